Background: an optimization exercise with open tools, aiming at small area, a short achievable clock period and few clock cycles per item. Do not read the settings as production practice.
RTL that was checked went through simulation tests only; none was proved equivalent to the original.
Runs are listed by start time; runs that overlapped did not see each other's results, and the first one shown may already differ from the original design.
The series may have gaps, and a smaller design here may also do less where the tests do not look.
The RTL of runs 5 and 6 was laid out without a check of its function.

==> run.sh <==
#!/bin/bash
# synth_recipe.tcl (not shown) runs the flow's synth.tcl, then flattens the netlist and writes it again
# the make line also repeats each setting of config.mk as NAME=value (left out here)
make -C /OpenROAD-flow-scripts/flow DESIGN_CONFIG=/design/flow/config.mk WORK_HOME=/design/flow/orfs CLKGATE_MAP_FILE= SYNTH_SCRIPT=/design/flow/synth_recipe.tcl finish
==> design.v <==
package lsc_pkg;
  localparam int ENTRIES = 32;
  localparam int IDX_W   = (ENTRIES > 1) ? $clog2(ENTRIES) : 1;
  localparam int CNT_W   = $clog2(ENTRIES + 1);
  localparam int KEY_W   = 32;
  localparam int STAMP_W = 32;
  localparam int SLOT_W  = 5;
  localparam logic OP_ADD   = 1'b0;
  localparam logic OP_CLEAR = 1'b1;
  typedef logic [IDX_W-1:0]   idx_t;
  typedef logic [CNT_W-1:0]   cnt_t;
  typedef logic [KEY_W-1:0]   key_t;
  typedef logic [STAMP_W-1:0] stamp_t;
  typedef logic [SLOT_W-1:0]  slot_t;
  typedef struct packed {
    logic   valid;
    key_t   key;
    stamp_t stamp;
  } entry_t;
  typedef struct packed {
    logic shift;
    logic clear;
    logic write;
  } cell_ctl_t;
  typedef enum logic [1:0] {
    ST_IDLE,
    ST_SCAN,
    ST_WRITE,
    ST_RESULT
  } state_t;
endpackage
module lsc_cell (
  input  logic                  clk,
  input  logic                  rst,
  input  logic                  ctl_shift,
  input  logic                  ctl_clear,
  input  logic                  ctl_write,
  input  logic                  sel,
  input  lsc_pkg::key_t         wr_key,
  input  lsc_pkg::stamp_t       wr_stamp,
  input  logic                  nb_valid,
  input  lsc_pkg::key_t         nb_key,
  input  lsc_pkg::stamp_t       nb_stamp,
  output logic                  ent_valid,
  output lsc_pkg::key_t         ent_key,
  output lsc_pkg::stamp_t       ent_stamp
);
  logic            valid;
  lsc_pkg::key_t   key;
  lsc_pkg::stamp_t stamp;
  always_ff @(posedge clk) begin
    if (rst) begin
      valid <= 1'b0;
    end else if (ctl_clear) begin
      valid <= 1'b0;
    end else if (ctl_shift) begin
      valid <= nb_valid;
    end else if (ctl_write && sel) begin
      valid <= 1'b1;
    end
  end
  always_ff @(posedge clk) begin
    if (ctl_shift) begin
      key   <= nb_key;
      stamp <= nb_stamp;
    end else if (ctl_write && sel) begin
      key   <= wr_key;
      stamp <= wr_stamp;
    end
  end
  assign ent_valid = valid;
  assign ent_key   = key;
  assign ent_stamp = stamp;
endmodule
module lru_sample_cache_slot_manager (
  input  logic                 clk,
  input  logic                 rst,
  input  logic                 req_valid,
  output logic                 req_ready,
  input  logic                 req_op,
  input  logic [31:0]          req_key,
  input  logic [31:0]          req_now_time,
  output logic                 rsp_valid,
  input  logic                 rsp_ready,
  output logic [4:0]           rsp_slot,
  output logic                 rsp_hit,
  output logic                 rsp_evicted
);
  lsc_pkg::state_t    state, state_next;
  lsc_pkg::cell_ctl_t ctl;
  logic [lsc_pkg::ENTRIES-1:0]                 ent_valid;
  lsc_pkg::key_t [lsc_pkg::ENTRIES-1:0]        ent_key;
  lsc_pkg::stamp_t [lsc_pkg::ENTRIES-1:0]      ent_stamp;
  logic [lsc_pkg::ENTRIES-1:0] sel;
  lsc_pkg::key_t   key;
  lsc_pkg::stamp_t now_time;
  lsc_pkg::idx_t   cnt;
  logic            stop;
  lsc_pkg::cnt_t   used;
  lsc_pkg::idx_t   oldest;
  lsc_pkg::stamp_t oldest_stamp;
  logic            found;
  lsc_pkg::idx_t   found_at;
  lsc_pkg::idx_t   victim_slot;
  lsc_pkg::idx_t   res_idx;
  logic            res_hit;
  logic            res_evicted;
  logic            req_acc;
  logic            rsp_free;
  logic            last;
  lsc_pkg::idx_t   wr_idx;
  logic            full;
  assign req_acc  = req_valid && req_ready;
  assign rsp_free = !rsp_valid || rsp_ready;
  assign last     = (cnt == lsc_pkg::idx_t'(lsc_pkg::ENTRIES - 1));
  assign full     = (used == lsc_pkg::cnt_t'(lsc_pkg::ENTRIES));
  always_comb begin
    if (found) begin
      wr_idx = found_at;
    end else if (full) begin
      wr_idx = oldest;
    end else begin
      wr_idx = used[lsc_pkg::IDX_W-1:0];
    end
  end
  always_comb begin
    for (int i = 0; i < lsc_pkg::ENTRIES; i++) begin
      sel[i] = (wr_idx == lsc_pkg::idx_t'(i));
    end
  end
  for (genvar g = 0; g < lsc_pkg::ENTRIES; g++) begin : g_cell
    lsc_cell u_cell (
      .clk      (clk),
      .rst      (rst),
      .ctl_shift (ctl.shift),
      .ctl_clear (ctl.clear),
      .ctl_write (ctl.write),
      .sel       (sel[g]),
      .wr_key    (key),
      .wr_stamp  (now_time),
      .nb_valid  (ent_valid[(g + 1) % lsc_pkg::ENTRIES]),
      .nb_key    (ent_key[(g + 1) % lsc_pkg::ENTRIES]),
      .nb_stamp  (ent_stamp[(g + 1) % lsc_pkg::ENTRIES]),
      .ent_valid (ent_valid[g]),
      .ent_key   (ent_key[g]),
      .ent_stamp (ent_stamp[g])
    );
  end
  always_ff @(posedge clk) begin
    if (rst) begin
      state <= lsc_pkg::ST_IDLE;
    end else begin
      state <= state_next;
    end
  end
  always_comb begin
    state_next = state;
    ctl        = '0;
    req_ready  = 1'b0;
    unique case (state)
      lsc_pkg::ST_IDLE: begin
        req_ready = 1'b1;
        if (req_valid) begin
          if (req_op == lsc_pkg::OP_CLEAR) begin
            ctl.clear  = 1'b1;
            state_next = lsc_pkg::ST_RESULT;
          end else begin
            state_next = lsc_pkg::ST_SCAN;
          end
        end
      end
      lsc_pkg::ST_SCAN: begin
        ctl.shift = 1'b1;
        if (last) begin
          state_next = lsc_pkg::ST_WRITE;
        end
      end
      lsc_pkg::ST_WRITE: begin
        ctl.write  = 1'b1;
        state_next = lsc_pkg::ST_RESULT;
      end
      lsc_pkg::ST_RESULT: begin
        if (rsp_free) begin
          state_next = lsc_pkg::ST_IDLE;
        end
      end
      default: begin
        state_next = lsc_pkg::ST_IDLE;
      end
    endcase
  end
  always_ff @(posedge clk) begin
    if (req_acc) begin
      key          <= req_key;
      now_time     <= req_now_time;
      cnt          <= '0;
      stop         <= 1'b0;
      used         <= lsc_pkg::cnt_t'(lsc_pkg::ENTRIES);
      oldest       <= '0;
      oldest_stamp <= ent_stamp[0];
      found        <= 1'b0;
      found_at     <= '0;
    end else if (state == lsc_pkg::ST_SCAN) begin
      cnt <= cnt + 1'b1;
      if (!stop) begin
        if (ent_valid[0]) begin
          if (cnt == '0 || ent_stamp[0] < oldest_stamp) begin
            oldest       <= cnt;
            oldest_stamp <= ent_stamp[0];
          end
          if (!found && ent_key[0] == key) begin
            found    <= 1'b1;
            found_at <= cnt;
          end
        end else begin
          stop <= 1'b1;
          used <= lsc_pkg::cnt_t'(cnt);
        end
      end
    end
  end
  always_ff @(posedge clk) begin
    if (rst) begin
      victim_slot <= '0;
    end else if (state == lsc_pkg::ST_WRITE) begin
      victim_slot <= oldest;
    end
  end
  always_ff @(posedge clk) begin
    if (req_acc && req_op == lsc_pkg::OP_CLEAR) begin
      res_idx     <= '0;
      res_hit     <= 1'b0;
      res_evicted <= 1'b0;
    end else if (state == lsc_pkg::ST_WRITE) begin
      res_idx     <= found ? found_at : (full ? oldest : used[lsc_pkg::IDX_W-1:0]);
      res_hit     <= found;
      res_evicted <= !found && full;
    end
  end
  always_ff @(posedge clk) begin
    if (rst) begin
      rsp_valid <= 1'b0;
    end else if (state == lsc_pkg::ST_RESULT && rsp_free) begin
      rsp_valid <= 1'b1;
    end else if (rsp_ready) begin
      rsp_valid <= 1'b0;
    end
  end
  always_ff @(posedge clk) begin
    if (state == lsc_pkg::ST_RESULT && rsp_free) begin
      rsp_slot    <= (!res_hit && res_evicted) ? lsc_pkg::slot_t'(victim_slot)
                                               : lsc_pkg::slot_t'(res_idx);
      rsp_hit     <= res_hit;
      rsp_evicted <= res_evicted;
    end
  end
endmodule
==> constraint.sdc <==
create_clock -name core_clock -period 5.0 [get_ports {clk}]
set_input_delay 1.0000 -clock core_clock [delete_from_list [all_inputs] [get_ports {clk}]]
set_output_delay 1.0000 -clock core_clock [all_outputs]
set_load 0.01 [all_outputs]
==> config.mk <==
export PLATFORM = sky130hd
export DESIGN_NAME = lru_sample_cache_slot_manager
export DESIGN_NICKNAME = lru_sample_cache_slot_manager
export VERILOG_FILES = /design/flow/design.v
export SDC_FILE = /design/flow/constraint.sdc
export NUM_CORES = 4
export LEC_CHECK = 0
export CAP_MARGIN = 20
export CORE_MARGIN = 2
export CORE_UTILIZATION = 40
export SLEW_MARGIN = 20
==> impl_metrics.csv, run 1 <==
group,metric,value,unit
run_status,outcome,"complete, no violations",
sta,worst_pin_slew,1160,ps
drt,drtAntennaViolNets,0,
cts,numClockSinks,2221,
drt,vias,51800,
drt,wl_per_cell,19.8,um
finish,fillCellCount,19400,
grt,track_usage,18.6,%
finish,layout.nets,7399,
logic_synthesis,synthesis.nets,7405,
setup_path,r2r_cells,8,
cts,cts_setup_buffers,0,
cts,clkLatencyLatePin,870,ps
logic_synthesis,async_flop_share,0,%
finish,layout_commonest_cell,"nand2_1",
placed_design,gp_congestion,0.787,
logic_synthesis,yosys_register_bits,2221,
setup_path,start_kind,"flop",
min_path,min_to,"g_cell[13].u_cell.valid",
drt,drc,0,
sta,finClkSkew,58.7,ps
logic_synthesis,syn_area_per_cell,11.8,um2
floorplan,die_w,469,um
logic_synthesis,seq_area_frac_synth,76.4,%
finish,drive_gt1_share,6.89,%
job,maxCapViolations,0,
finish,area_delta_synth_final,13.4,%
cts,clkSlewWorstSetupHoldPaths,60,ps
sta,fin_crit,3750,ps
setup_path,worst_ep_arrival_time,4450,ps
sta,rsz0062_at_grt,"no",
placed_design,port_buffers,77,
cts,cts_tree,"done",
min_path,min_path_cells,2,
logic_synthesis,synth-edff-count,2151,
placed_design,place_ws,1310,ps
min_path,min_from,"g_cell[14].u_cell.valid",
placed_design,placed_cell_area,91100,um2
setup_path,cp.required,5700,ps
logic_synthesis,netlist_area,86400,um2
cts,hold_buffers,0,
logic_synthesis,yosysWarnings,2,
floorplan,die_area,220000,um2
sta,finalHoldViolCount,0,
floorplan,boundaryPins,78,
cts,htreeDepth,4,
logic_synthesis,synth_flop_cell,"edfxtp_1",
sta,fmaxAchievable,267,MHz
floorplan,row_count,170,
sta,drv_slew,0,
cts,root_buffer,"clkbuf_16",
grt,grt_max_degree,260,
cts,numCtsBuffers,217,
setup_path,r2r-start,"state[1]",
drt,viasPerCell,5.02,
logic_synthesis,synthCells,7297,
sta,fin_ws,1250,ps
cts,cts_resized,0,
setup_path,r2r_end,"g_cell[7].u_cell.key[10]",
setup_path,worstSetupPathType,"reg2reg",
sta,setup_viol,0,
drt,routed_wl,204000,um
floorplan,die_y,469,um
floorplan,core-area,215000,um2
setup_path,worst-path-max-fanout,183,
finish,regArea,66000,um2
min_path,min_path_type,"reg2reg",
logic_synthesis,yosysUniqueCellTypes,57,
grt,overflow,0,
finish,final_cells,10300,
finish,layout_common_cells,"nand2_1, edfxtp_1, clkbuf_16, buf_4, clkdlybuf4s50_1",
finish,final_area,98000,um2
setup_path,end_kind,"flop",
grt,grt_pass1_wl,312000,um
placed_design,hpwl,109000,um
floorplan,initial_core_util,40.3,%
setup_path,ff2ff_setup_slack,1250,ps
sta,relSlewSlack,22.7,%
placed_design,dpl.cell_count,9909,
grt,grt_pass1_vias,50800,
sta,holdWs,469,ps
sta,post-route-period-util,74.9,%
drt,first_pass_iters,8,
grt,antenna_found_initial,2,
cts,clk_path_buf_depth,3,
finish,multi_input_area,18900,um2
drt,first_iter_violations,5254,
[stage by stage]
stage | util (%) | TNS, ps
final | 45.7 | 0
after global routing | 45.7 | 0
after CTS | 45.7 | 0
after detailed placement | 42.4 | 0
after global placement | 42.4 | 0
after floorplan | - | -445770
[state kept, by name (all words and copies together) (netlist names), 2 cells and up]
name,count
victim_slot,5
key,32
oldest,5
oldest_stamp,32
now_time,32
used,6
g_cell.u_cell.key,1024
rsp_slot,5
g_cell.u_cell.stamp,1024
g_cell.u_cell.valid,32
cnt,5
state,2
found_at,5
res_idx,5
[cell usage after synthesis (3+ instances only)]
| library cell | n | share of area (%) |
|---|---|---|
| nor2b_1 | 4 | 0.029 |
| nor4_1 | 7 | 0.051 |
| buf_6 | 3 | 0.039 |
| and3_1 | 13 | 0.094 |
| xor2_1 | 30 | 0.30 |
| dfxtp_1 | 70 | 1.6 |
| mux2i_1 | 17 | 0.20 |
| nand2b_1 | 23 | 0.17 |
| edfxtp_1 | 2151 | 75 |
| a211oi_1 | 7 | 0.061 |
| or3_1 | 6 | 0.043 |
| o311a_1 | 17 | 0.20 |
| mux2_2 | 5 | 0.065 |
| buf_1 | 217 | 0.94 |
| nand3_1 | 5 | 0.029 |
| o21ai_0 | 47 | 0.27 |
| nand2_1 | 4197 | 18 |
| o211ai_1 | 5 | 0.043 |
| and4_1 | 4 | 0.041 |
| nand4_1 | 8 | 0.058 |
| o21a_1 | 3 | 0.026 |
| a21oi_1 | 19 | 0.11 |
| inv_1 | 41 | 0.18 |
| xnor2_1 | 5 | 0.051 |
| o31ai_1 | 5 | 0.043 |
| nor2_1 | 55 | 0.24 |
| buf_2 | 4 | 0.023 |
| nor3_1 | 5 | 0.029 |
| ha_1 | 39 | 0.56 |
| a31oi_1 | 13 | 0.094 |
| clkbuf_1 | 238 | 1.0 |
[per-layer routing]
layer,part of all wire (%),track usage [%]
met5,0.0064,0
met4,3.5,6.90
met3,5.9,3.00
met2,46,29.5
met1,44,25.8
[logic make-up after synthesis]
kind of cell    synth area share (%)
mux                            0.262
xor+xnor                       0.355
flops                           76.4
compound gates                  1.05
buf+inv                         2.22
fa+ha+maj                      0.565
simple gates                    19.2
[layout make-up]
type	count	share of cell area (%)
clock inverters	126	1.15
multi-input cells	4573	19.3
clock buffers	278	5.87
repair buffers	237	2.60
diodes	1	0.00255
well taps	2838	3.62
inverters	41	0.165
flip-flops and latches	2221	67.3
[worst max-delay path by stage]
stage / slack (ps) / to / from
finish: 1250 / g_cell[7].u_cell.key[10] / state[1]
global route: 1030 / g_cell[13].u_cell.key[8] / state[1]
CTS: 1300 / g_cell[0].u_cell.key[30] / used[1]
detailed placement: 1310 / g_cell[0].u_cell.key[7] / used[1]
global placement: 920 / found_at[1] / key[15]
floorplan: -1860 / g_cell[14].u_cell.key[0] / used[0]
[critical path: stages (launching register included)]
cell,delay (ps)
dfxtp_1,320
inv_1,150
ha_4,170
buf_4,630
buf_4,920
buf_12,390
buf_16,460
nand2_1,130
nand2_1,110
Testbench counts, summed over its fixed seeds: cycles 140,008, items 4,000.
Power of run 1 is not shown: the default activity estimate is doubtful for this run.
==> inputs of run 2 (changes only) <==
==> design.v (replaced) <==
package lsc_pkg;
  localparam int ENTRIES = 32;
  localparam int IDX_W   = 5;
  localparam int KEY_W   = 32;
  localparam int STAMP_W = 32;
  localparam int QDEPTH  = 4;    
  localparam logic OP_ADD   = 1'b0;
  localparam logic OP_CLEAR = 1'b1;
endpackage
module lsc_cell (
  input  logic                         clk,
  input  logic                         we_key,
  input  logic                         we_stamp,
  input  logic [lsc_pkg::KEY_W-1:0]    wr_key,
  input  logic [lsc_pkg::STAMP_W-1:0]  wr_stamp,
  input  logic [lsc_pkg::KEY_W-1:0]    cmp_key,
  input  logic [lsc_pkg::STAMP_W-1:0]  cmp_stamp,
  output logic                         key_eq,      
  output logic                         stamp_lt,    
  output logic                         stamp_le     
);
  logic [lsc_pkg::KEY_W-1:0]   key;
  logic [lsc_pkg::STAMP_W-1:0] stamp;
  always_ff @(posedge clk) begin
    if (we_key) key <= wr_key;
  end
  always_ff @(posedge clk) begin
    if (we_stamp) stamp <= wr_stamp;
  end
  assign key_eq   = (cmp_key == key);
  assign stamp_lt = (cmp_stamp < stamp);
  assign stamp_le = (cmp_stamp <= stamp);
endmodule
module lru_sample_cache_slot_manager (
  input  logic                 clk,
  input  logic                 rst,
  input  logic                 req_valid,
  output logic                 req_ready,
  input  logic                 req_op,
  input  logic [31:0]          req_key,
  input  logic [31:0]          req_now_time,
  output logic                 rsp_valid,
  input  logic                 rsp_ready,
  output logic [4:0]           rsp_slot,
  output logic                 rsp_hit,
  output logic                 rsp_evicted
);
  localparam int N = lsc_pkg::ENTRIES;
  localparam int Q = lsc_pkg::QDEPTH;
  logic        a_v;
  logic        a_op;
  logic [31:0] a_key;
  logic [31:0] a_t;
  logic        req_acc;
  assign req_acc = req_valid && req_ready;
  always_ff @(posedge clk) begin
    if (rst) a_v <= 1'b0;
    else     a_v <= req_acc;
  end
  always_ff @(posedge clk) begin
    if (req_acc) begin
      a_op  <= req_op;
      a_key <= req_key;
      a_t   <= req_now_time;
    end
  end
  logic         b_v;
  logic         b_op;
  logic [31:0]  b_key;
  logic [31:0]  b_t;
  logic [N-1:0] b_eq, b_lt, b_le;
  logic         b_same, b_tlt, b_tle;
  logic [N-1:0] valid;
  logic [N-1:0] sel;        
  logic [N-1:0] wsel;       
  logic [N-1:0] eq_a, lt_a, le_a;
  for (genvar g = 0; g < N; g++) begin : g_cell
    lsc_cell u_cell (
      .clk       (clk),
      .we_key    (sel[g]),
      .we_stamp  (sel[g]),
      .wr_key    (b_key),
      .wr_stamp  (b_t),
      .cmp_key   (a_key),
      .cmp_stamp (a_t),
      .key_eq    (eq_a[g]),
      .stamp_lt  (lt_a[g]),
      .stamp_le  (le_a[g])
    );
  end
  always_ff @(posedge clk) begin
    if (rst) b_v <= 1'b0;
    else     b_v <= a_v;
  end
  always_ff @(posedge clk) begin
    b_op   <= a_op;
    b_key  <= a_key;
    b_t    <= a_t;
    b_eq   <= eq_a;
    b_lt   <= lt_a;
    b_le   <= le_a;
    b_same <= (a_key == b_key);
    b_tlt  <= (a_t <  b_t);
    b_tle  <= (a_t <= b_t);
  end
  logic [N-1:0] match, lt, le;
  always_comb begin
    for (int k = 0; k < N; k++) begin
      match[k] = valid[k] && (wsel[k] ? b_same : b_eq[k]);
      lt[k]    = wsel[k] ? b_tlt : b_lt[k];
      le[k]    = wsel[k] ? b_tle : b_le[k];
    end
  end
  wire  [N*N-1:0] older;
  logic [N-1:0]   oldest;
  for (genvar i = 0; i < N; i++) begin : g_row
    for (genvar k = 0; k < N; k++) begin : g_col
      if (i < k) begin : g_bit
        logic ob;
        always_ff @(posedge clk) begin
          if (sel[i])      ob <= le[k];
          else if (sel[k]) ob <= !lt[i];
        end
        assign older[i*N+k] = ob;
      end else begin : g_none
        assign older[i*N+k] = 1'b0;
      end
    end
  end
  always_comb begin
    logic [N-1:0] o;
    for (int i = 0; i < N; i++) begin
      o[i] = 1'b1;
      for (int k = 0; k < N; k++) begin
        if (k > i) o[i] = o[i] &  older[i*N+k];
        if (k < i) o[i] = o[i] & !older[k*N+i];
      end
    end
    oldest = o;
  end
  logic         found, full, is_add, is_clr;
  logic [N-1:0] fill;
  logic [4:0]   match_idx, oldest_idx, fill_idx;
  assign found  = |match;
  assign full   = valid[N-1];
  assign is_add = b_v && (b_op == lsc_pkg::OP_ADD);
  assign is_clr = b_v && (b_op == lsc_pkg::OP_CLEAR);
  always_comb begin
    for (int k = 0; k < N; k++) begin
      fill[k] = !valid[k] && (k == 0 || valid[k-1]);
    end
  end
  always_comb begin
    logic [4:0] mi, oi, fi;
    mi = '0;
    oi = '0;
    fi = '0;
    for (int k = 0; k < N; k++) begin
      if (match[k])  mi = mi | 5'(k);
      if (oldest[k]) oi = oi | 5'(k);
      if (fill[k])   fi = fi | 5'(k);
    end
    match_idx  = mi;
    oldest_idx = oi;
    fill_idx   = fi;
  end
  always_comb begin
    if (!is_add)    sel = '0;
    else if (found) sel = match;
    else if (full)  sel = oldest;
    else            sel = fill;
  end
  always_ff @(posedge clk) begin
    if (rst) wsel <= '0;
    else     wsel <= sel;
  end
  always_ff @(posedge clk) begin
    if (rst || is_clr) valid <= '0;
    else               valid <= valid | sel;
  end
  logic [6:0] res;
  always_comb begin
    if (!is_add)    res = 7'd0;
    else if (found) res = {match_idx, 1'b1, 1'b0};
    else if (full)  res = {oldest_idx, 1'b0, 1'b1};
    else            res = {fill_idx, 1'b0, 1'b0};
  end
  logic [Q-1:0] q_v;
  logic [6:0]   q_d [Q];
  logic [Q-1:0] nv;
  logic [6:0]   nd  [Q];
  logic         pop;
  assign pop = q_v[0] && rsp_ready;
  always_comb begin
    logic [Q-1:0] tv;
    logic [6:0]   td [Q];
    for (int i = 0; i < Q; i++) begin
      if (pop) begin
        tv[i] = (i + 1 < Q) ? q_v[(i + 1) % Q] : 1'b0;
        td[i] = q_d[(i + 1) % Q];
      end else begin
        tv[i] = q_v[i];
        td[i] = q_d[i];
      end
    end
    for (int i = 0; i < Q; i++) begin
      nv[i] = tv[i];
      nd[i] = td[i];
      if (b_v && !tv[i] && (i == 0 || tv[(i + Q - 1) % Q])) begin
        nv[i] = 1'b1;
        nd[i] = res;
      end
    end
  end
  always_ff @(posedge clk) begin
    if (rst) q_v <= '0;
    else     q_v <= nv;
  end
  always_ff @(posedge clk) begin
    for (int i = 0; i < Q; i++) q_d[i] <= nd[i];
  end
  assign rsp_valid   = q_v[0];
  assign rsp_slot    = q_d[0][6:2];
  assign rsp_hit     = q_d[0][1];
  assign rsp_evicted = q_d[0][0];
  logic [2:0] inflight, inflight_next;
  logic       ready_r;
  assign inflight_next = inflight + 3'(req_acc) - 3'(pop);
  always_ff @(posedge clk) begin
    if (rst) begin
      inflight <= '0;
      ready_r  <= 1'b1;
    end else begin
      inflight <= inflight_next;
      ready_r  <= (inflight_next < 3'(Q));
    end
  end
  assign req_ready = ready_r;
endmodule
==> run 2 against run 1 <==
Effect of this change:
- critical path type unchanged
- via count is 73% higher
- worst hold slack worse by 49 ps
- core utilization is 0.21 points higher
- critical endpoint is now g_cell[19].u_cell.stamp[25]
- worst setup slack worse by 670 ps
- register-to-register slack worse by 670 ps
==> impl_metrics.csv, run 2 <==
group,metric,value,unit
run_status,outcome,"complete, no violations",
job,maxCapViolations,0,
logic_synthesis,synth_flop_cell,"edfxtp_1",
logic_synthesis,synth_area_leaders,"edfxtp_1, ha_1, xor2_1, dfxtp_1, inv_1",
logic_synthesis,synth.most_common_cell,"edfxtp_1",
logic_synthesis,async_flop_share,0,%
cts,clkSlewWorstSetupHoldPaths,60,ps
drt,viasPerCell,5.81,
grt,grt_pass1_wl,645000,um
min_path,min_path_type,"reg2reg",
cts,htreeDepth,5,
drt,first_pass_iters,6,
logic_synthesis,netlist_top_cells_count,"edfxtp_1, inv_1, ha_1",
setup_path,crit_path_max_incr_delay,920,ps
grt,grt_pass1_vias,87200,
finish,layout.nets,11900,
logic_synthesis,synthesis.nets,11500,
finish,reg_top3,"g_cell.u_cell.key (1024), g_cell.u_cell.stamp (1024), g_row.g_col.g_bit.ob (496)",
sta,rsz0062_at_grt,"no",
setup_path,crit_family,"simple AND/OR/NAND/NOR gates",
sta,finClkSkew,79.9,ps
grt,antenna_found_initial,42,
setup_path,worstSetupPathType,"reg2reg",
logic_synthesis,synth_xor_area_share,6.89,%
drt,first_iter_violations,11700,
cts,numClockSinks,2873,
logic_synthesis,synth_simple_gate_area_share,8.47,%
logic_synthesis,syn_area_per_cell,13.0,um2
placed_design,dpl.cell_count,14800,
placed_design,port_buffers,77,
drt,vias,89600,
logic_synthesis,synth_top_area_share,58.9,%
logic_synthesis,yosysUniqueCellTypes,76,
cts,clk_path_buf_depth,4,
logic_synthesis,netlist_area,135000,um2
floorplan,die_area,341000,um2
sta,holdWs,421,ps
grt,track_usage,26.6,%
setup_path,crit_chain,"mux2_2 > nand2_1 > nand4_1 > or4_1 > nor2_8 > nand2_1 > a21o_2 > clkinv_2 > buf_4",
sta,fin_setup_tns,0,ps
finish,layout_common_cells,"edfxtp_1, inv_1, ha_1, xor2_1, nand2_1",
cts,root_buffer,"clkbuf_16",
logic_synthesis,yosysWarnings,6,
sta,setup_viol,0,
floorplan,row_count,212,
floorplan,core-area,334000,um2
logic_synthesis,synth-edff-count,2637,
grt,overflow,0,
cts,cts_resized,0,
drt,routed_wl,461000,um
floorplan,initial_core_util,40.3,%
logic_synthesis,yosys_register_bits,2873,
logic_synthesis,synth_top_area_cell,"edfxtp_1",
logic_synthesis,yosys-mux-area-fraction,1.84,%
finish,drive_gt1_share,9.49,%
drt,drtAntennaViolNets,0,
sta,relSlewSlack,13.3,%
setup_path,cp_common_cell,"nand2_1",
setup_path,start_kind,"flop",
setup_path,cp.required,5580,ps
logic_synthesis,seq_area_frac_synth,62.4,%
cts,numCtsBuffers,308,
logic_synthesis,synth-compound-area-share,6.23,%
logic_synthesis,synth_adder_area_share,9.85,%
drt,wl_per_cell,29.9,um
floorplan,die_y,584,um
logic_synthesis,synthCells,10400,
cts,clkLatencyLatePin,960,ps
sta,drv_slew,0,
sta,worst_pin_slew,1290,ps
finish,area_delta_synth_final,14.0,%
placed_design,gp_congestion,0.934,
cts,hold_buffers,0,
cts,cts_tree,"done",
sta,finalHoldViolCount,0,
setup_path,worst-path-max-fanout,26,
setup_path,worst_ep_arrival_time,5000,ps
setup_path,worst-path-buf-inv,2,
sta,fin_crit,4420,ps
finish,layout_commonest_cell,"edfxtp_1",
cts,cts_setup_buffers,0,
sta,fmaxAchievable,226,MHz
drt,drc,0,
floorplan,die_w,584,um
logic_synthesis,synth_comb_area_leader,"adder cells",
setup_path,end_kind,"flop",
placed_design,hpwl,292000,um
finish,final_cells,15400,
grt,grt_max_degree,65,
sta,post-route-period-util,88.4,%
floorplan,boundaryPins,78,
setup_path,slowest_stage,"or4_1",
## run 2: final cells by class
| class | instances | area (um2) |
|---|---|---|
| multi-input cells | 5981 | 45000 |
| inverters | 1115 | 4230 |
| flip-flops and latches | 2873 | 84000 |
| fillers | 29600 | 181000 |
| diodes | 22 | 55.1 |
| well taps | 4387 | 5490 |
| clock inverters | 143 | 1500 |
| repair buffers | 470 | 4450 |
| clock buffers | 419 | 8580 |
## run 2: worst register-to-register path, stage by stage (launching register included)
cell and delay [ps]:
dfxtp_1 650, mux2_2 470, nand2_1 140, nand4_1 170
or4_1 920, nor2_8 480, nand2_1 100, a21o_2 250
clkinv_2 520, buf_4 380
## run 2: cells by family after synthesis
group | after synthesis
XOR/XNOR | 1058
flip-flops | 2873
adder cells (fa/ha/maj) | 1058
AO/OA/AOI/OAI | 1415
multiplexers | 239
buffers and inverters | 1513
AND/OR/NAND/NOR | 2211
## run 2: path summary, 6_finish.rpt
path / cells past startpoint / startpoint / slack [ps] / to
min: 0 / a_op / 420 / b_op
min reg2reg: 0 / a_op / 420 / b_op
max reg2reg: 9 / b_same / 580 / g_cell[19].u_cell.stamp[25]
max: 9 / b_same / 580 / g_cell[19].u_cell.stamp[25]
## run 2: metal layers
metal / track usage (%) / vias to the layer above / wire (um)
met1: 36.4 / 45500 / 187000
li1: - / 38400 / -
met2: 42.0 / 4738 / 208000
met3: 3.73 / 940 / 42000
met4: 12.1 / 6 / 23400
met5: 0 / - / 44
## run 2: per-stage QoR
stage	cell area, um2	worst slack (ps)	utilization (%)
4_1_cts	153000	721	45.8
3_3_place_gp	143000	805	42.8
2_1_floorplan	135000	781	-
5_1_grt	153000	523	45.9
6_report	153000	582	45.9
3_5_place_dp	143000	745	42.8
Testbench counts for the RTL of run 2, summed over its fixed seeds: cycles 4,024, items 4,000.
Power of run 2 is not shown: the default activity estimate is doubtful for this run.
==> inputs of run 3 (changes only) <==
--- a/design.v
+++ b/design.v
@@ -29,5 +29,32 @@
   end
-  assign key_eq   = (cmp_key == key);
-  assign stamp_lt = (cmp_stamp < stamp);
-  assign stamp_le = (cmp_stamp <= stamp);
+  assign key_eq = (cmp_key == key);
+  logic [31:0] l0, e0;
+  logic [15:0] l1, e1;
+  logic [7:0]  l2, e2;
+  logic [3:0]  l3, e3;
+  logic [1:0]  l4, e4;
+  always_comb begin
+    for (int i = 0; i < 32; i++) begin
+      l0[i] = !cmp_stamp[i] && stamp[i];
+      e0[i] = !(cmp_stamp[i] ^ stamp[i]);
+    end
+    for (int i = 0; i < 16; i++) begin
+      l1[i] = l0[2*i+1] || (e0[2*i+1] && l0[2*i]);
+      e1[i] = e0[2*i+1] && e0[2*i];
+    end
+    for (int i = 0; i < 8; i++) begin
+      l2[i] = l1[2*i+1] || (e1[2*i+1] && l1[2*i]);
+      e2[i] = e1[2*i+1] && e1[2*i];
+    end
+    for (int i = 0; i < 4; i++) begin
+      l3[i] = l2[2*i+1] || (e2[2*i+1] && l2[2*i]);
+      e3[i] = e2[2*i+1] && e2[2*i];
+    end
+    for (int i = 0; i < 2; i++) begin
+      l4[i] = l3[2*i+1] || (e3[2*i+1] && l3[2*i]);
+      e4[i] = e3[2*i+1] && e3[2*i];
+    end
+  end
+  assign stamp_lt = l4[1] || (e4[1] && l4[0]);
+  assign stamp_le = stamp_lt || (e4[1] && e4[0]);
 endmodule
@@ -71,6 +98,12 @@
   logic [N-1:0] b_eq, b_lt, b_le;
-  logic         b_same, b_tlt, b_tle;
+  logic         b_same1, b_tlt1, b_tle1;    
+  logic         b_same2, b_tlt2, b_tle2;    
+  logic         c_clr;
+  logic [N-1:0] c_sel;       
+  logic [4:0]   c_idx;       
+  logic [31:0]  c_key;
+  logic [31:0]  c_t;
+  logic [N-1:0] c_lt, c_le;  
+  logic [N-1:0] d_sel;       
   logic [N-1:0] valid;
-  logic [N-1:0] sel;        
-  logic [N-1:0] wsel;       
   logic [N-1:0] eq_a, lt_a, le_a;
@@ -79,6 +112,6 @@
       .clk       (clk),
-      .we_key    (sel[g]),
-      .we_stamp  (sel[g]),
-      .wr_key    (b_key),
-      .wr_stamp  (b_t),
+      .we_key    (c_sel[g]),
+      .we_stamp  (c_sel[g]),
+      .wr_key    (c_key),
+      .wr_stamp  (c_t),
       .cmp_key   (a_key),
@@ -95,18 +128,22 @@
   always_ff @(posedge clk) begin
-    b_op   <= a_op;
-    b_key  <= a_key;
-    b_t    <= a_t;
-    b_eq   <= eq_a;
-    b_lt   <= lt_a;
-    b_le   <= le_a;
-    b_same <= (a_key == b_key);
-    b_tlt  <= (a_t <  b_t);
-    b_tle  <= (a_t <= b_t);
-  end
-  logic [N-1:0] match, lt, le;
+    b_op    <= a_op;
+    b_key   <= a_key;
+    b_t     <= a_t;
+    b_eq    <= eq_a;
+    b_lt    <= lt_a;
+    b_le    <= le_a;
+    b_same1 <= (a_key == b_key);
+    b_tlt1  <= (a_t <  b_t);
+    b_tle1  <= (a_t <= b_t);
+    b_same2 <= (a_key == c_key);
+    b_tlt2  <= (a_t <  c_t);
+    b_tle2  <= (a_t <= c_t);
+  end
+  logic [N-1:0] vld, match, lt, le;
   always_comb begin
     for (int k = 0; k < N; k++) begin
-      match[k] = valid[k] && (wsel[k] ? b_same : b_eq[k]);
-      lt[k]    = wsel[k] ? b_tlt : b_lt[k];
-      le[k]    = wsel[k] ? b_tle : b_le[k];
+      vld[k]   = !c_clr && (valid[k] || c_sel[k]);
+      match[k] = vld[k] && (c_sel[k] ? b_same1 : d_sel[k] ? b_same2 : b_eq[k]);
+      lt[k]    = c_sel[k] ? b_tlt1 : d_sel[k] ? b_tlt2 : b_lt[k];
+      le[k]    = c_sel[k] ? b_tle1 : d_sel[k] ? b_tle2 : b_le[k];
     end
@@ -114,3 +151,2 @@
   wire  [N*N-1:0] older;
-  logic [N-1:0]   oldest;
   for (genvar i = 0; i < N; i++) begin : g_row
@@ -120,4 +156,4 @@
         always_ff @(posedge clk) begin
-          if (sel[i])      ob <= le[k];
-          else if (sel[k]) ob <= !lt[i];
+          if (c_sel[i])      ob <= c_le[k];
+          else if (c_sel[k]) ob <= !c_lt[i];
         end
@@ -129,4 +165,10 @@
   end
+  logic [N-1:0] c_beats, oldest;
+  logic         c_any;
+  assign c_any = |c_sel;
   always_comb begin
     logic [N-1:0] o;
+    for (int i = 0; i < N; i++) begin
+      c_beats[i] = (5'(i) > c_idx) ? c_le[i] : c_lt[i];
+    end
     for (int i = 0; i < N; i++) begin
@@ -134,5 +176,7 @@
       for (int k = 0; k < N; k++) begin
-        if (k > i) o[i] = o[i] &  older[i*N+k];
-        if (k < i) o[i] = o[i] & !older[k*N+i];
-      end
+        if (k > i) o[i] = o[i] && (older[i*N+k]  || c_sel[k]);
+        if (k < i) o[i] = o[i] && (!older[k*N+i] || c_sel[k]);
+      end
+      if (c_sel[i]) o[i] = &(c_beats | c_sel);
+      else          o[i] = o[i] && !(c_any && c_beats[i]);
     end
@@ -141,6 +185,6 @@
   logic         found, full, is_add, is_clr;
-  logic [N-1:0] fill;
-  logic [4:0]   match_idx, oldest_idx, fill_idx;
+  logic [N-1:0] fill, sel;
+  logic [4:0]   match_idx, oldest_idx, fill_idx, sel_idx;
   assign found  = |match;
-  assign full   = valid[N-1];
+  assign full   = vld[N-1];
   assign is_add = b_v && (b_op == lsc_pkg::OP_ADD);
@@ -149,3 +193,3 @@
     for (int k = 0; k < N; k++) begin
-      fill[k] = !valid[k] && (k == 0 || valid[k-1]);
+      fill[k] = !vld[k] && (k == 0 || vld[k-1]);
     end
@@ -172,16 +216,30 @@
   end
-  always_ff @(posedge clk) begin
-    if (rst) wsel <= '0;
-    else     wsel <= sel;
-  end
-  always_ff @(posedge clk) begin
-    if (rst || is_clr) valid <= '0;
-    else               valid <= valid | sel;
+  always_comb begin
+    if (found)     sel_idx = match_idx;
+    else if (full) sel_idx = oldest_idx;
+    else           sel_idx = fill_idx;
   end
   logic [6:0] res;
-  always_comb begin
-    if (!is_add)    res = 7'd0;
-    else if (found) res = {match_idx, 1'b1, 1'b0};
-    else if (full)  res = {oldest_idx, 1'b0, 1'b1};
-    else            res = {fill_idx, 1'b0, 1'b0};
+  assign res = is_add ? {sel_idx, found, !found && full} : 7'd0;
+  always_ff @(posedge clk) begin
+    if (rst) begin
+      c_sel <= '0;
+      c_clr <= 1'b0;
+      d_sel <= '0;
+    end else begin
+      c_sel <= sel;
+      c_clr <= is_clr;
+      d_sel <= c_sel;
+    end
+  end
+  always_ff @(posedge clk) begin
+    c_idx <= sel_idx;
+    c_key <= b_key;
+    c_t   <= b_t;
+    c_lt  <= lt;
+    c_le  <= le;
+  end
+  always_ff @(posedge clk) begin
+    if (rst || c_clr) valid <= '0;
+    else              valid <= valid | c_sel;
   end
==> run 3 against run 2 <==
Effect of this change:
- still clean
- wire length rose by 36%
- die area is 6.9% higher
- synthesized cell count increased by 5.8%
- worst setup slack worse by 420 ps
- synthesized area up 6.9%
- final cell count is 7.0% higher
- critical path depth rose by 2
- clock skew decreased by 4.7 ps
- sequential share of layout area down 1.7 points
- critical path type unchanged
- largest cell class unchanged
==> impl_metrics.csv, run 3 <==
group,metric,value,unit
sta,fin_crit,4840,ps
logic_synthesis,syn_area_per_cell,13.1,um2
logic_synthesis,synth_top_area_cell,"edfxtp_1",
finish,reg_top3,"g_cell.u_cell.key (1024), g_cell.u_cell.stamp (1024), g_row.g_col.g_bit.ob (496)",
drt,viasPerCell,6.27,
logic_synthesis,netlist_top_cells_count,"edfxtp_1, ha_1, xor2_1",
logic_synthesis,netlist_area,144000,um2
floorplan,boundaryPins,78,
setup_path,cp.required,5780,ps
drt,vias,103000,
logic_synthesis,synthCells,11000,
sta,setup_viol,0,
logic_synthesis,synth_area_leaders,"edfxtp_1, ha_1, xor2_1, dfxtp_1, a21o_1",
logic_synthesis,yosys_register_bits,3042,
cts,clk_path_buf_depth,4,
cts,cts_resized,0,
min_path,min_from,"a_op",
finish,regArea,87500,um2
setup_path,worstSetupPathType,"reg2reg",
placed_design,gp_congestion,1.06,
logic_synthesis,synthesis.nets,12100,
setup_path,ff2ff_setup_slack,160,ps
cts,clkLatencyLatePin,1000,ps
floorplan,initial_core_util,40.1,%
finish,layout_common_cells,"edfxtp_1, ha_1, xor2_1, a21o_1, nand2_1",
run_status,outcome,"complete, no violations",
drt,first_iter_violations,15200,
logic_synthesis,yosysWarnings,6,
sta,fin_setup_tns,0,ps
cts,root_buffer,"clkbuf_16",
sta,drv_slew,0,
grt,overflow,0,
grt,grt_pass1_wl,846000,um
drt,drtAntennaViolNets,0,
sta,finalHoldViolCount,0,
cts,clkSlewWorstSetupHoldPaths,60,ps
floorplan,row_count,220,
logic_synthesis,async_flop_share,0,%
logic_synthesis,synth-edff-count,2637,
sta,relSlewSlack,15.0,%
sta,post-route-period-util,96.7,%
grt,grt_pass1_vias,99700,
setup_path,worst_ep_arrival_time,5620,ps
floorplan,die_y,604,um
finish,drive_gt1_share,12.1,%
finish,layout_commonest_cell,"edfxtp_1",
placed_design,port_buffers,77,
min_path,min_to,"b_op",
placed_design,hpwl,410000,um
cts,htreeDepth,5,
setup_path,start_kind,"flop",
setup_path,end_kind,"flop",
drt,routed_wl,626000,um
drt,first_pass_iters,8,
logic_synthesis,yosysUniqueCellTypes,79,
cts,cts_setup_buffers,0,
cts,numClockSinks,3042,
sta,rsz0062_at_grt,"no",
setup_path,worst-path-max-fanout,42,
grt,grt_max_degree,85,
floorplan,die_area,364000,um2
logic_synthesis,seq_area_frac_synth,60.7,%
min_path,min_path_type,"reg2reg",
min_path,min_path_cells,0,
job,maxCapViolations,0,
setup_path,r2r-start,"c_sel[26]",
cts,cts_tree,"done",
setup_path,r2r_cells,11,
grt,track_usage,33.7,%
cts,hold_buffers,0,
floorplan,die_w,604,um
grt,antenna_found_initial,65,
sta,finClkSkew,75.2,ps
sta,fmaxAchievable,207,MHz
floorplan,core-area,359000,um2
logic_synthesis,synth_flop_cell,"edfxtp_1",
finish,fillCellCount,31800,
finish,layout.nets,12500,
cts,numCtsBuffers,345,
setup_path,r2r_end,"c_idx[0]",
finish,multi_input_area,53900,um2
finish,area_delta_synth_final,14.5,%
drt,drc,0,
logic_synthesis,synth.most_common_cell,"edfxtp_1",
sta,worst_pin_slew,1270,ps
drt,wl_per_cell,38.0,um
logic_synthesis,synth_top_area_share,55.0,%
==> run 3: cell count changes after synthesis, moves of 145 or more <==
cell      delta
clkbuf_1   +166
dfxtp_1    +169
nor2_1     +289
o22ai_1    +148
a21o_1     +660
o21ai_0    -318
nand2_1    -145
or2_2      +185
nor2b_1    +253
inv_1      -962
==> run 3: worst max-delay path by stage <==
stage                     slack (ps)       from         to  cells past startpoint
after global routing             270   c_idx[4]   c_idx[0]                     11
after floorplan                  220  c_sel[14]  q_d[3][2]                      9
final                            160  c_sel[26]   c_idx[0]                     11
after global placement           430  c_sel[13]   c_idx[0]                     12
after detailed placement         420   c_idx[2]  q_d[2][4]                      8
after CTS                        410   c_idx[2]  q_d[2][4]                      8
==> run 3: layout make-up <==
class                           count  area share (%)
Antenna cell                       41          0.0623
Inverter                          160           0.364
Clock inverter                    166           0.937
Clock buffer                      474            5.77
Timing Repair Buffer              645            3.44
Sequential cell                  3042            53.1
Tap cell                         4773            3.62
Multi-Input combinational cell   7184            32.7
==> run 3: kinds of logic (layout without fill, tap and decap cells) <==
| kind of cell | Yosys count | in the layout | synth area share, % |
|---|---|---|---|
| DFF | 3042 | 3042 | 60.7 |
| xor gates and xnor gates | 1090 | 1090 | 6.64 |
| AOI/OAI and AO/OA | 2147 | 2147 | 10.4 |
| muxes | 160 | 160 | 1.14 |
| buffers and inverters | 747 | 1445 | 1.98 |
| and+or+nand+nor | 2696 | 2696 | 9.71 |
| adders and majority gates | 1091 | 1091 | 9.49 |
| other | 0 | 41 | 0 |
==> run 3: metrics by stage <==
step | worst slack [ps] | utilization [%] | hold slack, ps | area, um2 | std cells
5_1_grt | 267 | 45.9 | 354 | 165000 | 16400
4_1_cts | 412 | 45.9 | 348 | 165000 | 16400
6_report | 164 | 45.9 | 343 | 165000 | 16500
3_5_place_dp | 423 | 42.8 | 334 | 154000 | 15800
3_3_place_gp | 430 | 42.8 | 326 | 153000 | 15800
2_1_floorplan | 223 | - | 323 | 144000 | 11000
==> run 3: worst max-delay path, cell delays in order (launching register included) <==
cell and delay [ps]:
dfxtp_4 850, buf_4 400, nor2b_1 150, a2111o_1 290
a2111oi_0 990, and4_1 530, o41ai_1 140, and4_1 250
nand3_1 150, and4b_1 310, buf_4 160, o21bai_1 410
==> run 3: metal layers <==
| metal | global-route usage, % | share of wire (%) |
|---|---|---|
| met2 | 50.9 | 43 |
| met5 | 0 | 0.032 |
| met4 | 18.9 | 6.8 |
| met1 | 44.5 | 39 |
| met3 | 8.01 | 11 |
Testbench counts for the RTL of run 3, summed over its fixed seeds: cycles 4,024, items 4,000.
Power of run 3 is not shown: the default activity estimate is doubtful for this run.
==> inputs of run 4 (changes only) <==
--- a/config.mk
+++ b/config.mk
@@ -7,2 +7,3 @@
 export LEC_CHECK = 0
+export ABC_CLOCK_PERIOD_IN_PS = 2000
 export CAP_MARGIN = 20
@@ -10,2 +11,3 @@
 export CORE_UTILIZATION = 40
+export SETUP_SLACK_MARGIN = 2.5
 export SLEW_MARGIN = 20
==> run 4 against run 3 <==
Effect of this change:
- core utilization grew 3.7 points
- critical path depth increased by 3
- die area unchanged
- via count rose by 4.6%
- critical path type unchanged
- critical endpoint is now q_d[3][4]
- largest cell class unchanged
==> impl_metrics.csv, run 4 <==
group,metric,value,unit
setup_path,crit_path_max_incr_delay,720,ps
grt,overflow,0,
grt,grt_pass1_wl,892000,um
placed_design,hpwl,413000,um
run_status,outcome,"complete, no violations",
logic_synthesis,synth_area_leaders,"edfxtp_1, ha_1, xor2_1, dfxtp_1, a21o_1",
drt,routed_wl,672000,um
sta,relSlewSlack,15.3,%
drt,drc,0,
logic_synthesis,synth_top_area_cell,"edfxtp_1",
floorplan,core-area,359000,um2
sta,fmaxAchievable,286,MHz
logic_synthesis,syn_area_per_cell,13.1,um2
floorplan,row_count,220,
sta,fin_setup_tns,0,ps
logic_synthesis,netlist_area,144000,um2
logic_synthesis,async_flop_share,0,%
job,maxCapViolations,0,
drt,vias,108000,
cts,clk_path_buf_depth,4,
sta,post-route-period-util,70.0,%
sta,setup_viol,0,
setup_path,cp_common_cell,"buf_6",
grt,track_usage,35.8,%
finish,layout_common_cells,"edfxtp_1, xor2_1, ha_1, a21o_1, buf_4",
drt,viasPerCell,6.33,
grt,grt_pass1_vias,104000,
placed_design,gp_congestion,1.06,
logic_synthesis,netlist_top_cells_count,"edfxtp_1, ha_1, xor2_1",
grt,grt_max_degree,66,
cts,cts_tree,"done",
floorplan,die_w,604,um
finish,area_delta_synth_final,23.6,%
setup_path,crit_chain,"buf_6 > buf_6 > nor2b_4 > a2111oi_4 > nand4_1 > nor2_1 > buf_4 > buf_6 > a22o_1 > nor3b_4 > nand4_1 > a211oi_4 > buf_12 > o31ai_1",
setup_path,worst-path-buf-inv,5,
finish,drive_gt1_share,22.4,%
setup_path,slowest_stage,"a2111oi_4",
setup_path,worst-path-max-fanout,5,
sta,finClkSkew,90.7,ps
drt,first_pass_iters,6,
cts,htreeDepth,5,
min_path,min_path_type,"reg2reg",
logic_synthesis,yosysUniqueCellTypes,79,
cts,clkLatencyLatePin,990,ps
setup_path,start_kind,"flop",
drt,first_iter_violations,16500,
finish,final_cells,17100,
floorplan,initial_core_util,40.1,%
finish,layout.nets,13200,
sta,finalHoldViolCount,0,
sta,rsz0062_at_grt,"yes",
logic_synthesis,synth-edff-count,2637,
logic_synthesis,seq_area_frac_synth,60.7,%
finish,reg_top3,"g_cell.u_cell.key (1024), g_cell.u_cell.stamp (1024), g_row.g_col.g_bit.ob (496)",
finish,layout_commonest_cell,"edfxtp_1",
floorplan,die_y,604,um
sta,worst_pin_slew,1270,ps
sta,drv_slew,0,
drt,wl_per_cell,39.3,um
logic_synthesis,synth_top_area_share,55.0,%
cts,numClockSinks,3042,
placed_design,port_buffers,77,
placed_design,dpl.cell_count,15800,
setup_path,end_kind,"flop",
logic_synthesis,synthesis.nets,12100,
sta,fin_crit,3500,ps
grt,antenna_found_initial,57,
logic_synthesis,yosys_register_bits,3042,
logic_synthesis,synth_flop_cell,"edfxtp_1",
drt,drtAntennaViolNets,0,
setup_path,crit_family,"compound AO/OA/AOI/OAI gates",
logic_synthesis,yosysWarnings,6,
cts,numCtsBuffers,345,
cts,hold_buffers,0,
floorplan,die_area,364000,um2
finish,final_util,49.6,%
floorplan,boundaryPins,78,
logic_synthesis,synthCells,11000,
cts,clkSlewWorstSetupHoldPaths,60,ps
setup_path,worst_ep_arrival_time,4290,ps
setup_path,cp.required,5790,ps
setup_path,worstSetupPathType,"reg2reg",
cts,root_buffer,"clkbuf_16",
logic_synthesis,synth.most_common_cell,"edfxtp_1",
==> run 4: stage by stage <==
| stage | area [um2] | setup slack (ps) | hold WS, ps |
|---|---|---|---|
| after CTS | 175000 | 1670 | 348 |
| after floorplan | 145000 | 1850 | 323 |
| after detailed placement | 154000 | 145 | 335 |
| after global placement | 154000 | 26.3 | 334 |
| final | 178000 | 1500 | 340 |
| after global routing | 178000 | 1620 | 354 |
==> run 4: timing repair <==
item / in CTS / in global routing
pin swaps: 332 / 311
setup buffers: 423 / 159
gates cloned: 27 / 8
gates resized for setup: 1032 / 362
setup endpoints to repair: 232 / 158
==> run 4: logic make-up after synthesis <==
kind of cell | count (synthesis) | share of synthesized area [%]
DFF | 3042 | 60.7
and+or+nand+nor | 2696 | 9.71
AOI/OAI and AO/OA | 2147 | 10.4
adders and majority gates | 1091 | 9.49
xor gates and xnor gates | 1090 | 6.64
buffers and inverters | 747 | 1.98
muxes | 160 | 1.14
==> run 4: area by class of cell <==
type | count | area, um2
well taps | 4773 | 5970
clock buffers | 470 | 9460
diodes | 29 | 72.6
fillers | 30800 | 181000
multi-input cells | 7189 | 58900
clock inverters | 164 | 1590
repair buffers | 1262 | 13500
flip-flops and latches | 3042 | 87500
inverters | 160 | 816
==> run 4: metal layers <==
layer | up-vias | share of wire, % | track usage [%]
li1 | 43600 | - | -
met1 | 55000 | 38 | 46.3
met2 | 7477 | 43 | 53.8
met3 | 2005 | 11 | 9.71
met4 | 28 | 7.3 | 21.1
met5 | - | 0.029 | 0
==> run 4: worst paths after layout <==
path | to | slack, ps | from | cells after the start
setup / recovery | q_d[3][4] | 1500 | c_sel[14] | 14
hold / removal | c_t[1] | 340 | b_t[1] | 0
setup reg to reg | q_d[3][4] | 1500 | c_sel[14] | 14
hold reg to reg | c_t[1] | 340 | b_t[1] | 0
Power of run 4 is not shown: the default activity estimate is doubtful for this run.
==> inputs of run 5 (changes only) <==
--- a/design.v
+++ b/design.v
@@ -5,3 +5,3 @@
   localparam int STAMP_W = 32;
-  localparam int QDEPTH  = 4;    
+  localparam int QDEPTH  = 5;    
   localparam logic OP_ADD   = 1'b0;
@@ -97,5 +97,10 @@
   logic [31:0]  b_t;
-  logic [N-1:0] b_eq, b_lt, b_le;
+  logic [N-1:0] b_m;         
+  logic         b_any;
+  logic [4:0]   b_midx;
+  logic [N-1:0] b_lt, b_le;
   logic         b_same1, b_tlt1, b_tle1;    
   logic         b_same2, b_tlt2, b_tle2;    
+  logic         c_v;
+  logic         c_add;
   logic         c_clr;
@@ -103,2 +108,4 @@
   logic [4:0]   c_idx;       
+  logic         c_hit;
+  logic         c_ev;
   logic [31:0]  c_key;
@@ -106,3 +113,6 @@
   logic [N-1:0] c_lt, c_le;  
-  logic [N-1:0] d_sel;       
+  logic         d_add;       
+  logic [N-1:0] d_sel;
+  logic [4:0]   d_idx;
+  logic [5:0]   used;        
   logic [N-1:0] valid;
@@ -123,2 +133,13 @@
   end
+  logic [N-1:0] eqv;
+  logic [4:0]   eqv_idx;
+  always_comb begin
+    logic [4:0] ei;
+    ei = '0;
+    for (int k = 0; k < N; k++) begin
+      eqv[k] = eq_a[k] && valid[k] && !c_sel[k] && !c_clr;
+      if (eqv[k]) ei = ei | 5'(k);
+    end
+    eqv_idx = ei;
+  end
   always_ff @(posedge clk) begin
@@ -131,3 +152,5 @@
     b_t     <= a_t;
-    b_eq    <= eq_a;
+    b_m     <= eqv;
+    b_any   <= |eqv;
+    b_midx  <= eqv_idx;
     b_lt    <= lt_a;
@@ -141,9 +164,26 @@
   end
-  logic [N-1:0] vld, match, lt, le;
+  logic hit1, hit2, hit0, found;
+  assign hit1  = c_add && b_same1;
+  assign hit2  = !c_clr && d_add && b_same2 && !(c_add && c_idx == d_idx);
+  assign hit0  = !c_clr && b_any && !(c_add && c_idx == b_midx);
+  assign found = hit1 || hit2 || hit0;
+  logic [N-1:0] match;
+  logic [4:0]   match_idx;
+  always_comb begin
+    if (hit1) begin
+      match     = c_sel;
+      match_idx = c_idx;
+    end else if (hit2) begin
+      match     = d_sel;
+      match_idx = d_idx;
+    end else begin
+      match     = b_m;
+      match_idx = b_midx;
+    end
+  end
+  logic [N-1:0] lt, le;
   always_comb begin
     for (int k = 0; k < N; k++) begin
-      vld[k]   = !c_clr && (valid[k] || c_sel[k]);
-      match[k] = vld[k] && (c_sel[k] ? b_same1 : d_sel[k] ? b_same2 : b_eq[k]);
-      lt[k]    = c_sel[k] ? b_tlt1 : d_sel[k] ? b_tlt2 : b_lt[k];
-      le[k]    = c_sel[k] ? b_tle1 : d_sel[k] ? b_tle2 : b_le[k];
+      lt[k] = c_sel[k] ? b_tlt1 : d_sel[k] ? b_tlt2 : b_lt[k];
+      le[k] = c_sel[k] ? b_tle1 : d_sel[k] ? b_tle2 : b_le[k];
     end
@@ -166,6 +206,6 @@
   logic [N-1:0] c_beats, oldest;
-  logic         c_any;
-  assign c_any = |c_sel;
+  logic [4:0]   oldest_idx;
   always_comb begin
     logic [N-1:0] o;
+    logic [4:0]   oi;
     for (int i = 0; i < N; i++) begin
@@ -180,31 +220,22 @@
       if (c_sel[i]) o[i] = &(c_beats | c_sel);
-      else          o[i] = o[i] && !(c_any && c_beats[i]);
+      else          o[i] = o[i] && !(c_add && c_beats[i]);
     end
-    oldest = o;
-  end
-  logic         found, full, is_add, is_clr;
-  logic [N-1:0] fill, sel;
-  logic [4:0]   match_idx, oldest_idx, fill_idx, sel_idx;
-  assign found  = |match;
-  assign full   = vld[N-1];
-  assign is_add = b_v && (b_op == lsc_pkg::OP_ADD);
-  assign is_clr = b_v && (b_op == lsc_pkg::OP_CLEAR);
-  always_comb begin
-    for (int k = 0; k < N; k++) begin
-      fill[k] = !vld[k] && (k == 0 || vld[k-1]);
+    oi = '0;
+    for (int i = 0; i < N; i++) begin
+      if (o[i]) oi = oi | 5'(i);
     end
+    oldest     = o;
+    oldest_idx = oi;
   end
+  logic         full, is_add, is_clr, do_fill;
+  logic [N-1:0] fill, sel;
+  logic [4:0]   sel_idx;
+  assign full    = used[5];
+  assign is_add  = b_v && (b_op == lsc_pkg::OP_ADD);
+  assign is_clr  = b_v && (b_op == lsc_pkg::OP_CLEAR);
+  assign do_fill = is_add && !found && !full;
   always_comb begin
-    logic [4:0] mi, oi, fi;
-    mi = '0;
-    oi = '0;
-    fi = '0;
     for (int k = 0; k < N; k++) begin
-      if (match[k])  mi = mi | 5'(k);
-      if (oldest[k]) oi = oi | 5'(k);
-      if (fill[k])   fi = fi | 5'(k);
+      fill[k] = (used[4:0] == 5'(k));
     end
-    match_idx  = mi;
-    oldest_idx = oi;
-    fill_idx   = fi;
   end
@@ -219,14 +250,22 @@
     else if (full) sel_idx = oldest_idx;
-    else           sel_idx = fill_idx;
+    else           sel_idx = used[4:0];
+  end
+  always_ff @(posedge clk) begin
+    if (rst || is_clr) used <= '0;
+    else if (do_fill)  used <= used + 6'd1;
   end
-  logic [6:0] res;
-  assign res = is_add ? {sel_idx, found, !found && full} : 7'd0;
   always_ff @(posedge clk) begin
     if (rst) begin
-      c_sel <= '0;
+      c_v   <= 1'b0;
+      c_add <= 1'b0;
       c_clr <= 1'b0;
+      c_sel <= '0;
+      d_add <= 1'b0;
       d_sel <= '0;
     end else begin
-      c_sel <= sel;
+      c_v   <= b_v;
+      c_add <= is_add;
       c_clr <= is_clr;
+      c_sel <= sel;
+      d_add <= c_add;
       d_sel <= c_sel;
@@ -235,3 +274,5 @@
   always_ff @(posedge clk) begin
-    c_idx <= sel_idx;
+    c_idx <= is_add ? sel_idx : 5'd0;
+    c_hit <= is_add && found;
+    c_ev  <= is_add && !found && full;
     c_key <= b_key;
@@ -240,2 +281,3 @@
     c_le  <= le;
+    d_idx <= c_idx;
   end
@@ -245,2 +287,4 @@
   end
+  logic [6:0] res;
+  assign res = {c_idx, c_hit, c_ev};
   logic [Q-1:0] q_v;
@@ -266,3 +310,3 @@
       nd[i] = td[i];
-      if (b_v && !tv[i] && (i == 0 || tv[(i + Q - 1) % Q])) begin
+      if (c_v && !tv[i] && (i == 0 || tv[(i + Q - 1) % Q])) begin
         nv[i] = 1'b1;
==> run 5 against run 4 <==
Effect of this change:
- synthesized area is 1.1% higher
- final cell count grew 1.1%
- critical path type unchanged
- count of clock-buffer cells in the layout is 19 higher
- sequential share of layout area is 0.53 points lower
- cell area grew 1.9%
==> impl_metrics.csv, run 5 <==
group,metric,value,unit
logic_synthesis,synthesis.nets,12200,
sta,post-route-period-util,68.5,%
drt,viasPerCell,6.40,
setup_path,worst_ep_arrival_time,4290,ps
logic_synthesis,synth.most_common_cell,"edfxtp_1",
sta,fin_setup_tns,0,ps
cts,cts_tree,"done",
setup_path,crit_chain,"clkinvlp_4 > buf_4 > buf_6 > buf_4 > ha_4 > a21o_1 > a21o_1 > a21o_1 > a21o_1 > a221o_1 > a221oi_4 > buf_12 > nand4_1 > a21o_1",
floorplan,die_y,607,um
cts,numClockSinks,3072,
logic_synthesis,syn_area_per_cell,13.2,um2
drt,vias,111000,
cts,clkLatencyLatePin,980,ps
sta,worst_pin_slew,1250,ps
sta,relSlewSlack,16.6,%
logic_synthesis,netlist_area,145000,um2
drt,first_pass_iters,13,
grt,track_usage,35.3,%
setup_path,cp_common_cell,"a21o_1",
sta,finalHoldViolCount,0,
finish,drive_gt1_share,23.8,%
sta,fmaxAchievable,292,MHz
placed_design,placed_cell_area,155000,um2
min_path,min_path_type,"reg2reg",
floorplan,initial_core_util,40.2,%
drt,wl_per_cell,38.6,um
drt,routed_wl,667000,um
floorplan,boundaryPins,78,
finish,layout.nets,13300,
finish,reg_top3,"g_cell.u_cell.key (1024), g_cell.u_cell.stamp (1024), g_row.g_col.g_bit.ob (496)",
logic_synthesis,yosysUniqueCellTypes,92,
logic_synthesis,synth_area_leaders,"edfxtp_1, ha_1, dfxtp_1, a21o_1, xor2_1",
logic_synthesis,synth_top_area_share,54.6,%
logic_synthesis,synth_flop_cell,"edfxtp_1",
logic_synthesis,synthCells,11000,
logic_synthesis,synth_top_area_cell,"edfxtp_1",
setup_path,start_kind,"flop",
cts,clk_path_buf_depth,4,
logic_synthesis,yosysWarnings,5,
floorplan,core-area,362000,um2
logic_synthesis,netlist_top_cells_count,"edfxtp_1, ha_1, a21o_1",
grt,grt_pass1_vias,105000,
setup_path,end_kind,"flop",
grt,grt_max_degree,61,
grt,antenna_found_initial,66,
logic_synthesis,async_flop_share,0,%
cts,root_buffer,"clkbuf_16",
cts,numCtsBuffers,344,
grt,overflow,0,
sta,holdWs,338,ps
logic_synthesis,synth-edff-count,2644,
job,maxCapViolations,0,
setup_path,crit_path_max_incr_delay,410,ps
sta,rsz0062_at_grt,"yes",
setup_path,worst-path-max-fanout,2,
run_status,outcome,"complete, no violations",
sta,fin_crit,3430,ps
finish,layout_commonest_cell,"edfxtp_1",
drt,drtAntennaViolNets,0,
placed_design,gp_congestion,1.09,
placed_design,hpwl,406000,um
finish,area_delta_synth_final,24.5,%
setup_path,slowest_stage,"edfxtp_1",
logic_synthesis,seq_area_frac_synth,60.5,%
drt,drc,0,
logic_synthesis,yosys_register_bits,3072,
floorplan,die_area,369000,um2
drt,first_iter_violations,18300,
placed_design,port_buffers,77,
cts,htreeDepth,5,
setup_path,worstSetupPathType,"reg2reg",
finish,final_area,181000,um2
sta,drv_slew,0,
floorplan,die_w,607,um
sta,setup_viol,0,
sta,finClkSkew,67.1,ps
cts,clkSlewWorstSetupHoldPaths,60,ps
floorplan,row_count,221,
grt,grt_pass1_wl,892000,um
setup_path,cp.required,5870,ps
finish,layout_common_cells,"edfxtp_1, ha_1, a21o_1, buf_4, xor2_1",
==> run 5: area by class of cell <==
| class | instances | area [um2] |
|---|---|---|
| inverter | 172 | 861 |
| tap | 4794 | 6000 |
| fill | 30800 | 181000 |
| clock buffer | 489 | 9790 |
| timing repair inverter | 1 | 7.51 |
| multi-input combinational | 7186 | 59800 |
| sequential | 3072 | 88200 |
| timing repair buffer | 1377 | 15000 |
| antenna | 38 | 95.1 |
| clock inverter | 148 | 1450 |
==> run 5: kinds of logic (layout without fill, tap and decap cells) <==
logic type,count (synthesis),after routing,share of synthesized area [%]
DFF,3072,3072,60.5
and+or+nand+nor,2653,2657,9.48
AOI/OAI and AO/OA,2180,2181,10.6
xor gates and xnor gates,1103,1103,6.64
adders and majority gates,1097,1097,9.44
buffers and inverters,758,2187,2.36
muxes,148,148,1.05
other,0,38,0
==> run 5: critical path, delay by kind of cell (launching register included) <==
family	cells	cell delay (ps)
simple gates	1	280
fa+ha+maj	1	240
flops	1	410
buf+inv	5	770
compound gates	7	1630
==> run 5: per-stage QoR <==
step / cells / setup WS (ps) / utilization [%]
CTS: 17100 / 1570 / 49.1
detailed placement: 15800 / 422 / 42.7
global route: 17200 / 1530 / 50.0
floorplan: 11000 / 2080 / -
global placement: 15800 / 222 / 42.7
finish: 17300 / 1570 / 50.0
==> run 5: path summary, 6_finish.rpt <==
kind                            startpoint   endpoint  slack [ps]  depth (start not counted)
worst max-delay path                a_t[9]    b_le[5]        1570                         14
worst min-delay path             b_key[21]  c_key[21]         340                          0
worst max register to register      a_t[9]    b_le[5]        1570                         14
worst min register to register   b_key[21]  c_key[21]         340                          0
==> run 5: layer usage <==
| layer | up-vias | global-route usage (%) | share of wire, % |
|---|---|---|---|
| met5 | - | 0.0131 | 0.032 |
| met4 | 30 | 22.1 | 7.6 |
| met3 | 2199 | 12.4 | 14 |
| met2 | 8711 | 50.3 | 41 |
| met1 | 55600 | 45.8 | 37 |
| li1 | 44000 | - | - |
==> run 5: timing repair <==
action / CTS / global route
setup buffers: 584 / 136
hold buffers: 0 / 0
cloned: 37 / 4
pin swaps: 394 / 281
endpoints found under the setup margin: 314 / 164
gates resized for setup: 1161 / 331
Power of run 5 is not shown: the default activity estimate is doubtful for this run.
==> inputs of run 6 (changes only) <==
--- a/design.v
+++ b/design.v
@@ -18,4 +18,6 @@
   output logic                         key_eq,      
-  output logic                         stamp_lt,    
-  output logic                         stamp_le     
+  output logic                         hi_lt,       
+  output logic                         hi_eq,       
+  output logic                         lo_lt,       
+  output logic                         lo_le        
 );
@@ -34,3 +36,2 @@
   logic [3:0]  l3, e3;
-  logic [1:0]  l4, e4;
   always_comb begin
@@ -52,9 +53,7 @@
     end
-    for (int i = 0; i < 2; i++) begin
-      l4[i] = l3[2*i+1] || (e3[2*i+1] && l3[2*i]);
-      e4[i] = e3[2*i+1] && e3[2*i];
-    end
   end
-  assign stamp_lt = l4[1] || (e4[1] && l4[0]);
-  assign stamp_le = stamp_lt || (e4[1] && e4[0]);
+  assign hi_lt = l3[3] || (e3[3] && l3[2]);
+  assign hi_eq = e3[3] && e3[2];
+  assign lo_lt = l3[1] || (e3[1] && l3[0]);
+  assign lo_le = lo_lt || (e3[1] && e3[0]);
 endmodule
@@ -87,7 +86,5 @@
   always_ff @(posedge clk) begin
-    if (req_acc) begin
-      a_op  <= req_op;
-      a_key <= req_key;
-      a_t   <= req_now_time;
-    end
+    a_op  <= req_op;
+    a_key <= req_key;
+    a_t   <= req_now_time;
   end
@@ -100,3 +97,3 @@
   logic [4:0]   b_midx;
-  logic [N-1:0] b_lt, b_le;
+  logic [N-1:0] b_hlt, b_heq, b_llt, b_lle;   
   logic         b_same1, b_tlt1, b_tle1;    
@@ -107,2 +104,4 @@
   logic [N-1:0] c_sel;       
+  logic [N-1:0] c_selb;      
+  logic [N-1:0] c_wkey;      
   logic [4:0]   c_idx;       
@@ -118,3 +117,3 @@
   logic [N-1:0] valid;
-  logic [N-1:0] eq_a, lt_a, le_a;
+  logic [N-1:0] eq_a, hlt_a, heq_a, llt_a, lle_a;
   for (genvar g = 0; g < N; g++) begin : g_cell
@@ -122,3 +121,3 @@
       .clk       (clk),
-      .we_key    (c_sel[g]),
+      .we_key    (c_wkey[g]),
       .we_stamp  (c_sel[g]),
@@ -129,4 +128,6 @@
       .key_eq    (eq_a[g]),
-      .stamp_lt  (lt_a[g]),
-      .stamp_le  (le_a[g])
+      .hi_lt     (hlt_a[g]),
+      .hi_eq     (heq_a[g]),
+      .lo_lt     (llt_a[g]),
+      .lo_le     (lle_a[g])
     );
@@ -155,4 +156,6 @@
     b_midx  <= eqv_idx;
-    b_lt    <= lt_a;
-    b_le    <= le_a;
+    b_hlt   <= hlt_a;
+    b_heq   <= heq_a;
+    b_llt   <= llt_a;
+    b_lle   <= lle_a;
     b_same1 <= (a_key == b_key);
@@ -173,3 +176,3 @@
     if (hit1) begin
-      match     = c_sel;
+      match     = c_selb;
       match_idx = c_idx;
@@ -186,4 +189,4 @@
     for (int k = 0; k < N; k++) begin
-      lt[k] = c_sel[k] ? b_tlt1 : d_sel[k] ? b_tlt2 : b_lt[k];
-      le[k] = c_sel[k] ? b_tle1 : d_sel[k] ? b_tle2 : b_le[k];
+      lt[k] = c_selb[k] ? b_tlt1 : d_sel[k] ? b_tlt2 : (b_hlt[k] || (b_heq[k] && b_llt[k]));
+      le[k] = c_selb[k] ? b_tle1 : d_sel[k] ? b_tle2 : (b_hlt[k] || (b_heq[k] && b_lle[k]));
     end
@@ -216,6 +219,6 @@
       for (int k = 0; k < N; k++) begin
-        if (k > i) o[i] = o[i] && (older[i*N+k]  || c_sel[k]);
-        if (k < i) o[i] = o[i] && (!older[k*N+i] || c_sel[k]);
+        if (k > i) o[i] = o[i] && (older[i*N+k]  || c_selb[k]);
+        if (k < i) o[i] = o[i] && (!older[k*N+i] || c_selb[k]);
       end
-      if (c_sel[i]) o[i] = &(c_beats | c_sel);
+      if (c_selb[i]) o[i] = &(c_beats | c_selb);
       else          o[i] = o[i] && !(c_add && c_beats[i]);
@@ -230,3 +233,3 @@
   logic         full, is_add, is_clr, do_fill;
-  logic [N-1:0] fill, sel;
+  logic [N-1:0] fill, sel, wkey;
   logic [4:0]   sel_idx;
@@ -248,2 +251,7 @@
   always_comb begin
+    if (!is_add || found) wkey = '0;
+    else if (full)        wkey = oldest;
+    else                  wkey = fill;
+  end
+  always_comb begin
     if (found)     sel_idx = match_idx;
@@ -262,2 +270,3 @@
       c_sel <= '0;
+      c_wkey <= '0;
       d_add <= 1'b0;
@@ -269,2 +278,3 @@
       c_sel <= sel;
+      c_wkey <= wkey;
       d_add <= c_add;
@@ -274,2 +284,3 @@
   always_ff @(posedge clk) begin
+    c_selb <= sel;
     c_idx <= is_add ? sel_idx : 5'd0;
--- a/config.mk
+++ b/config.mk
@@ -10,3 +10,4 @@
 export CORE_MARGIN = 2
-export CORE_UTILIZATION = 40
+export CORE_UTILIZATION = 50
+export CTS_BUF_LIST = sky130_fd_sc_hd__clkbuf_4 sky130_fd_sc_hd__clkbuf_8
 export SETUP_SLACK_MARGIN = 2.5
==> run 6 against run 5 <==
Effect of this change:
- cell area is 1.9% lower
- final cell count is 1.5% lower
- synthesized area is 2.3% higher
- clock skew is 26 ps higher
- maximum frequency is 0.14% higher
- non-clock buffer count is 327 lower
- count of clock-buffer cells in the layout is 371 higher
- flip-flop and latch count is 128 higher
- core utilization is 9.9 points higher
- still clean
- register-to-register slack hardly changed
- synthesized cell count is 4.9% higher
==> impl_metrics.csv, run 6 <==
group,metric,value,unit
placed_design,placed_cell_area,157000,um2
logic_synthesis,synth.most_common_cell,"edfxtp_1",
floorplan,initial_core_util,50.2,%
sta,relSlewSlack,15.4,%
min_path,min_from,"req_key[26]",
setup_path,end_kind,"flop",
setup_path,cp.required,6040,ps
logic_synthesis,synthesis.nets,12700,
drt,first_pass_iters,10,
floorplan,row_count,200,
sta,finalHoldViolCount,0,
setup_path,crit_chain,"buf_12 > nor2_1 > nor4_1 > nand4_1 > a211oi_1 > nor2_1 > nand3_1 > a211oi_2 > a221oi_2",
drt,vias,114000,
logic_synthesis,async_flop_share,0,%
logic_synthesis,synth_area_leaders,"edfxtp_1, ha_1, dfxtp_1, xor2_1, a21o_1",
placed_design,port_buffers,77,
floorplan,die_area,302000,um2
sta,holdWs,199,ps
setup_path,crit_path_max_incr_delay,740,ps
finish,area_delta_synth_final,19.4,%
cts,htreeDepth,6,
placed_design,hpwl,424000,um
setup_path,ff2ff_setup_slack,1580,ps
drt,drc,0,
job,maxCapViolations,0,
floorplan,boundaryPins,78,
floorplan,core-area,297000,um2
sta,setup_viol,0,
cts,root_buffer,"clkbuf_8",
logic_synthesis,yosysWarnings,5,
sta,fin_crit,3420,ps
logic_synthesis,synthCells,11500,
logic_synthesis,syn_area_per_cell,12.9,um2
logic_synthesis,yosys_register_bits,3200,
setup_path,worst_ep_arrival_time,4460,ps
grt,grt_pass1_wl,898000,um
cts,hold_buffers,0,
run_status,outcome,"complete, no violations",
cts,clkLatencyLatePin,1260,ps
grt,grt_pass1_vias,107000,
drt,wl_per_cell,40.1,um
logic_synthesis,netlist_top_cells_count,"edfxtp_1, ha_1, xor2_1",
cts,numCtsBuffers,554,
sta,fmaxAchievable,292,MHz
grt,track_usage,43.8,%
drt,first_iter_violations,18900,
placed_design,gp_congestion,1.11,
grt,overflow,0,
logic_synthesis,yosysUniqueCellTypes,87,
min_path,min_path_type,"in2reg",
finish,layout_commonest_cell,"edfxtp_1",
logic_synthesis,synth_top_area_share,52.0,%
cts,numClockSinks,3200,
cts,clkSlewWorstSetupHoldPaths,60,ps
logic_synthesis,netlist_area,149000,um2
drt,routed_wl,683000,um
sta,fin_setup_tns,0,ps
logic_synthesis,seq_area_frac_synth,60.4,%
drt,drtAntennaViolNets,0,
logic_synthesis,synth-edff-count,2579,
sta,finClkSkew,93.4,ps
logic_synthesis,synth_top_area_cell,"edfxtp_1",
setup_path,cp_common_cell,"nor2_1",
logic_synthesis,synth_flop_cell,"edfxtp_1",
sta,worst_pin_slew,1260,ps
floorplan,die_w,550,um
finish,layout.nets,13700,
finish,reg_top3,"g_cell.u_cell.key (1024), g_cell.u_cell.stamp (1024), g_row.g_col.g_bit.ob (496)",
drt,viasPerCell,6.69,
min_path,min_path_cells,1,
grt,grt_max_degree,72,
sta,rsz0062_at_grt,"yes",
cts,cts_tree,"done",
finish,drive_gt1_share,24.6,%
finish,fillCellCount,23500,
setup_path,worstSetupPathType,"reg2reg",
setup_path,worst-path-max-fanout,17,
setup_path,start_kind,"flop",
setup_path,worstSetupStartpoint,"c_selb[10]",
setup_path,r2r_cells,9,
floorplan,die_y,550,um
sta,post-route-period-util,68.4,%
finish,final_area,178000,um2
finish,layout_common_cells,"edfxtp_1, ha_1, xor2_1, a21o_1, buf_4",
grt,antenna_found_initial,107,
setup_path,r2r-start,"c_selb[10]",
setup_path,slowest_stage,"nor2_1",
sta,drv_slew,0,
cts,clk_path_buf_depth,4,
==> run 6: final timing paths <==
kind	endpoint
worst max-delay path	c_idx[3]
worst min-delay path	a_key[26]
worst max register to register	c_idx[3]
worst min register to register	c_t[1]
==> run 6: what timing repair did <==
item | in CTS | in global routing
endpoints found under the setup margin | 305 | 218
cloned | 7 | 11
pin swaps | 121 | 187
setup buffers | 285 | 166
resized for setup | 655 | 466
==> run 6: routing by layer <==
metal	GRT usage (%)	wire [um]	vias up
li1	-	-	45400
met1	57.6	255000	56900
met2	63.3	285000	9053
met3	13.0	89100	2477
met4	27.6	53000	52
met5	0.0950	490	-
==> run 6: worst max-delay path, delay by kind of cell (launching register included) <==
family	cells	cell delay, ps
compound gates	3	490
flops	1	400
buf+inv	1	180
simple gates	5	2130
==> run 6: through the flow <==
step                worst slack, ps  std cells  utilization (%)
floorplan                      2220      11500                -
global placement               1000      15500             52.9
detailed placement             1130      15500             52.9
CTS                            1960      16800             58.7
global route                   1800      17000             59.9
finish                         1580      17000             59.9
==> run 6: cell families (layout without fill, tap and decap cells) <==
group / count (synthesis) / after routing / synth area share [%]
DFF: 3200 / 3200 / 60.4
xor gates and xnor gates: 1103 / 1103 / 6.49
buffers and inverters: 776 / 2254 / 2.10
other: 0 / 55 / 0
muxes: 102 / 102 / 0.726
and+or+nand+nor: 3101 / 3101 / 11.3
AOI/OAI and AO/OA: 2168 / 2168 / 9.81
adders and majority gates: 1097 / 1097 / 9.22
==> run 6: final cells by class <==
type	instances	area, um2	area share [%]
sequential	3200	90400	50.8
multi-input combinational	7571	58900	33.2
timing repair buffer	1050	11000	6.18
clock buffer	860	10400	5.85
tap	3939	4930	2.77
clock inverter	156	1110	0.622
inverter	186	887	0.499
antenna	55	138	0.0774
timing repair inverter	2	16.3	0.00915
Power of run 6 is not shown: the default activity estimate is doubtful for this run.
==> inputs of run 7 (changes only) <==
--- a/design.v
+++ b/design.v
@@ -18,6 +18,4 @@
   output logic                         key_eq,      
-  output logic                         hi_lt,       
-  output logic                         hi_eq,       
-  output logic                         lo_lt,       
-  output logic                         lo_le        
+  output logic                         stamp_lt,    
+  output logic                         stamp_le     
 );
@@ -36,2 +34,3 @@
   logic [3:0]  l3, e3;
+  logic [1:0]  l4, e4;
   always_comb begin
@@ -53,7 +52,9 @@
     end
+    for (int i = 0; i < 2; i++) begin
+      l4[i] = l3[2*i+1] || (e3[2*i+1] && l3[2*i]);
+      e4[i] = e3[2*i+1] && e3[2*i];
+    end
   end
-  assign hi_lt = l3[3] || (e3[3] && l3[2]);
-  assign hi_eq = e3[3] && e3[2];
-  assign lo_lt = l3[1] || (e3[1] && l3[0]);
-  assign lo_le = lo_lt || (e3[1] && e3[0]);
+  assign stamp_lt = l4[1] || (e4[1] && l4[0]);
+  assign stamp_le = stamp_lt || (e4[1] && e4[0]);
 endmodule
@@ -97,3 +98,3 @@
   logic [4:0]   b_midx;
-  logic [N-1:0] b_hlt, b_heq, b_llt, b_lle;   
+  logic [N-1:0] b_lt, b_le;
   logic         b_same1, b_tlt1, b_tle1;    
@@ -111,9 +112,7 @@
   logic [31:0]  c_t;
-  logic [N-1:0] c_lt, c_le;  
   logic         d_add;       
-  logic [N-1:0] d_sel;
+  logic [N-1:0] d_sel;       
   logic [4:0]   d_idx;
   logic [5:0]   used;        
-  logic [N-1:0] valid;
-  logic [N-1:0] eq_a, hlt_a, heq_a, llt_a, lle_a;
+  logic [N-1:0] eq_a, lt_a, le_a;
   for (genvar g = 0; g < N; g++) begin : g_cell
@@ -128,6 +127,4 @@
       .key_eq    (eq_a[g]),
-      .hi_lt     (hlt_a[g]),
-      .hi_eq     (heq_a[g]),
-      .lo_lt     (llt_a[g]),
-      .lo_le     (lle_a[g])
+      .stamp_lt  (lt_a[g]),
+      .stamp_le  (le_a[g])
     );
@@ -140,3 +137,3 @@
     for (int k = 0; k < N; k++) begin
-      eqv[k] = eq_a[k] && valid[k] && !c_sel[k] && !c_clr;
+      eqv[k] = eq_a[k] && (6'(k) < used) && !c_sel[k] && !c_clr;
       if (eqv[k]) ei = ei | 5'(k);
@@ -156,6 +153,4 @@
     b_midx  <= eqv_idx;
-    b_hlt   <= hlt_a;
-    b_heq   <= heq_a;
-    b_llt   <= llt_a;
-    b_lle   <= lle_a;
+    b_lt    <= lt_a;
+    b_le    <= le_a;
     b_same1 <= (a_key == b_key);
@@ -189,4 +184,4 @@
     for (int k = 0; k < N; k++) begin
-      lt[k] = c_selb[k] ? b_tlt1 : d_sel[k] ? b_tlt2 : (b_hlt[k] || (b_heq[k] && b_llt[k]));
-      le[k] = c_selb[k] ? b_tle1 : d_sel[k] ? b_tle2 : (b_hlt[k] || (b_heq[k] && b_lle[k]));
+      lt[k] = c_selb[k] ? b_tlt1 : d_sel[k] ? b_tlt2 : b_lt[k];
+      le[k] = c_selb[k] ? b_tle1 : d_sel[k] ? b_tle2 : b_le[k];
     end
@@ -194,2 +189,3 @@
   wire  [N*N-1:0] older;
+  logic [N-1:0]   sel;
   for (genvar i = 0; i < N; i++) begin : g_row
@@ -199,4 +195,4 @@
         always_ff @(posedge clk) begin
-          if (c_sel[i])      ob <= c_le[k];
-          else if (c_sel[k]) ob <= !c_lt[i];
+          if (sel[i])      ob <= le[k];
+          else if (sel[k]) ob <= !lt[i];
         end
@@ -208,3 +204,3 @@
   end
-  logic [N-1:0] c_beats, oldest;
+  logic [N-1:0] oldest;
   logic [4:0]   oldest_idx;
@@ -214,12 +210,7 @@
     for (int i = 0; i < N; i++) begin
-      c_beats[i] = (5'(i) > c_idx) ? c_le[i] : c_lt[i];
-    end
-    for (int i = 0; i < N; i++) begin
       o[i] = 1'b1;
       for (int k = 0; k < N; k++) begin
-        if (k > i) o[i] = o[i] && (older[i*N+k]  || c_selb[k]);
-        if (k < i) o[i] = o[i] && (!older[k*N+i] || c_selb[k]);
+        if (k > i) o[i] = o[i] &&  older[i*N+k];
+        if (k < i) o[i] = o[i] && !older[k*N+i];
       end
-      if (c_selb[i]) o[i] = &(c_beats | c_selb);
-      else          o[i] = o[i] && !(c_add && c_beats[i]);
     end
@@ -233,3 +224,3 @@
   logic         full, is_add, is_clr, do_fill;
-  logic [N-1:0] fill, sel, wkey;
+  logic [N-1:0] fill, wkey;
   logic [4:0]   sel_idx;
@@ -272,3 +263,2 @@
       d_add <= 1'b0;
-      d_sel <= '0;
     end else begin
@@ -280,3 +270,2 @@
       d_add <= c_add;
-      d_sel <= c_sel;
     end
@@ -290,9 +279,8 @@
     c_t   <= b_t;
-    c_lt  <= lt;
-    c_le  <= le;
     d_idx <= c_idx;
   end
-  always_ff @(posedge clk) begin
-    if (rst || c_clr) valid <= '0;
-    else              valid <= valid | c_sel;
+  always_comb begin
+    for (int k = 0; k < N; k++) begin
+      d_sel[k] = d_add && (d_idx == 5'(k));
+    end
   end
--- a/config.mk
+++ b/config.mk
@@ -10,5 +10,5 @@
 export CORE_MARGIN = 2
-export CORE_UTILIZATION = 50
+export CORE_UTILIZATION = 40
 export CTS_BUF_LIST = sky130_fd_sc_hd__clkbuf_4 sky130_fd_sc_hd__clkbuf_8
-export SETUP_SLACK_MARGIN = 2.5
+export SETUP_SLACK_MARGIN = 2.0
 export SLEW_MARGIN = 20
==> run 7 against run 6 <==
Effect of this change:
- still clean on timing, DRC and antenna
- worst hold slack gained 61 ps
- clock skew grew 3.0 ps
- worst setup slack gained 290 ps
- sequential share of layout area grew 3.8 points
- synthesized area shrank 8.8%
- largest cell class unchanged
==> impl_metrics.csv, run 7 <==
group,metric,value,unit
drt,drc,0,
logic_synthesis,synth.most_common_cell,"edfxtp_1",
finish,reg_top3,"g_cell.u_cell.key (1024), g_cell.u_cell.stamp (1024), g_row.g_col.g_bit.ob (496)",
logic_synthesis,synth_flop_cell,"edfxtp_1",
grt,overflow,0,
setup_path,crit_path_max_incr_delay,770,ps
logic_synthesis,async_flop_share,0,%
logic_synthesis,synth_top_area_share,57.0,%
logic_synthesis,synthesis.nets,11100,
grt,track_usage,26.3,%
sta,worst_pin_slew,1150,ps
logic_synthesis,synth_simple_gate_area_share,8.80,%
setup_path,crit_family,"simple AND/OR/NAND/NOR gates",
logic_synthesis,netlist_area,136000,um2
sta,relSlewSlack,23.1,%
logic_synthesis,syn_area_per_cell,13.6,um2
finish,final_util,46.8,%
sta,fin_crit,3140,ps
cts,hold_buffers,0,
setup_path,r2r-start,"a_key[8]",
setup_path,worstSetupPathType,"reg2reg",
placed_design,port_buffers,77,
job,maxCapViolations,0,
placed_design,gp_congestion,0.997,
cts,clkSlewWorstSetupHoldPaths,70,ps
setup_path,end_kind,"flop",
drt,first_iter_violations,11800,
floorplan,die_area,344000,um2
min_path,min_from,"req_key[4]",
drt,drtAntennaViolNets,0,
setup_path,start_kind,"flop",
floorplan,core-area,337000,um2
floorplan,initial_core_util,40.3,%
logic_synthesis,synth_area_leaders,"edfxtp_1, ha_1, dfxtp_1, xor2_1, xnor2_1",
finish,layout_common_cells,"edfxtp_1, ha_1, nand2_1, xor2_1, o21ai_0",
cts,clkLatencyLatePin,1170,ps
logic_synthesis,seq_area_frac_synth,63.3,%
setup_path,worst-path-buf-inv,1,
sta,post-route-period-util,62.7,%
sta,fin_setup_tns,0,ps
floorplan,die_y,587,um
cts,numCtsBuffers,480,
logic_synthesis,synth-edff-count,2579,
drt,routed_wl,472000,um
sta,fin_ws,1860,ps
grt,grt_pass1_wl,656000,um
sta,finClkSkew,96.5,ps
grt,grt_pass1_vias,89700,
logic_synthesis,netlist_top_cells_count,"edfxtp_1, ha_1, nand2_1",
drt,viasPerCell,5.94,
logic_synthesis,synth_comb_area_leader,"adder cells",
cts,htreeDepth,5,
logic_synthesis,synth_xor_area_share,6.97,%
cts,cts_tree,"done",
drt,first_pass_iters,8,
floorplan,boundaryPins,78,
floorplan,row_count,213,
logic_synthesis,synthCells,9959,
logic_synthesis,yosys-mux-area-fraction,0.918,%
sta,finalHoldViolCount,0,
logic_synthesis,yosysUniqueCellTypes,92,
placed_design,hpwl,294000,um
setup_path,crit_chain,"buf_12 > xor2_1 > nor4_1 > nand4_1 > nor4_4 > nand4bb_1 > or3_1",
finish,layout.nets,11800,
logic_synthesis,yosysWarnings,5,
grt,antenna_found_initial,30,
setup_path,slowest_stage,"nand4_1",
floorplan,die_w,587,um
logic_synthesis,yosys_register_bits,3008,
drt,vias,92500,
logic_synthesis,synth-compound-area-share,7.56,%
sta,rsz0062_at_grt,"yes",
sta,drv_slew,0,
setup_path,worstSetupStartpoint,"a_key[8]",
cts,clk_path_buf_depth,4,
grt,grt_max_degree,64,
drt,wl_per_cell,30.3,um
setup_path,worst_ep_arrival_time,4190,ps
logic_synthesis,synth_top_area_cell,"edfxtp_1",
setup_path,worst-path-max-fanout,18,
run_status,outcome,"complete, no violations",
finish,area_delta_synth_final,16.3,%
logic_synthesis,synth_adder_area_share,10.1,%
cts,numClockSinks,3008,
setup_path,cp.required,6050,ps
placed_design,place_ws,926,ps
finish,drive_gt1_share,17.4,%
cts,root_buffer,"clkbuf_8",
min_path,min_path_type,"in2reg",
sta,fmaxAchievable,319,MHz
finish,layout_commonest_cell,"edfxtp_1",
sta,setup_viol,0,
[run 7: final cells by class]
class | count | area (um2)
fillers | 29600 | 179000
flip-flops and latches | 3008 | 86300
multi-input cells | 6334 | 48400
clock buffers | 742 | 8960
repair buffers | 640 | 6420
well taps | 4515 | 5650
clock inverters | 148 | 1260
inverters | 188 | 861
diodes | 12 | 30.0
repair inverters | 1 | 8.76
[run 7: repair_timing]
action                                  4_1_cts  5_1_grt
gates resized for setup                     354      218
gates cloned                                  9       11
pin swaps                                    36       64
setup buffers                               119       74
endpoints found under the setup margin     1124      924
[run 7: cell families after synthesis]
kind of cell               count (synthesis)
muxes                                    118
xor gates and xnor gates                1081
DFF                                     3008
AOI/OAI and AO/OA                       1690
buffers and inverters                    626
and+or+nand+nor                         2340
adders and majority gates               1096
[run 7: per-stage QoR]
stage	hold WS [ps]	std cells	cell area [um2]
floorplan	310	9959	136000
global placement	335	14500	143000
detailed placement	335	14500	143000
CTS	186	15500	156000
global route	221	15600	158000
finish	260	15600	158000
[run 7: worst paths after layout]
path                   end  slack, ps  depth (start not counted)
setup / recovery     b_any       1860                          7
hold / removal    a_key[4]        260                          1
setup reg to reg     b_any       1860                          7
hold reg to reg    c_t[25]        350                          0
[run 7: routing by layer]
metal / track usage, % / share of wire (%)
met4: 11.2 / 5.1
met3: 5.34 / 11
met5: 0 / 0.020
met1: 35.6 / 40
met2: 41.1 / 45
Testbench counts for the RTL of run 7, summed over its fixed seeds: cycles 4,032, items 4,000.
Power of run 7 is not shown: the default activity estimate is doubtful for this run.
==> inputs of run 8 (changes only) <==
--- a/config.mk
+++ b/config.mk
@@ -12,3 +12,3 @@
 export CTS_BUF_LIST = sky130_fd_sc_hd__clkbuf_4 sky130_fd_sc_hd__clkbuf_8
-export SETUP_SLACK_MARGIN = 2.0
+export SETUP_SLACK_MARGIN = 1.5
 export SLEW_MARGIN = 20
==> run 8 against run 7 <==
Effect of this change:
- register-to-register slack worse by 560 ps
- non-clock buffer count down 201
- first-iteration DRC count down 5.4%
- maximum frequency down 15%
- cell area down 2.8%
- die area unchanged
- wire length down 2.4%
- synthesized area unchanged
- critical path depth up 1
- highest routed layer unchanged
==> impl_metrics.csv, run 8 <==
group,metric,value,unit
grt,grt_max_degree,68,
floorplan,die_y,587,um
setup_path,r2r_cells,8,
setup_path,slowest_stage,"nor3_1",
sta,post-route-period-util,73.9,%
logic_synthesis,synth.most_common_cell,"edfxtp_1",
setup_path,r2r_end,"b_any",
logic_synthesis,seq_area_frac_synth,63.3,%
drt,first_iter_violations,11200,
logic_synthesis,synthCells,9959,
drt,vias,91000,
min_path,min_from,"req_key[13]",
sta,rsz0062_at_grt,"yes",
setup_path,critical_path_cell_count,8,
grt,grt_pass1_wl,649000,um
min_path,min_to,"a_key[13]",
min_path,min_path_cells,1,
setup_path,cp.required,5990,ps
logic_synthesis,synth_area_leaders,"edfxtp_1, ha_1, dfxtp_1, xor2_1, xnor2_1",
setup_path,worst-path-buf-inv,0,
grt,grt_pass1_vias,90000,
cts,numClockSinks,3008,
sta,relSlewSlack,24.2,%
setup_path,worstSetupPathType,"reg2reg",
cts,clk_path_buf_depth,4,
sta,worst_pin_slew,1130,ps
grt,antenna_found_initial,31,
drt,first_pass_iters,6,
setup_path,r2r-start,"used[3]",
run_status,outcome,"complete, no violations",
grt,overflow,0,
cts,htreeDepth,5,
logic_synthesis,yosys_register_bits,3008,
placed_design,hpwl,289000,um
logic_synthesis,synth_top_area_cell,"edfxtp_1",
drt,drtAntennaViolNets,0,
floorplan,die_area,344000,um2
sta,fin_setup_tns,0,ps
floorplan,row_count,213,
floorplan,core-area,337000,um2
finish,layout_commonest_cell,"edfxtp_1",
drt,wl_per_cell,29.9,um
logic_synthesis,synth_flop_cell,"edfxtp_1",
logic_synthesis,synth-edff-count,2579,
logic_synthesis,synthesis.nets,11100,
sta,finalHoldViolCount,0,
setup_path,ff2ff_setup_slack,1300,ps
placed_design,port_buffers,77,
setup_path,end_kind,"flop",
floorplan,die_w,587,um
finish,fillCellCount,30100,
setup_path,cp_common_cell,"nand2_1",
sta,fmaxAchievable,271,MHz
floorplan,boundaryPins,78,
job,maxCapViolations,0,
logic_synthesis,async_flop_share,0,%
cts,cts_tree,"done",
cts,clkSlewWorstSetupHoldPaths,60,ps
finish,final_util,45.5,%
cts,root_buffer,"clkbuf_8",
setup_path,crit_family,"simple AND/OR/NAND/NOR gates",
logic_synthesis,netlist_top_cells_count,"edfxtp_1, ha_1, nand2_1",
sta,setup_viol,0,
sta,fin_crit,3700,ps
setup_path,start_kind,"flop",
finish,area_delta_synth_final,13.1,%
floorplan,initial_core_util,40.3,%
placed_design,gp_congestion,0.961,
logic_synthesis,netlist_area,136000,um2
finish,multi_input_area,47100,um2
setup_path,worst-path-max-fanout,13,
drt,drc,0,
finish,layout_common_cells,"edfxtp_1, ha_1, nand2_1, xor2_1, o21ai_0",
sta,finClkSkew,102,ps
cts,hold_buffers,0,
setup_path,crit_path_max_incr_delay,900,ps
logic_synthesis,yosysUniqueCellTypes,92,
finish,regArea,86200,um2
finish,drive_gt1_share,13.7,%
drt,routed_wl,460000,um
min_path,min_path_type,"in2reg",
logic_synthesis,yosysWarnings,5,
setup_path,worst_ep_arrival_time,4690,ps
logic_synthesis,synth_top_area_share,57.0,%
cts,clkLatencyLatePin,1180,ps
cts,numCtsBuffers,481,
logic_synthesis,syn_area_per_cell,13.6,um2
drt,viasPerCell,5.91,
finish,layout.nets,11600,
finish,reg_top3,"g_cell.u_cell.key (1024), g_cell.u_cell.stamp (1024), g_row.g_col.g_bit.ob (496)",
setup_path,crit_chain,"nand2_1 > nor3_1 > nand2_1 > nand2_1 > nor4_2 > nor4_1 > nand4bb_1 > or3_1",
sta,drv_slew,0,
grt,track_usage,26.0,%
## run 8: area by class of cell
cell class	count	share of cell area [%]
repair buffers	439	2.53
flip-flops and latches	3008	56.1
clock inverters	198	0.869
clock buffers	702	5.65
inverters	188	0.477
well taps	4515	3.68
multi-input cells	6327	30.6
diodes	14	0.0228
## run 8: worst register-to-register path, stage by stage (launching register included)
cell and delay, ps:
dfxtp_1 740, nand2_1 210, nor3_1 900, nand2_1 130, nand2_1 120, nor4_2 90, nor4_1 680, nand4bb_1 300
or3_1 420
## run 8: worst max path at each step
| stage | startpoint | endpoint | slack (ps) |
|---|---|---|---|
| after floorplan | a_t[17] | b_le[23] | 1970 |
| after global placement | d_add | g_row[11].g_col[22].g_bit.ob | 1130 |
| after detailed placement | d_idx[4] | g_row[11].g_col[16].g_bit.ob | 1180 |
| after CTS | a_key[19] | b_any | 1280 |
| after global routing | used[3] | b_any | 1340 |
| final | used[3] | b_any | 1300 |
## run 8: cell families (layout without fill, tap and decap cells)
group	after synthesis	count (layout)	synth area share [%]
AOI/OAI and AO/OA	1690	1692	7.56
xor gates and xnor gates	1081	1081	6.97
adders and majority gates	1096	1096	10.1
buffers and inverters	626	1527	2.30
DFF	3008	3008	63.3
muxes	118	118	0.918
other	0	14	0
and+or+nand+nor	2340	2340	8.80
## run 8: through the flow
step	setup slack (ps)	area, um2	instances	hold WS (ps)
6_report	1300	154000	15400	253
3_5_place_dp	1180	143000	14500	335
4_1_cts	1280	153000	15400	150
5_1_grt	1340	154000	15400	239
2_1_floorplan	1970	136000	9959	310
3_3_place_gp	1130	143000	14500	333
## run 8: repair_timing
action,CTS,global route
setup endpoints to repair,275,446
resized for setup,20,46
pin swaps,1,2
hold endpoints to repair,0,0
gates cloned,0,2
setup buffers,3,8
## run 8: metal layers
layer	vias up	wire, um	GRT usage [%]
met1	45900	184000	35.0
met2	5200	208000	40.8
met4	8	23400	11.9
li1	38800	-	-
met5	-	42	0
met3	1122	45400	4.82
Power of run 8 is not shown: the default activity estimate is doubtful for this run.
==> inputs of run 9 (changes only) <==
--- a/config.mk
+++ b/config.mk
@@ -11,4 +11,3 @@
 export CORE_UTILIZATION = 40
-export CTS_BUF_LIST = sky130_fd_sc_hd__clkbuf_4 sky130_fd_sc_hd__clkbuf_8
-export SETUP_SLACK_MARGIN = 1.5
+export SETUP_SLACK_MARGIN = 2.0
 export SLEW_MARGIN = 20
==> run 9 against run 8 <==
Effect of this change:
- still clean
- die area unchanged
- wire length up 2.3%
- clock skew down 20 ps
- via count up 0.54%
- critical path depth unchanged
- maximum frequency up 18%
- core utilization up 1.2 points
- flip-flop and latch count unchanged
- global-route usage up 0.29 points
- final cell count down 0.87%
==> impl_metrics.csv, run 9 <==
group,metric,value,unit
min_path,min_from,"b_key[13]",
setup_path,cp.required,5610,ps
logic_synthesis,synthCells,9959,
setup_path,crit_path_max_incr_delay,520,ps
placed_design,gp_congestion,0.997,
logic_synthesis,netlist_top_cells_count,"edfxtp_1, ha_1, nand2_1",
finish,multi_input_area,48500,um2
setup_path,r2r_end,"g_row[8].g_col[26].g_bit.ob",
floorplan,row_count,213,
finish,regArea,86300,um2
sta,relSlewSlack,21.9,%
min_path,min_path_type,"reg2reg",
logic_synthesis,async_flop_share,0,%
logic_synthesis,seq_area_frac_synth,63.3,%
setup_path,slowest_stage,"nor4_2",
finish,fillCellCount,29400,
drt,first_iter_violations,12700,
drt,drc,0,
logic_synthesis,syn_area_per_cell,13.6,um2
cts,clkSlewWorstSetupHoldPaths,60,ps
sta,worst_pin_slew,1170,ps
cts,clk_path_buf_depth,4,
placed_design,port_buffers,77,
logic_synthesis,yosys_register_bits,3008,
job,maxCapViolations,0,
logic_synthesis,netlist_area,136000,um2
cts,numClockSinks,3008,
setup_path,worst-path-max-fanout,54,
min_path,min_to,"c_key[13]",
floorplan,die_w,587,um
floorplan,boundaryPins,78,
finish,layout_commonest_cell,"edfxtp_1",
sta,fin_crit,3130,ps
logic_synthesis,synth.most_common_cell,"edfxtp_1",
finish,area_delta_synth_final,16.1,%
logic_synthesis,synth_top_area_share,57.0,%
drt,first_pass_iters,7,
drt,wl_met3,48300,um
grt,track_usage,26.3,%
cts,clkLatencyLatePin,960,ps
setup_path,start_kind,"flop",
logic_synthesis,yosysWarnings,5,
grt,grt_max_degree,64,
floorplan,die_y,587,um
drt,met1_length,188000,um
min_path,min_path_cells,0,
cts,hold_buffers,0,
logic_synthesis,synth_top_area_cell,"edfxtp_1",
sta,post-route-period-util,62.6,%
logic_synthesis,synth_flop_cell,"edfxtp_1",
cts,cts_tree,"done",
setup_path,worst_ep_arrival_time,3740,ps
grt,grt_pass1_wl,653000,um
grt,overflow,0,
setup_path,cp_common_cell,"nand4_1",
logic_synthesis,yosysUniqueCellTypes,92,
placed_design,hpwl,294000,um
logic_synthesis,synth-edff-count,2579,
grt,antenna_found_initial,38,
drt,wl_met2,213000,um
setup_path,worstSetupPathType,"reg2reg",
drt,routed_wl,471000,um
setup_path,end_kind,"flop",
logic_synthesis,synth_area_leaders,"edfxtp_1, ha_1, dfxtp_1, xor2_1, xnor2_1",
setup_path,r2r-start,"g_row[8].g_col[23].g_bit.ob",
finish,drive_gt1_share,14.3,%
setup_path,crit_family,"simple AND/OR/NAND/NOR gates",
logic_synthesis,synthesis.nets,11100,
drt,vias,91500,
setup_path,worst-path-buf-inv,1,
cts,htreeDepth,5,
floorplan,core-area,337000,um2
cts,root_buffer,"clkbuf_16",
floorplan,die_area,344000,um2
setup_path,crit_chain,"nand4_1 > nor4_2 > nand4_1 > o21ai_0 > nor2b_4 > a31oi_4 > buf_6 > nand2_1",
sta,fmaxAchievable,319,MHz
drt,drtAntennaViolNets,0,
grt,grt_pass1_vias,88400,
drt,viasPerCell,6.00,
setup_path,ff2ff_setup_slack,1870,ps
sta,fin_setup_tns,0,ps
run_status,outcome,"complete, no violations",
sta,finClkSkew,82.2,ps
cts,numCtsBuffers,317,
sta,finalHoldViolCount,0,
drt,top_layer,"met5",
floorplan,initial_core_util,40.3,%
sta,rsz0062_at_grt,"yes",
sta,drv_slew,0,
setup_path,r2r_cells,8,
sta,setup_viol,0,
finish,layout.nets,11600,
finish,reg_top3,"g_cell.u_cell.key (1024), g_cell.u_cell.stamp (1024), g_row.g_col.g_bit.ob (496)",
finish,layout_common_cells,"edfxtp_1, ha_1, nand2_1, xor2_1, o21ai_0",
drt,wl_per_cell,30.9,um
-- run 9: cell counts after synthesis --
Identical to the previous run, type by type.
-- run 9: kinds of logic (layout without fill, tap and decap cells) --
family                     after synthesis  count (layout)  share of synthesized area [%]
DFF                                   3008            3008                           63.3
and+or+nand+nor                       2340            2341                           8.80
AOI/OAI and AO/OA                     1690            1699                           7.56
adders and majority gates             1096            1096                           10.1
xor gates and xnor gates              1081            1081                           6.97
buffers and inverters                  626            1388                           2.30
muxes                                  118             118                          0.918
other                                    0              11                              0
-- run 9: routing by layer --
| metal | up-vias | track usage (%) |
|---|---|---|
| met5 | - | 0 |
| met4 | 12 | 10.8 |
| met3 | 1119 | 4.70 |
| met2 | 5400 | 41.4 |
| met1 | 46100 | 35.8 |
| li1 | 38800 | - |
-- run 9: how the worst max path moves through the flow --
stage	startpoint	end	slack [ps]	depth (start not counted)
floorplan	a_t[17]	b_le[23]	2030	10
global placement	a_key[23]	b_any	890	10
detailed placement	a_t[9]	b_le[21]	930	11
CTS	a_key[9]	b_any	1810	10
global route	a_key[25]	b_any	1880	10
finish	g_row[8].g_col[23].g_bit.ob	g_row[8].g_col[26].g_bit.ob	1870	8
-- run 9: final cells by class --
cell class                 instances  share of cell area (%)
timing repair inverter             1                 0.00555
tap                             4515                    3.58
inverter                         188                   0.546
timing repair buffer             623                    3.96
clock inverter                   138                   0.787
clock buffer                     438                    5.59
multi-input combinational       6335                    30.8
antenna                           11                  0.0175
sequential                      3008                    54.7
-- run 9: worst register-to-register path, stage by stage, from the launching register on --
cell and delay (ps):
edfxtp_1 490, nand4_1 240, nor4_2 520, nand4_1 500, o21ai_0 350, nor2b_4 210, a31oi_4 70, buf_6 270
nand2_1 180
-- run 9: through the flow --
stage          worst slack [ps]  hold WS, ps  std cells  utilization (%)  cell area, um2
2_1_floorplan              2030          310       9959                -          136000
3_3_place_gp                885          335      14500             42.4          143000
3_5_place_dp                926          335      14500             42.4          143000
4_1_cts                    1810          320      15200             46.2          156000
5_1_grt                    1880          341      15200             46.7          158000
6_report                   1870          328      15300             46.7          158000
-- run 9: repair_timing --
action | CTS | global route
setup buffers | 122 | 53
gates cloned | 10 | 12
gates resized for setup | 344 | 241
endpoints found under the setup margin | 1126 | 921
pin swaps | 43 | 67
Power of run 9 is not shown: the default activity estimate is doubtful for this run.

-- port drivers added, routing unchanged --
The results above use ideal ports. As a check the final layouts listed here were re-extracted and re-timed, cells and wires unchanged. Step 1: set_driving_cell puts a clkbuf_16 on clk and a buf_2 on each other input, an assumption about the parent block. Step 2 also shifts input and output timing later by t, the mid clock arrival at the registers, as if the neighbouring blocks saw the same clock. a / b / c = ideal ports / drivers / drivers and shift; a / b = the first two.
run | t, ns | setup slack, ns | clock arrival spread, ns
run 1 | 0.921 | 1.255 / 1.255 / 1.255 | 0.060 / 0.059
run 2 | 1.023 | 0.582 / 0.582 / 0.582 | 0.083 / 0.083
run 3 | 1.056 | 0.164 / 0.164 / 0.164 | 0.096 / 0.096
run 4 | 1.067 | 1.501 / 1.501 / 1.501 | 0.092 / 0.093
run 5 | 1.071 | 1.573 / 1.573 / 1.573 | 0.072 / 0.073
run 6 | 1.315 | 1.578 / 1.578 / 1.578 | 0.124 / 0.125
run 7 | 1.227 | 1.863 / 1.863 / 1.400 | 0.112 / 0.112
run 8 | 1.218 | 1.303 / 1.303 / 1.303 | 0.121 / 0.121
run 9 | 1.020 | 1.868 / 1.868 / 1.401 | 0.087 / 0.086
After both steps setup and hold are still met in every run listed. The setup slack of run 9, which loses most, moves by 0.000 ns with the drivers and by -0.467 ns with both steps.
